Background: an optimization exercise with open tools, aiming at a short achievable clock period and few clock cycles per item. Do not read the settings as production practice.
The RTL was checked by simulation tests, not by an equivalence proof against the original design.
The runs stand in the order in which they began. Some may have run side by side, so a run need not build on the results above it, and the first need not be the original design.
The series may have gaps, and a smaller design here may also do less where the tests do not look.
Power figures rest on the tool's default switching activity, not on a simulated workload.

--- design.v ---
package doaq_pkg;
   localparam int NUM_ALARMS_DEFAULT = 16;
   localparam int TIME_BITS_DEFAULT = 48;
   localparam int OP_W = 2;
   localparam int SLOT_W = 4;
   localparam int DELAY_W = 32;
   localparam int THRESH_W = 20;
   localparam int MODE_W = 2;
   localparam logic [THRESH_W-1:0] THRESH_RESET = 20'd3000;
   localparam logic [63:0] DELAY_MAX = 64'h0000_0000_FFFF_FFFF;
   localparam logic [OP_W-1:0] OP_SET = 2'd0;
   localparam logic [OP_W-1:0] OP_CANCEL = 2'd1;
   localparam logic [OP_W-1:0] OP_TICK = 2'd2;
   localparam logic KIND_STATUS = 1'b0;
   localparam logic KIND_FIRED = 1'b1;
   localparam logic [MODE_W-1:0] MODE_NONE = 2'd0;
   localparam logic [MODE_W-1:0] MODE_LOCK = 2'd1;
   localparam logic [MODE_W-1:0] MODE_ALARM = 2'd2;
   typedef enum logic [2:0] {
      ST_IDLE,
      ST_DROP,
      ST_INSERT,
      ST_FIRE,
      ST_STATUS
   } state_type;
   typedef struct packed {
      logic              drop;
      logic              compact;
      logic              pop;
      logic [SLOT_W-1:0] drop_slot;
   } cell_cmd_type;
endpackage
module doaq_cell #(
   parameter int TIME_BITS = doaq_pkg::TIME_BITS_DEFAULT
) (
   input  logic                        clock,
   input  logic                        reset,
   input  doaq_pkg::cell_cmd_type      cmd,
   input  logic                        tok_in_valid,
   input  logic [doaq_pkg::SLOT_W-1:0] tok_in_slot,
   input  logic [TIME_BITS-1:0]        tok_in_dl,
   input  logic                        left_hole,
   input  logic                        nb_valid,
   input  logic [doaq_pkg::SLOT_W-1:0] nb_slot,
   input  logic [TIME_BITS-1:0]        nb_dl,
   output logic                        ent_valid,
   output logic [doaq_pkg::SLOT_W-1:0] ent_slot,
   output logic [TIME_BITS-1:0]        ent_dl,
   output logic                        hole,
   output logic                        carry_busy,
   output logic                        tok_out_valid,
   output logic [doaq_pkg::SLOT_W-1:0] tok_out_slot,
   output logic [TIME_BITS-1:0]        tok_out_dl
);
   logic                        valid_ff, valid_in;
   logic [doaq_pkg::SLOT_W-1:0] slot_ff, slot_in;
   logic [TIME_BITS-1:0]        dl_ff, dl_in;
   logic                        hole_ff, hole_in;
   logic                        carry_valid_ff, carry_valid_in;
   logic [doaq_pkg::SLOT_W-1:0] carry_slot_ff, carry_slot_in;
   logic [TIME_BITS-1:0]        carry_dl_ff, carry_dl_in;
   assign carry_valid_in = tok_in_valid;
   assign carry_slot_in = tok_in_slot;
   assign carry_dl_in = tok_in_dl;
   always_comb begin
      valid_in = valid_ff;
      slot_in = slot_ff;
      dl_in = dl_ff;
      hole_in = hole_ff;
      tok_out_valid = 1'b0;
      tok_out_slot = carry_slot_ff;
      tok_out_dl = carry_dl_ff;
      priority if (carry_valid_ff) begin
         if (!valid_ff) begin
            valid_in = 1'b1;
            slot_in = carry_slot_ff;
            dl_in = carry_dl_ff;
         end else begin
            tok_out_valid = 1'b1;
            if (carry_dl_ff <= dl_ff) begin
               slot_in = carry_slot_ff;
               dl_in = carry_dl_ff;
               tok_out_slot = slot_ff;
               tok_out_dl = dl_ff;
            end
         end
      end else if (cmd.drop) begin
         if (valid_ff && (slot_ff == cmd.drop_slot)) begin
            valid_in = 1'b0;
            hole_in = 1'b1;
         end
      end else if (cmd.compact) begin
         if (hole_ff) begin
            hole_in = 1'b0;
            if (nb_valid) begin
               valid_in = 1'b1;
               slot_in = nb_slot;
               dl_in = nb_dl;
            end
         end else if (left_hole && valid_ff) begin
            valid_in = 1'b0;
            hole_in = 1'b1;
         end
      end else if (cmd.pop) begin
         valid_in = nb_valid;
         slot_in = nb_slot;
         dl_in = nb_dl;
      end else begin
         hole_in = hole_ff;
      end
   end
   always_ff @(posedge clock) begin
      if (reset) begin
         valid_ff <= 1'b0;
         hole_ff <= 1'b0;
         carry_valid_ff <= 1'b0;
      end else begin
         valid_ff <= valid_in;
         hole_ff <= hole_in;
         carry_valid_ff <= carry_valid_in;
      end
   end
   always_ff @(posedge clock) begin
      slot_ff <= slot_in;
      dl_ff <= dl_in;
      carry_slot_ff <= carry_slot_in;
      carry_dl_ff <= carry_dl_in;
   end
   assign ent_valid = valid_ff;
   assign ent_slot = slot_ff;
   assign ent_dl = dl_ff;
   assign hole = hole_ff;
   assign carry_busy = carry_valid_ff;
endmodule
module deadline_ordered_alarm_queue #(
   parameter int NUM_ALARMS = doaq_pkg::NUM_ALARMS_DEFAULT,
   parameter int TIME_BITS = doaq_pkg::TIME_BITS_DEFAULT
) (
   input  logic                          clock,
   input  logic                          reset,
   input  logic                          start,
   output logic                          busy,
   input  logic [doaq_pkg::OP_W-1:0]     req_op,
   input  logic [doaq_pkg::SLOT_W-1:0]   req_alarm_slot,
   input  logic [doaq_pkg::DELAY_W-1:0]  req_delay_ms,
   input  logic                          csr_wr_en,
   input  logic [doaq_pkg::THRESH_W-1:0] csr_wr_data,
   output logic                          rsp_valid,
   output logic                          rsp_kind,
   output logic [doaq_pkg::SLOT_W-1:0]   rsp_slot_out,
   output logic [doaq_pkg::MODE_W-1:0]   rsp_wake_mode,
   output logic [doaq_pkg::DELAY_W-1:0]  rsp_next_delay_ms,
   output logic                          rsp_last
);
   doaq_pkg::state_type state_ff, state_in;
   logic [TIME_BITS-1:0]                time_ff, time_in;
   logic [doaq_pkg::THRESH_W-1:0]       thresh_ff, thresh_in;
   logic [doaq_pkg::SLOT_W-1:0]         new_slot_ff, new_slot_in;
   logic [TIME_BITS-1:0]                new_dl_ff, new_dl_in;
   logic                                new_set_ff, new_set_in;
   logic                                rsp_valid_ff, rsp_valid_in;
   logic                                rsp_kind_ff, rsp_kind_in;
   logic [doaq_pkg::SLOT_W-1:0]         rsp_slot_ff, rsp_slot_in;
   logic [doaq_pkg::MODE_W-1:0]         rsp_mode_ff, rsp_mode_in;
   logic [doaq_pkg::DELAY_W-1:0]        rsp_delay_ff, rsp_delay_in;
   logic                                rsp_last_ff, rsp_last_in;
   doaq_pkg::cell_cmd_type              cmd;
   logic                                inject;
   logic [NUM_ALARMS-1:0]               ent_valid_vec;
   logic [doaq_pkg::SLOT_W-1:0]         ent_slot [NUM_ALARMS];
   logic [TIME_BITS-1:0]                ent_dl [NUM_ALARMS];
   logic [NUM_ALARMS-1:0]               hole_vec;
   logic [NUM_ALARMS-1:0]               carry_vec;
   logic [NUM_ALARMS-1:0]               left_hole_vec;
   logic [NUM_ALARMS-1:0]               nb_valid_vec;
   logic [doaq_pkg::SLOT_W-1:0]         nb_slot [NUM_ALARMS];
   logic [TIME_BITS-1:0]                nb_dl [NUM_ALARMS];
   logic [NUM_ALARMS:0]                 tok_valid;
   logic [doaq_pkg::SLOT_W-1:0]         tok_slot [NUM_ALARMS+1];
   logic [TIME_BITS-1:0]                tok_dl [NUM_ALARMS+1];
   logic                                accept;
   logic                                in_range;
   logic                                drop_req;
   logic                                any_hole;
   logic                                any_carry;
   logic                                fire_due;
   logic [TIME_BITS:0]                  dl_sum;
   logic [TIME_BITS-1:0]                head_rem;
   logic                                head_sat;
   logic                                head_lock;
   assign busy = (state_ff != doaq_pkg::ST_IDLE);
   assign accept = start && !busy;
   assign in_range = (int'(req_alarm_slot) < NUM_ALARMS);
   assign drop_req = ((req_op == doaq_pkg::OP_SET) || (req_op == doaq_pkg::OP_CANCEL))
                     && in_range;
   assign any_hole = |hole_vec;
   assign any_carry = |carry_vec;
   assign fire_due = ent_valid_vec[0] && (ent_dl[0] <= time_ff);
   assign dl_sum = (TIME_BITS+1)'(time_ff) + (TIME_BITS+1)'(req_delay_ms);
   assign head_rem = (ent_dl[0] > time_ff) ? (ent_dl[0] - time_ff) : '0;
   assign head_sat = (head_rem > TIME_BITS'(doaq_pkg::DELAY_MAX));
   assign head_lock = (head_rem < TIME_BITS'(thresh_ff));
   assign left_hole_vec = {hole_vec[NUM_ALARMS-2:0], 1'b0};
   assign nb_valid_vec = {1'b0, ent_valid_vec[NUM_ALARMS-1:1]};
   assign tok_valid[0] = inject;
   assign tok_slot[0] = new_slot_ff;
   assign tok_dl[0] = new_dl_ff;
   for (genvar i = 0; i < NUM_ALARMS; i++) begin : g_cell
      if (i == NUM_ALARMS - 1) begin : g_tail
         assign nb_slot[i] = '0;
         assign nb_dl[i] = '0;
      end else begin : g_body
         assign nb_slot[i] = ent_slot[i+1];
         assign nb_dl[i] = ent_dl[i+1];
      end
      doaq_cell #(
         .TIME_BITS(TIME_BITS)
      ) u_cell (
         .clock        (clock),
         .reset        (reset),
         .cmd          (cmd),
         .tok_in_valid (tok_valid[i]),
         .tok_in_slot  (tok_slot[i]),
         .tok_in_dl    (tok_dl[i]),
         .left_hole    (left_hole_vec[i]),
         .nb_valid     (nb_valid_vec[i]),
         .nb_slot      (nb_slot[i]),
         .nb_dl        (nb_dl[i]),
         .ent_valid    (ent_valid_vec[i]),
         .ent_slot     (ent_slot[i]),
         .ent_dl       (ent_dl[i]),
         .hole         (hole_vec[i]),
         .carry_busy   (carry_vec[i]),
         .tok_out_valid(tok_valid[i+1]),
         .tok_out_slot (tok_slot[i+1]),
         .tok_out_dl   (tok_dl[i+1])
      );
   end
   always_comb begin
      state_in = state_ff;
      unique case (state_ff)
         doaq_pkg::ST_IDLE: begin
            if (accept) begin
               priority if (drop_req) begin
                  state_in = doaq_pkg::ST_DROP;
               end else if (req_op == doaq_pkg::OP_TICK) begin
                  state_in = doaq_pkg::ST_FIRE;
               end else begin
                  state_in = doaq_pkg::ST_STATUS;
               end
            end
         end
         doaq_pkg::ST_DROP: begin
            if (!any_hole) begin
               state_in = new_set_ff ? doaq_pkg::ST_INSERT : doaq_pkg::ST_STATUS;
            end
         end
         doaq_pkg::ST_INSERT: begin
            if (!any_carry) begin
               state_in = doaq_pkg::ST_STATUS;
            end
         end
         doaq_pkg::ST_FIRE: begin
            if (!fire_due) begin
               state_in = doaq_pkg::ST_STATUS;
            end
         end
         doaq_pkg::ST_STATUS: begin
            state_in = doaq_pkg::ST_IDLE;
         end
         default: begin
            state_in = doaq_pkg::ST_IDLE;
         end
      endcase
   end
   always_comb begin
      cmd = '0;
      cmd.drop_slot = req_alarm_slot;
      inject = 1'b0;
      rsp_valid_in = 1'b0;
      rsp_kind_in = doaq_pkg::KIND_STATUS;
      rsp_slot_in = ent_slot[0];
      rsp_mode_in = doaq_pkg::MODE_NONE;
      rsp_delay_in = '0;
      rsp_last_in = 1'b0;
      unique case (state_ff)
         doaq_pkg::ST_IDLE: begin
            cmd.drop = accept && drop_req;
         end
         doaq_pkg::ST_DROP: begin
            cmd.compact = 1'b1;
            inject = !any_hole && new_set_ff;
         end
         doaq_pkg::ST_INSERT: begin
            inject = 1'b0;
         end
         doaq_pkg::ST_FIRE: begin
            if (fire_due) begin
               cmd.pop = 1'b1;
               rsp_valid_in = 1'b1;
               rsp_kind_in = doaq_pkg::KIND_FIRED;
            end
         end
         doaq_pkg::ST_STATUS: begin
            rsp_valid_in = 1'b1;
            rsp_last_in = 1'b1;
            if (ent_valid_vec[0]) begin
               rsp_mode_in = head_lock ? doaq_pkg::MODE_LOCK : doaq_pkg::MODE_ALARM;
               rsp_delay_in = head_sat ? '1 : head_rem[doaq_pkg::DELAY_W-1:0];
            end else begin
               rsp_slot_in = '0;
            end
         end
         default: begin
            inject = 1'b0;
         end
      endcase
   end
   always_comb begin
      time_in = time_ff;
      if (accept && (req_op == doaq_pkg::OP_TICK) && (time_ff != '1)) begin
         time_in = time_ff + 1'b1;
      end
      thresh_in = csr_wr_en ? csr_wr_data : thresh_ff;
      new_slot_in = accept ? req_alarm_slot : new_slot_ff;
      new_dl_in = new_dl_ff;
      new_set_in = new_set_ff;
      if (accept) begin
         new_dl_in = dl_sum[TIME_BITS] ? '1 : dl_sum[TIME_BITS-1:0];
         new_set_in = (req_op == doaq_pkg::OP_SET);
      end
   end
   always_ff @(posedge clock) begin
      if (reset) begin
         state_ff <= doaq_pkg::ST_IDLE;
         time_ff <= '0;
         thresh_ff <= doaq_pkg::THRESH_RESET;
         new_set_ff <= 1'b0;
         rsp_valid_ff <= 1'b0;
      end else begin
         state_ff <= state_in;
         time_ff <= time_in;
         thresh_ff <= thresh_in;
         new_set_ff <= new_set_in;
         rsp_valid_ff <= rsp_valid_in;
      end
   end
   always_ff @(posedge clock) begin
      new_slot_ff <= new_slot_in;
      new_dl_ff <= new_dl_in;
      rsp_kind_ff <= rsp_kind_in;
      rsp_slot_ff <= rsp_slot_in;
      rsp_mode_ff <= rsp_mode_in;
      rsp_delay_ff <= rsp_delay_in;
      rsp_last_ff <= rsp_last_in;
   end
   assign rsp_valid = rsp_valid_ff;
   assign rsp_kind = rsp_kind_ff;
   assign rsp_slot_out = rsp_slot_ff;
   assign rsp_wake_mode = rsp_mode_ff;
   assign rsp_next_delay_ms = rsp_delay_ff;
   assign rsp_last = rsp_last_ff;
endmodule
--- run.sh ---
#!/bin/bash
# synth_recipe.tcl (not shown) runs the flow's synth.tcl, then flattens the netlist and writes it again
# the make line also repeats each setting of config.mk as NAME=value (left out here)
make -C /OpenROAD-flow-scripts/flow DESIGN_CONFIG=/design/flow/config.mk WORK_HOME=/design/flow/orfs CLKGATE_MAP_FILE= SYNTH_SCRIPT=/design/flow/synth_recipe.tcl finish
--- config.mk ---
export PLATFORM = sky130hd
export DESIGN_NAME = deadline_ordered_alarm_queue
export DESIGN_NICKNAME = deadline_ordered_alarm_queue
export VERILOG_FILES = /design/flow/design.v
export SDC_FILE = /design/flow/constraint.sdc
export NUM_CORES = 4
export LEC_CHECK = 0
export CAP_MARGIN = 20
export CORE_MARGIN = 2
export CORE_UTILIZATION = 40
export SLEW_MARGIN = 20
--- constraint.sdc ---
create_clock -name core_clock -period 8.0 [get_ports {clock}]
set_input_delay 1.6000 -clock core_clock [delete_from_list [all_inputs] [get_ports {clock}]]
set_output_delay 1.6000 -clock core_clock [all_outputs]
set_load 0.01 [all_outputs]
==> tab_implementation.tex, run 1 <==
\begin{tabular}{lr}
\hline
Metric & Value \\
\hline
\multicolumn{2}{l}{\textbf{Run status}} \\
\quad Run status & no timing/DRC/antenna violations \\
\multicolumn{2}{l}{\textbf{Worst setup path}} \\
\quad WP data required & 8760 ps \\
\quad Crit Path Max Fanout & 21 \\
\quad Critical path endpoint category & flop \\
\quad Family with the most delay on the worst path & simple AND/OR/NAND/NOR gates \\
\quad Buf+Inv Stages, Crit Path & 1 \\
\quad Most common cell type on the critical path & sky130\_fd\_sc\_hd\_\_nand3\_1 \\
\quad Critical Path Source Type & flop \\
\quad Ordered cell list for the critical path & inv\_1 > ha\_1 > nand4\_1 > or2\_2 > nor3\_1 > o31ai\_1 > nand3\_1 > nand2\_1 > nor2\_1 > ha\_1 > a21o\_1 > a21o\_1 > a21oi\_1 > o211ai\_1 > a311oi\_1 > nand3\_1 > o21ai\_0 > and3\_1 > nand3\_1 > o21ai\_0 \\
\quad Slowest cell on the critical path & sky130\_fd\_sc\_hd\_\_nor3\_1 \\
\quad Reg2reg setup slack & 1810 ps \\
\quad Class of the most critical setup path & reg -> reg \\
\quad Maximum cell stage delay along the critical path & 640 ps \\
\quad Data arrival, critical path & 6950 ps \\
\multicolumn{2}{l}{\textbf{Global routing}} \\
\quad Via count of the first global-routing pass & 67600 \\
\quad First-pass GRT wire length & 395 mm \\
\quad Number of antenna violations at the first check in global routing & 2 \\
\quad Largest net degree at the start of global routing & 101 \\
\quad Total track usage & 20.4\% \\
\quad GRT Residual Overflow & 0 \\
\multicolumn{2}{l}{\textbf{Final layout}} \\
\quad Fraction of layout instances using a drive strength above 1 & 13.8\% \\
\quad Flip-flop and latch area & 46400 um\^{}2 \\
\quad Number of non-filler instances in the completed layout & 12500 \\
\quad Cell area after layout & 106000 um\^{}2 \\
\quad Number of filler instances in the final layout & 22200 \\
\quad Area growth syn-to-layout & 11.3\% \\
\quad Multi-input gate area & 44000 um\^{}2 \\
\quad Number of nets in the finished design & 10100 \\
\multicolumn{2}{l}{\textbf{Synth}} \\
\quad Share of the synthesized area in the top cell type & 27.9\% \\
\quad Synthesis Warnings & 12 \\
\quad Commonest register cell after synthesis & sky130\_fd\_sc\_hd\_\_dfxtp\_1 \\
\quad Total nets after synthesis & 10100 \\
\quad Yosys top cell by area & sky130\_fd\_sc\_hd\_\_edfxtp\_1 \\
\quad FFs w/ async S/R, synth & 0\% \\
\quad Top cells by count, synth & sky130\_fd\_sc\_hd\_\_nand2\_1 (1065), sky130\_fd\_sc\_hd\_\_dfxtp\_1 (993), sky130\_fd\_sc\_hd\_\_o21ai\_0 (927), sky130\_fd\_sc\_hd\_\_inv\_1 (898), sky130\_fd\_sc\_hd\_\_edfxtp\_1 (884) \\
\quad Instance count of the mapped netlist & 9174 \\
\quad Post-synthesis instance area & 95100 um\^{}2 \\
\quad Mean instance size in the synthesized netlist & 10.4 um\^{}2 \\
\quad Distinct cell type count of the synthesized netlist & 86 \\
\quad Flip-flop and latch count after synthesis & 1877 \\
\quad Library cell with the highest instance count after synthesis & sky130\_fd\_sc\_hd\_\_nand2\_1 \\
\quad Part of the Yosys area used for sequential elements & 48.8\% \\
\quad Number of flops mapped to enable cells by yosys & 884 \\
\quad Main area contributors after synthesis & sky130\_fd\_sc\_hd\_\_edfxtp\_1 (28\%), sky130\_fd\_sc\_hd\_\_dfxtp\_1 (21\%), sky130\_fd\_sc\_hd\_\_ha\_1 (11\%), sky130\_fd\_sc\_hd\_\_mux2\_2 (9.5\%), sky130\_fd\_sc\_hd\_\_o21ai\_0 (4.9\%) \\
\multicolumn{2}{l}{\textbf{STA}} \\
\quad Final critical-path share of the clock period & 77.4\% \\
\quad Maximum operating frequency & 0.162 GHz \\
\quad RSZ-0062 raised after global routing & no \\
\quad Final sum of negative setup slack & 0 ps \\
\quad Rel. slew slack & 15.4\% \\
\quad Final setup vio count & 0 \\
\quad Slack of the critical path & 1810 ps \\
\quad Skew final & 36.9 ps \\
\quad Post-layout minimum cycle time & 6190 ps \\
\quad Tightest hold margin & 340 ps \\
\quad Final number of hold-violating endpoints & 0 \\
\quad Slew of the pin with the lowest slew margin & 1260 ps \\
\quad Fin. max-slew vios & 0 \\
\multicolumn{2}{l}{\textbf{Floorplanning}} \\
\quad Area of the core & 236000 um\^{}2 \\
\quad Starting utilization of the core area & 40.3\% \\
\quad Row count & 178 \\
\quad Height of the die & 492 um \\
\quad Die area & 242000 um\^{}2 \\
\quad X dimension of the die & 492 um \\
\quad Number of top-level pins & 104 \\
\multicolumn{2}{l}{\textbf{Placement}} \\
\quad Dpl ws & 1640 ps \\
\quad Instance area at placement & 99300 um\^{}2 \\
\quad Placer congestion estimate & 0.935 \\
\quad HPWL after DPL & 188 mm \\
\quad Buffers on Ports & 103 \\
\quad Dpl cells & 12100 \\
\multicolumn{2}{l}{\textbf{Clocking}} \\
\quad Sinks on the clock net & 1877 \\
\quad Post-CTS setup buffer count & 0 \\
\quad Total clock buffers created by CTS & 195 \\
\quad Clock-pin slew reported for the worst setup and hold paths after clock tree synthesis & 60 ps \\
\quad Clock tree root driver cell & sky130\_fd\_sc\_hd\_\_clkbuf\_16 \\
\quad H-tree lvl count & 4 \\
\quad Source-to-sink clock delay at the later pin of the worst-skew pair & 860 ps \\
\quad Clock tree from TritonCTS & done \\
\quad CTS Hold Bufs & 0 \\
\quad Number of gates given a new drive strength after cts & 0 \\
\quad Number of buffers between clock root and the deepest sink & 3 \\
\multicolumn{2}{l}{\textbf{Drt}} \\
\quad Routed length on met1 & 113 mm \\
\quad Total number of vias & 66300 \\
\quad Count of antenna-violating nets left after detailed routing & 0 \\
\quad Number of design rule violations left after detail routing & 0 \\
\quad Via/cell ratio & 5.31 \\
\quad Total met3 wirelength after detailed routing & 8.31 mm \\
\quad Drt pass-1 iters & 6 \\
\quad Routed wire length & 251 mm \\
\quad Top Metal Used & met5 \\
\quad Routed wire length on met2 & 121 mm \\
\quad Routed len/inst & 20.1 um \\
\quad Number of DRC markers after the initial detailed-route iteration & 4315 \\
\multicolumn{2}{l}{\textbf{Pwr}} \\
\quad Power Dens Cells & 246 nW/um\^{}2 \\
\quad Maximum VDD drop & 0.203 mV \\
\quad Leakage power summed over all cells & 42.9 nW \\
\multicolumn{2}{l}{\textbf{Run}} \\
\quad Max cap viols & 0 \\
\multicolumn{2}{l}{\textbf{Hold path}} \\
\quad Hold/Removal Path Class & reg -> reg \\
\hline
\end{tabular}
## where the power goes
part	internal, mW	switching (mW)
clock network	5.31	3.99
logic	2.03	2.03
registers	11.3	1.35
## cells by family (layout without fill, tap and decap cells)
group           count (synthesis)  after routing  share of synthesized area (%)
compound gates               2043           2043                           13.1
xor+xnor                      175            175                           1.61
fa+ha+maj                     870            870                           11.5
buf+inv                      1288           1441                           5.19
flops                        1877           1877                           48.8
mux                           834            834                           9.84
other cells                     0              1                              0
simple gates                 2087           2087                           10.0
## layout make-up
cell class	instances	area share, %
Antenna cell	1	0.00236
Clock buffer	268	5.22
Clock inverter	101	0.963
Inverter	899	3.19
Multi-Input combinational cell	6009	41.6
Sequential cell	1877	43.9
Tap cell	3150	3.72
Timing Repair Buffer	173	1.46
## through the flow
step                      power [mW]  utilization [%]
final                           26.0             44.9
after global routing            27.3             44.9
after CTS                       26.2             44.9
after detailed placement        16.8             42.1
after global placement          16.7             42.1
after floorplan                 15.2                -
## sequential cells by signal (all words and copies together) (netlist names)
name                          count
new_set_ff                        1
rsp_delay_ff                     32
g_cell.u_cell.carry_slot_ff      64
g_cell.u_cell.carry_valid_ff     16
g_cell.u_cell.carry_dl_ff       768
new_slot_ff                       4
rsp_valid_ff                      1
rsp_slot_ff                       4
rsp_mode_ff                       2
rsp_kind_ff                       1
new_dl_ff                        48
g_cell.u_cell.slot_ff            64
g_cell.u_cell.hole_ff            16
thresh_ff                        20
state_ff                          3
rsp_last_ff                       1
g_cell.u_cell.valid_ff           16
time_ff                          48
g_cell.u_cell.dl_ff             768
## worst register-to-register path, stage by stage, from the launching register on
cell                       delay [ps]
sky130_fd_sc_hd__dfxtp_1          610
sky130_fd_sc_hd__inv_1            190
sky130_fd_sc_hd__ha_1             570
sky130_fd_sc_hd__nand4_1          200
sky130_fd_sc_hd__or2_2            350
sky130_fd_sc_hd__nor3_1           640
sky130_fd_sc_hd__o31ai_1          250
sky130_fd_sc_hd__nand3_1          310
sky130_fd_sc_hd__nand2_1          510
sky130_fd_sc_hd__nor2_1           250
sky130_fd_sc_hd__ha_1             270
sky130_fd_sc_hd__a21o_1           180
sky130_fd_sc_hd__a21o_1           170
sky130_fd_sc_hd__a21oi_1          150
sky130_fd_sc_hd__o211ai_1         130
sky130_fd_sc_hd__a311oi_1         370
sky130_fd_sc_hd__nand3_1          110
sky130_fd_sc_hd__o21ai_0          380
sky130_fd_sc_hd__and3_1           230
sky130_fd_sc_hd__nand3_1           70
sky130_fd_sc_hd__o21ai_0          150
## metal layers
metal / GRT usage, % / up-vias
met5: 0 / -
met4: 7.49 / 2
met3: 2.50 / 402
met2: 34.9 / 1185
met1: 26.4 / 32000
li1: - / 32700
## placed cells by master, fill, tap and decap left out, types with 101 or more instances in the layout
cell type	synthesis	layout
sky130_fd_sc_hd__a21o_1	299	298
sky130_fd_sc_hd__a21oi_1	309	302
sky130_fd_sc_hd__clkbuf_16	0	198
sky130_fd_sc_hd__clkdlybuf4s50_1	0	101
sky130_fd_sc_hd__dfxtp_1	993	978
sky130_fd_sc_hd__edfxtp_1	884	884
sky130_fd_sc_hd__ha_1	868	868
sky130_fd_sc_hd__inv_1	898	898
sky130_fd_sc_hd__mux2_2	803	803
sky130_fd_sc_hd__nand2_1	1065	1064
sky130_fd_sc_hd__nand3_1	141	139
sky130_fd_sc_hd__nand4_1	201	201
sky130_fd_sc_hd__nor2_1	284	280
sky130_fd_sc_hd__o21ai_0	927	926
## path summary, 6_finish.rpt
| path | start | endpoint | depth (start not counted) |
|---|---|---|---|
| max reg2reg | time_ff[32] | rsp_mode_ff[0] | 20 |
| min | new_dl_ff[19] | g_cell[0].u_cell.carry_dl_ff[19] | 0 |
| min reg2reg | new_dl_ff[19] | g_cell[0].u_cell.carry_dl_ff[19] | 0 |
| max | time_ff[32] | rsp_mode_ff[0] | 20 |
Testbench counts, summed over its fixed seeds: cycles 102,754, requests 12,016.
==> run 2, diff against run 1 <==
==> design.v (replaced) <==
package doaq_pkg;
   localparam int NUM_ALARMS_DEFAULT = 16;
   localparam int TIME_BITS_DEFAULT = 48;
   localparam int OP_W = 2;
   localparam int SLOT_W = 4;
   localparam int DELAY_W = 32;
   localparam int THRESH_W = 20;
   localparam int MODE_W = 2;
   localparam logic [THRESH_W-1:0] THRESH_RESET = 20'd3000;
   localparam logic [OP_W-1:0] OP_SET = 2'd0;
   localparam logic [OP_W-1:0] OP_CANCEL = 2'd1;
   localparam logic [OP_W-1:0] OP_TICK = 2'd2;
   localparam logic [OP_W-1:0] OP_NOP = 2'd3;
   localparam logic KIND_STATUS = 1'b0;
   localparam logic KIND_FIRED = 1'b1;
   localparam logic [MODE_W-1:0] MODE_NONE = 2'd0;
   localparam logic [MODE_W-1:0] MODE_LOCK = 2'd1;
   localparam logic [MODE_W-1:0] MODE_ALARM = 2'd2;
   function automatic logic less32(input logic [31:0] a, input logic [31:0] b);
      logic [31:0] l0, e0;
      logic [15:0] l1, e1;
      logic [7:0]  l2, e2;
      logic [3:0]  l3, e3;
      logic [1:0]  l4, e4;
      l0 = ~a & b;
      e0 = ~(a ^ b);
      for (int k = 0; k < 16; k++) begin
         l1[k] = l0[2*k+1] | (e0[2*k+1] & l0[2*k]);
         e1[k] = e0[2*k+1] & e0[2*k];
      end
      for (int k = 0; k < 8; k++) begin
         l2[k] = l1[2*k+1] | (e1[2*k+1] & l1[2*k]);
         e2[k] = e1[2*k+1] & e1[2*k];
      end
      for (int k = 0; k < 4; k++) begin
         l3[k] = l2[2*k+1] | (e2[2*k+1] & l2[2*k]);
         e3[k] = e2[2*k+1] & e2[2*k];
      end
      for (int k = 0; k < 2; k++) begin
         l4[k] = l3[2*k+1] | (e3[2*k+1] & l3[2*k]);
         e4[k] = e3[2*k+1] & e3[2*k];
      end
      less32 = l4[1] | (e4[1] & l4[0]);
   endfunction
   function automatic logic below(input logic [31:0] x, input logic [THRESH_W-1:0] t);
      below = (x[31:THRESH_W] == '0) && less32({12'd0, x[THRESH_W-1:0]}, {12'd0, t});
   endfunction
   function automatic logic [31:0] dec_sat32(input logic [31:0] x);
      logic [31:0] p;    
      logic [31:0] q;
      p = {x[30:0], 1'b0};
      for (int s = 1; s < 32; s = s * 2) begin
         q = p;
         for (int k = 0; k < 32; k++) begin
            if (k >= s) begin
               p[k] = q[k] | q[k-s];
            end
         end
      end
      if (x == '0) begin
         dec_sat32 = '0;
      end else begin
         dec_sat32 = x ^ ~p;
      end
   endfunction
   function automatic logic [47:0] inc_sat48(input logic [47:0] t);
      logic [47:0] p;    
      logic [47:0] q;
      p = {t[46:0], 1'b1};
      for (int s = 1; s < 48; s = s * 2) begin
         q = p;
         for (int k = 0; k < 48; k++) begin
            if (k >= s) begin
               p[k] = q[k] & q[k-s];
            end
         end
      end
      if (t == '1) begin
         inc_sat48 = t;
      end else begin
         inc_sat48 = t ^ p;
      end
   endfunction
endpackage
module doaq_cell (
   input  logic                         clock,
   input  logic                         reset,
   input  logic                         tick,
   input  logic                         shift,
   input  logic                         m0_valid,
   input  logic [doaq_pkg::SLOT_W-1:0]  m0_slot,
   input  logic [doaq_pkg::DELAY_W-1:0] m0_rem,
   input  logic [doaq_pkg::DELAY_W-1:0] m0_rem_dec,
   input  logic                         m1_valid,
   input  logic [doaq_pkg::SLOT_W-1:0]  m1_slot,
   input  logic [doaq_pkg::DELAY_W-1:0] m1_rem,
   input  logic [doaq_pkg::DELAY_W-1:0] m1_rem_dec,
   output logic                         valid,
   output logic [doaq_pkg::SLOT_W-1:0]  slot,
   output logic [doaq_pkg::DELAY_W-1:0] rem,
   output logic [doaq_pkg::DELAY_W-1:0] rem_dec
);
   logic                         valid_ff;
   logic [doaq_pkg::SLOT_W-1:0]  slot_ff;
   logic [doaq_pkg::DELAY_W-1:0] rem_ff;
   logic [doaq_pkg::DELAY_W-1:0] rem0, rem1;
   assign rem_dec = doaq_pkg::dec_sat32(rem_ff);
   assign rem0 = tick ? m0_rem_dec : m0_rem;
   assign rem1 = tick ? m1_rem_dec : m1_rem;
   always_ff @(posedge clock) begin
      if (reset) begin
         valid_ff <= 1'b0;
      end else begin
         valid_ff <= shift ? m1_valid : m0_valid;
      end
   end
   always_ff @(posedge clock) begin
      slot_ff <= shift ? m1_slot : m0_slot;
      rem_ff <= shift ? rem1 : rem0;
   end
   assign valid = valid_ff;
   assign slot = slot_ff;
   assign rem = rem_ff;
endmodule
module deadline_ordered_alarm_queue #(
   parameter int NUM_ALARMS = doaq_pkg::NUM_ALARMS_DEFAULT,
   parameter int TIME_BITS = doaq_pkg::TIME_BITS_DEFAULT
) (
   input  logic                          clock,
   input  logic                          reset,
   input  logic                          start,
   output logic                          busy,
   input  logic [doaq_pkg::OP_W-1:0]     req_op,
   input  logic [doaq_pkg::SLOT_W-1:0]   req_alarm_slot,
   input  logic [doaq_pkg::DELAY_W-1:0]  req_delay_ms,
   input  logic                          csr_wr_en,
   input  logic [doaq_pkg::THRESH_W-1:0] csr_wr_data,
   output logic                          rsp_valid,
   output logic                          rsp_kind,
   output logic [doaq_pkg::SLOT_W-1:0]   rsp_slot_out,
   output logic [doaq_pkg::MODE_W-1:0]   rsp_wake_mode,
   output logic [doaq_pkg::DELAY_W-1:0]  rsp_next_delay_ms,
   output logic                          rsp_last
);
   localparam int N = NUM_ALARMS;
   localparam int SW = doaq_pkg::SLOT_W;
   localparam int DW = doaq_pkg::DELAY_W;
   localparam int TW = doaq_pkg::THRESH_W;
   logic [TIME_BITS-1:0] time_ff;
   logic [TW-1:0]        thresh_ff;
   logic                 busy_ff;
   logic                 pend_valid_ff;
   logic [SW-1:0]        pend_slot_ff;
   logic [DW-1:0]        pend_rem_ff;
   logic [DW-1:0]        pend_rem_dec;
   logic                 rsp_valid_ff;
   logic                 rsp_kind_ff;
   logic [SW-1:0]        rsp_slot_ff;
   logic [1:0]           rsp_mode_ff;
   logic [DW-1:0]        rsp_delay_ff;
   logic                 rsp_last_ff;
   logic [N:0]           ent_valid;
   logic [SW-1:0]        ent_slot [N+1];
   logic [DW-1:0]        ent_rem [N+1];
   logic [DW-1:0]        ent_rem_dec [N+1];
   assign ent_valid[N] = 1'b0;
   assign ent_slot[N] = '0;
   assign ent_rem[N] = '0;
   assign ent_rem_dec[N] = '0;
   assign pend_rem_dec = doaq_pkg::dec_sat32(pend_rem_ff);
   logic [N:0] stays;
   always_comb begin
      for (int i = 0; i < N; i++) begin
         stays[i] = !pend_valid_ff
                     || (ent_valid[i] && doaq_pkg::less32(ent_rem[i], pend_rem_ff));
      end
      stays[N] = !pend_valid_ff;
   end
   logic [N+1:0]  mg_valid;
   logic [SW-1:0] mg_slot [N+2];
   logic [DW-1:0] mg_rem [N+2];
   logic [DW-1:0] mg_rem_dec [N+2];
   always_comb begin
      for (int j = 0; j <= N; j++) begin
         if (stays[j]) begin
            mg_valid[j] = ent_valid[j];
            mg_slot[j] = ent_slot[j];
            mg_rem[j] = ent_rem[j];
            mg_rem_dec[j] = ent_rem_dec[j];
         end else if ((j == 0) || stays[(j > 0) ? j - 1 : 0]) begin
            mg_valid[j] = 1'b1;
            mg_slot[j] = pend_slot_ff;
            mg_rem[j] = pend_rem_ff;
            mg_rem_dec[j] = pend_rem_dec;
         end else begin
            mg_valid[j] = ent_valid[(j > 0) ? j - 1 : 0];
            mg_slot[j] = ent_slot[(j > 0) ? j - 1 : 0];
            mg_rem[j] = ent_rem[(j > 0) ? j - 1 : 0];
            mg_rem_dec[j] = ent_rem_dec[(j > 0) ? j - 1 : 0];
         end
      end
      mg_valid[N+1] = 1'b0;
      mg_slot[N+1] = '0;
      mg_rem[N+1] = '0;
      mg_rem_dec[N+1] = '0;
   end
   logic          h0_valid, h1_valid;
   logic [SW-1:0] h0_slot, h1_slot;
   logic [DW-1:0] h0_rem, h1_rem, h0_rem_dec;
   assign h0_valid = mg_valid[0];
   assign h0_slot = mg_slot[0];
   assign h0_rem = mg_rem[0];
   assign h0_rem_dec = mg_rem_dec[0];
   assign h1_valid = mg_valid[1];
   assign h1_slot = mg_slot[1];
   assign h1_rem = mg_rem[1];
   logic accept, op_set, op_cancel, op_tick;
   logic do_set, do_cancel, do_tick, do_pop, do_remove;
   logic due0, zero0;
   logic [TW-1:0] thr_in;
   assign busy = busy_ff;
   assign accept = start && !busy_ff;
   assign op_set = (req_op == doaq_pkg::OP_SET);
   assign op_cancel = (req_op == doaq_pkg::OP_CANCEL);
   assign op_tick = (req_op == doaq_pkg::OP_TICK);
   assign thr_in = csr_wr_en ? csr_wr_data : thresh_ff;
   assign due0 = h0_valid && (h0_rem[DW-1:1] == '0);
   assign zero0 = ent_valid[0] && (ent_rem[0] == '0);
   assign do_set = accept && op_set;
   assign do_cancel = accept && op_cancel;
   assign do_tick = accept && op_tick;
   assign do_remove = do_set || do_cancel;
   assign do_pop = (do_tick && due0) || (busy_ff && zero0);
   logic          satmode;
   logic [DW-1:0] satv;
   logic [DW-1:0] new_rem;
   assign satmode = (time_ff[TIME_BITS-1:DW] == '1);
   assign satv = ~time_ff[DW-1:0];
   assign new_rem = (satmode && doaq_pkg::less32(satv, req_delay_ms)) ? satv : req_delay_ms;
   logic [N-1:0] seen [N];
   logic [N-1:0] gone_at [N];
   always_comb begin
      for (int v = 0; v < N; v++) begin
         for (int i = 0; i < N; i++) begin
            seen[v][i] = (ent_valid[i] && (ent_slot[i] == SW'(v)))
                         || ((i > 0) && seen[v][(i > 0) ? i - 1 : 0]);
            if (stays[i]) begin
               gone_at[v][i] = seen[v][i];
            end else begin
               gone_at[v][i] = (pend_valid_ff && (pend_slot_ff == SW'(v)))
                               || ((i > 0) && seen[v][(i > 0) ? i - 1 : 0]);
            end
         end
      end
   end
   logic [N-1:0] shift;
   assign shift = do_pop ? '1 : do_remove ? gone_at[req_alarm_slot] : '0;
   for (genvar i = 0; i < N; i++) begin : g_cell
      doaq_cell u_cell (
         .clock     (clock),
         .reset     (reset),
         .tick      (do_tick),
         .shift     (shift[i]),
         .m0_valid  (mg_valid[i]),
         .m0_slot   (mg_slot[i]),
         .m0_rem    (mg_rem[i]),
         .m0_rem_dec(mg_rem_dec[i]),
         .m1_valid  (mg_valid[i+1]),
         .m1_slot   (mg_slot[i+1]),
         .m1_rem    (mg_rem[i+1]),
         .m1_rem_dec(mg_rem_dec[i+1]),
         .valid     (ent_valid[i]),
         .slot      (ent_slot[i]),
         .rem       (ent_rem[i]),
         .rem_dec   (ent_rem_dec[i])
      );
   end
   logic          m_h0;
   logic          hd_valid;
   logic [SW-1:0] hd_slot;
   logic [DW-1:0] hd_rem;
   logic          hd_low;
   logic          low_h0, low_h1;
   logic          new_head;
   logic          c_e0, c_e1, c_pend, c_h0, c_h1;
   logic          new_low;
   assign m_h0 = h0_valid && (h0_slot == req_alarm_slot);
   assign hd_valid = m_h0 ? h1_valid : h0_valid;
   assign hd_slot = m_h0 ? h1_slot : h0_slot;
   assign hd_rem = m_h0 ? h1_rem : h0_rem;
   function automatic logic low_in(input logic [DW-1:0] x, input logic wr,
                                   input logic [TW-1:0] wdata, input logic [TW-1:0] thr);
      low_in = wr ? doaq_pkg::below(x, wdata) : doaq_pkg::below(x, thr);
   endfunction
   logic low_e0, low_e1, low_p, lowd_e0, lowd_p, low_h0dec;
   assign low_e0 = low_in(ent_rem[0], csr_wr_en, csr_wr_data, thresh_ff);
   assign low_e1 = low_in(ent_rem[1], csr_wr_en, csr_wr_data, thresh_ff);
   assign low_p = low_in(pend_rem_ff, csr_wr_en, csr_wr_data, thresh_ff);
   assign lowd_e0 = low_in(ent_rem_dec[0], csr_wr_en, csr_wr_data, thresh_ff);
   assign lowd_p = low_in(pend_rem_dec, csr_wr_en, csr_wr_data, thresh_ff);
   assign low_h0 = stays[0] ? low_e0 : low_p;
   assign low_h1 = stays[1] ? low_e1 : (stays[0] ? low_p : low_e0);
   assign low_h0dec = stays[0] ? lowd_e0 : lowd_p;
   assign hd_low = m_h0 ? low_h1 : low_h0;
   function automatic logic ahead(input logic [DW-1:0] x, input logic [DW-1:0] d,
                                  input logic sm, input logic [DW-1:0] sv);
      ahead = !doaq_pkg::less32(x, d) || (sm && !doaq_pkg::less32(x, sv));
   endfunction
   assign c_e0 = ahead(ent_rem[0], req_delay_ms, satmode, satv);
   assign c_e1 = ahead(ent_rem[1], req_delay_ms, satmode, satv);
   assign c_pend = ahead(pend_rem_ff, req_delay_ms, satmode, satv);
   assign c_h0 = stays[0] ? c_e0 : c_pend;
   assign c_h1 = stays[1] ? c_e1 : (stays[0] ? c_pend : c_e0);
   assign new_head = m_h0 ? (!h1_valid || c_h1) : (!h0_valid || c_h0);
   assign new_low = low_in(req_delay_ms, csr_wr_en, csr_wr_data, thresh_ff)
                    || (satmode && low_in(satv, csr_wr_en, csr_wr_data, thresh_ff));
   logic          busy_in;
   logic          rsp_valid_in, rsp_kind_in, rsp_last_in;
   logic [SW-1:0] rsp_slot_in;
   logic [1:0]    rsp_mode_in;
   logic [DW-1:0] rsp_delay_in;
   always_comb begin
      busy_in = 1'b0;
      rsp_valid_in = 1'b0;
      rsp_kind_in = doaq_pkg::KIND_STATUS;
      rsp_last_in = 1'b0;
      rsp_slot_in = '0;
      rsp_mode_in = doaq_pkg::MODE_NONE;
      rsp_delay_in = '0;
      if (busy_ff) begin
         rsp_valid_in = 1'b1;
         if (zero0) begin
            busy_in = 1'b1;
            rsp_kind_in = doaq_pkg::KIND_FIRED;
            rsp_slot_in = ent_slot[0];
         end else begin
            rsp_last_in = 1'b1;
            if (ent_valid[0]) begin
               rsp_slot_in = ent_slot[0];
               rsp_delay_in = ent_rem[0];
               rsp_mode_in = doaq_pkg::below(ent_rem[0], thresh_ff) ? doaq_pkg::MODE_LOCK
                                                                    : doaq_pkg::MODE_ALARM;
            end
         end
      end else if (accept) begin
         rsp_valid_in = 1'b1;
         rsp_last_in = 1'b1;
         unique case (req_op)
            doaq_pkg::OP_SET: begin
               if (new_head) begin
                  rsp_slot_in = req_alarm_slot;
                  rsp_delay_in = new_rem;
                  rsp_mode_in = new_low ? doaq_pkg::MODE_LOCK : doaq_pkg::MODE_ALARM;
               end else begin
                  rsp_slot_in = hd_slot;
                  rsp_delay_in = hd_rem;
                  rsp_mode_in = hd_low ? doaq_pkg::MODE_LOCK : doaq_pkg::MODE_ALARM;
               end
            end
            doaq_pkg::OP_CANCEL: begin
               if (hd_valid) begin
                  rsp_slot_in = hd_slot;
                  rsp_delay_in = hd_rem;
                  rsp_mode_in = hd_low ? doaq_pkg::MODE_LOCK : doaq_pkg::MODE_ALARM;
               end
            end
            doaq_pkg::OP_TICK: begin
               if (due0) begin
                  busy_in = 1'b1;
                  rsp_kind_in = doaq_pkg::KIND_FIRED;
                  rsp_last_in = 1'b0;
                  rsp_slot_in = h0_slot;
               end else if (h0_valid) begin
                  rsp_slot_in = h0_slot;
                  rsp_delay_in = h0_rem_dec;
                  rsp_mode_in = low_h0dec ? doaq_pkg::MODE_LOCK : doaq_pkg::MODE_ALARM;
               end
            end
            default: begin
               if (h0_valid) begin
                  rsp_slot_in = h0_slot;
                  rsp_delay_in = h0_rem;
                  rsp_mode_in = low_h0 ? doaq_pkg::MODE_LOCK : doaq_pkg::MODE_ALARM;
               end
            end
         endcase
      end
   end
   always_ff @(posedge clock) begin
      if (reset) begin
         time_ff <= '0;
         thresh_ff <= doaq_pkg::THRESH_RESET;
         busy_ff <= 1'b0;
         pend_valid_ff <= 1'b0;
         rsp_valid_ff <= 1'b0;
      end else begin
         if (do_tick) begin
            time_ff <= doaq_pkg::inc_sat48(time_ff);
         end
         thresh_ff <= thr_in;
         busy_ff <= busy_in;
         pend_valid_ff <= do_set;
         rsp_valid_ff <= rsp_valid_in;
      end
   end
   always_ff @(posedge clock) begin
      if (do_set) begin
         pend_slot_ff <= req_alarm_slot;
         pend_rem_ff <= new_rem;
      end
      rsp_kind_ff <= rsp_kind_in;
      rsp_slot_ff <= rsp_slot_in;
      rsp_mode_ff <= rsp_mode_in;
      rsp_delay_ff <= rsp_delay_in;
      rsp_last_ff <= rsp_last_in;
   end
   assign rsp_valid = rsp_valid_ff;
   assign rsp_kind = rsp_kind_ff;
   assign rsp_slot_out = rsp_slot_ff;
   assign rsp_wake_mode = rsp_mode_ff;
   assign rsp_next_delay_ms = rsp_delay_ff;
   assign rsp_last = rsp_last_ff;
endmodule
--- a/config.mk
+++ b/config.mk
@@ -7,5 +7,7 @@
 export LEC_CHECK = 0
-export CAP_MARGIN = 20
+export CAP_MARGIN = 35
 export CORE_MARGIN = 2
 export CORE_UTILIZATION = 40
-export SLEW_MARGIN = 20
+export SETUP_SLACK_MARGIN = 5
+export SLEW_MARGIN = 30
+export TNS_END_PERCENT = 10
==> tab_implementation.tex, run 2 <==
\begin{tabular}{lr}
\hline
Metric & Value \\
\hline
\multicolumn{2}{l}{\textbf{Final layout}} \\
\quad Area growth syn-to-layout & 20.4\% \\
\quad Cell area after layout & 112000 um\^{}2 (+5.9\%) \\
\quad Max reg flops & 512 \\
\quad Most common cell after layout, fill and taps aside & sky130\_fd\_sc\_hd\_\_nand2\_1 \\
\quad Number of nets in the finished design & 14500 (+43\%) \\
\quad Most frequent cells in the layout & sky130\_fd\_sc\_hd\_\_nand2\_1 (1312), sky130\_fd\_sc\_hd\_\_nor2\_1 (1182), sky130\_fd\_sc\_hd\_\_a21oi\_1 (1087), sky130\_fd\_sc\_hd\_\_o21ai\_0 (1059), sky130\_fd\_sc\_hd\_\_ha\_1 (966) \\
\quad Top reg by flops & g\_cell.u\_cell.rem\_ff \\
\quad Fraction of layout instances using a drive strength above 1 & 15.5\% (+1.6 points) \\
\quad Largest registers in the final layout & g\_cell.u\_cell.rem\_ff: 512 flops, g\_cell.u\_cell.slot\_ff: 64 flops, time\_ff: 48 flops \\
\multicolumn{2}{l}{\textbf{Synth}} \\
\quad Mux cell area share after synthesis & 8.75\% (-1.1 points) \\
\quad Compound-gate portion of the synthesized area & 28.9\% (+16 points) \\
\quad Distinct cell type count of the synthesized netlist & 121 (+41\%) \\
\quad Library cell with the highest instance count after synthesis & sky130\_fd\_sc\_hd\_\_nand2\_1 \\
\quad Part of the Yosys area used for sequential elements & 16.7\% (-32 points) \\
\quad Top cells by count, synth & sky130\_fd\_sc\_hd\_\_nand2\_1 (1346), sky130\_fd\_sc\_hd\_\_nor2\_1 (1219), sky130\_fd\_sc\_hd\_\_o21ai\_0 (1143), sky130\_fd\_sc\_hd\_\_a21oi\_1 (1127), sky130\_fd\_sc\_hd\_\_ha\_1 (997) \\
\quad Commonest register cell after synthesis & sky130\_fd\_sc\_hd\_\_dfxtp\_1 \\
\quad Instance count of the mapped netlist & 13100 (+43\%) \\
\quad Number of flops mapped to enable cells by yosys & 72 (-92\%) \\
\quad Dominant combinational cell family by area after synthesis & compound AO/OA/AOI/OAI gates \\
\quad Post-synthesis adder-cell area fraction & 13.4\% (+1.9 points) \\
\quad Main area contributors after synthesis & sky130\_fd\_sc\_hd\_\_dfxtp\_1 (14\%), sky130\_fd\_sc\_hd\_\_ha\_1 (13\%), sky130\_fd\_sc\_hd\_\_mux2i\_1 (6.3\%), sky130\_fd\_sc\_hd\_\_o21ai\_0 (6.1\%), sky130\_fd\_sc\_hd\_\_a21oi\_1 (6.1\%) \\
\quad FFs w/ async S/R, synth & 0\% (unchanged) \\
\quad Total nets after synthesis & 14200 (+41\%) \\
\quad Yosys top cell by area & sky130\_fd\_sc\_hd\_\_dfxtp\_1 \\
\quad Simple-gate share of the synthesized area & 22.6\% (+13 points) \\
\quad Synthesis Warnings & 18 (+6) \\
\quad Xor/xnor cell area share of the yosys netlist & 2.84\% (+1.2 points) \\
\quad Post-synthesis instance area & 93200 um\^{}2 (-2.0\%) \\
\quad Flip-flop and latch count after synthesis & 739 (-61\%) \\
\quad Mean instance size in the synthesized netlist & 7.08 um\^{}2 (-32\%) \\
\quad Share of the synthesized area in the top cell type & 14.3\% (-14 points) \\
\multicolumn{2}{l}{\textbf{Worst setup path}} \\
\quad Family with the most delay on the worst path & simple AND/OR/NAND/NOR gates \\
\quad Ordered cell list for the critical path & buf\_6 > buf\_6 > or4\_4 > or3\_4 > buf\_4 > buf\_4 > nor4\_4 > buf\_4 > nand3\_1 > nor3\_2 > mux2i\_2 > buf\_4 > o211ai\_1 > o21ai\_0 > nor2\_1 > o21ai\_0 > mux2i\_1 \\
\quad Depth of the worst register-to-register path & 17 (-15\%) \\
\quad Crit Path Max Fanout & 9 (-57\%) \\
\quad WP data required & 8640 ps (-120 ps) \\
\quad Reg2reg setup slack & 2960 ps (+1150 ps) \\
\quad FF-to-FF End & g\_cell[12].u\_cell.rem\_ff[31] \\
\quad Class of the most critical setup path & reg -> reg \\
\quad Maximum cell stage delay along the critical path & 680 ps (+40 ps) \\
\quad Buf+Inv Stages, Crit Path & 6 (+5) \\
\quad Slowest cell on the critical path & sky130\_fd\_sc\_hd\_\_o21ai\_0 \\
\quad Startpoint of the most critical register-to-register path & pend\_rem\_ff[15] \\
\quad Critical Path Source Type & flop \\
\quad Data arrival, critical path & 5680 ps (-1270 ps) \\
\quad Most common cell type on the critical path & sky130\_fd\_sc\_hd\_\_buf\_4 \\
\quad Critical path endpoint category & flop \\
\quad Critical path depth & 17 (-15\%) \\
\multicolumn{2}{l}{\textbf{Placement}} \\
\quad Dpl ws & 1270 ps (-373 ps) \\
\quad HPWL after DPL & 402 mm (+110\%) \\
\quad Instance area at placement & 99100 um\^{}2 (-0.19\%) \\
\quad Placer congestion estimate & 1.11 (+19\%) \\
\quad Buffers on Ports & 103 (unchanged) \\
\multicolumn{2}{l}{\textbf{Hold path}} \\
\quad Min-Delay Endpoint & time\_ff[36] \\
\quad Hold/Removal Path Class & reg -> reg \\
\quad HP Start & time\_ff[36] \\
\quad Hold Path Stages & 2 (+2) \\
\multicolumn{2}{l}{\textbf{STA}} \\
\quad RSZ-0062 raised after global routing & yes \\
\quad Post-layout minimum cycle time & 5040 ps (-1150 ps) \\
\quad Slack of the critical path & 2960 ps (+1150 ps) \\
\quad Skew final & 27.3 ps (-9.62 ps) \\
\quad Final critical-path share of the clock period & 63.0\% (-14 points) \\
\quad Maximum operating frequency & 0.199 GHz (+23\%) \\
\quad Final number of hold-violating endpoints & 0 (unchanged) \\
\quad Fin. max-slew vios & 0 (unchanged) \\
\quad Final sum of negative setup slack & 0 ps (unchanged) \\
\quad Final setup vio count & 0 (unchanged) \\
\quad Rel. slew slack & 14.1\% (-1.3 points) \\
\quad Slew of the pin with the lowest slew margin & 1290 ps (+27.9 ps) \\
\multicolumn{2}{l}{\textbf{Pwr}} \\
\quad Power Dens Cells & 236 nW/um\^{}2 (-3.8\%) \\
\quad Leakage power summed over all cells & 46.1 nW (+7.6\%) \\
\quad Maximum VDD drop & 0.195 mV (-3.7\%) \\
\multicolumn{2}{l}{\textbf{Drt}} \\
\quad Number of DRC markers after the initial detailed-route iteration & 18100 (+320\%) \\
\quad Count of antenna-violating nets left after detailed routing & 0 (unchanged) \\
\quad Drt pass-1 iters & 10 (+4) \\
\quad Routed len/inst & 33.7 um (+67\%) \\
\quad Via/cell ratio & 6.97 (+31\%) \\
\quad Total number of vias & 115000 (+74\%) \\
\quad Number of design rule violations left after detail routing & 0 (unchanged) \\
\quad Routed wire length & 558 mm (+120\%) \\
\multicolumn{2}{l}{\textbf{Floorplanning}} \\
\quad Height of the die & 487 um (-1.0\%) \\
\quad Row count & 177 (-0.56\%) \\
\quad Die area & 237000 um\^{}2 (-2.0\%) \\
\quad Starting utilization of the core area & 40.1\% (-0.18 points) \\
\quad X dimension of the die & 487 um (-1.0\%) \\
\quad Area of the core & 232000 um\^{}2 (-1.6\%) \\
\quad Number of top-level pins & 104 (unchanged) \\
\multicolumn{2}{l}{\textbf{Global routing}} \\
\quad Via count of the first global-routing pass & 103000 (+52\%) \\
\quad Largest net degree at the start of global routing & 115 (+14\%) \\
\quad Number of antenna violations at the first check in global routing & 62 (+60) \\
\quad First-pass GRT wire length & 763 mm (+93\%) \\
\quad GRT Residual Overflow & 0 (unchanged) \\
\quad Total track usage & 44.0\% (+24 points) \\
\multicolumn{2}{l}{\textbf{Run}} \\
\quad Max cap viols & 0 (unchanged) \\
\multicolumn{2}{l}{\textbf{Clocking}} \\
\quad H-tree lvl count & 3 (-1) \\
\quad Clock tree from TritonCTS & done \\
\quad Source-to-sink clock delay at the later pin of the worst-skew pair & 810 ps (-50 ps) \\
\quad Clock-pin slew reported for the worst setup and hold paths after clock tree synthesis & 60 ps (about the same) \\
\quad Total clock buffers created by CTS & 102 (-48\%) \\
\quad Number of buffers between clock root and the deepest sink & 3 (unchanged) \\
\quad Clock tree root driver cell & sky130\_fd\_sc\_hd\_\_clkbuf\_16 \\
\quad CTS Hold Bufs & 0 (unchanged) \\
\quad Sinks on the clock net & 739 (-61\%) \\
\multicolumn{2}{l}{\textbf{Run status}} \\
\quad Run status & no timing/DRC/antenna violations \\
\hline
\end{tabular}
[run 2: cell count changes after synthesis, sizes merged, moves of 201 or more]
cell | before | now
a21oi | 329 | 1129
clkbuf | 341 | 745
dfxtp | 993 | 667
edfxtp | 884 | 72
inv | 899 | 670
mux2 | 803 | 162
mux2i | 31 | 586
nand2 | 1065 | 1347
nor2 | 284 | 1223
nor3 | 95 | 451
o211ai | 34 | 284
o21ai | 928 | 1156
o221ai | 4 | 205
[run 2: worst max-delay path by stage]
stage               slack (ps)                         from                           end
detailed placement        1270            req_alarm_slot[1]              rsp_delay_ff[29]
global placement           990             req_delay_ms[23]                rsp_mode_ff[0]
CTS                       3230  g_cell[11].u_cell.rem_ff[0]  g_cell[12].u_cell.rem_ff[23]
finish                    2960              pend_rem_ff[15]  g_cell[12].u_cell.rem_ff[31]
floorplan                 3520            req_alarm_slot[3]   g_cell[7].u_cell.rem_ff[14]
global route              3050              pend_rem_ff[15]                rsp_mode_ff[1]
[run 2: timing repair]
item | 4_1_cts | 5_1_grt
pin swaps | 102 | 93
endpoints found under the hold margin | 0 | 0
setup buffers | 283 | 170
endpoints found under the setup margin | 827 | 828
gates resized for setup | 617 | 433
gates cloned | 36 | 26
[run 2: per-stage QoR]
step / hold slack [ps] / power (mW) / cells / util [%]
2_1_floorplan: 458 / 14.9 / 13100 / -
6_report: 483 / 26.5 / 16600 / 48.3
3_5_place_dp: 480 / 19.6 / 15800 / 42.7
5_1_grt: 526 / 27.7 / 16500 / 48.3
3_3_place_gp: 472 / 19.6 / 15800 / 42.6
4_1_cts: 488 / 25.4 / 16300 / 46.7
[run 2: area by class of cell]
type	count	area (um^2)
Sequential cell	739	15600
Multi-Input combinational cell	10800	75100
Tap cell	3043	3810
Timing Repair Buffer	1098	11300
Inverter	674	2750
Fill cell	23500	120000
Clock inverter	46	573
Clock buffer	137	2920
Antenna cell	30	75.1
[run 2: layer usage]
metal	global-route usage, %	share of wire, %	wire length, um
met1	56.6	38	211000
met4	29.2	8.1	45300
met3	16.1	15	86100
met2	60.9	39	215000
met5	0	0.066	368
[run 2: where the power goes]
part | switching [mW] | internal [mW] | leakage, nW
sequential | 2.21 | 5.04 | 6.31
clock | 2.19 | 2.88 | 1.70
combinational | 8.90 | 5.28 | 38.1
total | 13.3 | 13.2 | 46.1
[run 2: tightest hold or removal path: stages (launching register included)]
cell                      delay, ps
sky130_fd_sc_hd__dfxtp_1        310
sky130_fd_sc_hd__o21ai_0         70
sky130_fd_sc_hd__a21oi_1         60
[run 2: kinds of logic (layout without fill, tap and decap cells)]
group,after synthesis,after routing
AO/OA/AOI/OAI,4260,4268
buffers and inverters,1642,1955
adder cells (fa/ha/maj),997,997
flip-flops,739,739
AND/OR/NAND/NOR,4440,4451
other,0,30
XOR/XNOR,302,302
multiplexers,768,768
Testbench counts for the RTL of run 2, summed over its fixed seeds: cycles 15,319, requests 12,016.
==> run 3, diff against run 2 <==
--- a/design.v
+++ b/design.v
@@ -47,2 +47,7 @@
    endfunction
+   function automatic logic below_dec(input logic [31:0] x, input logic [THRESH_W-1:0] t);
+      below_dec = (x[31:THRESH_W] == '0)
+                  && !less32({12'd0, t}, {12'd0, x[THRESH_W-1:0]})
+                  && ((x[THRESH_W-1:0] != '0) || (t != '0));
+   endfunction
    function automatic logic [31:0] dec_sat32(input logic [31:0] x);
@@ -124,2 +129,24 @@
 endmodule
+module doaq_pick #(
+   parameter int N = doaq_pkg::NUM_ALARMS_DEFAULT
+) (
+   input  logic                        pop,
+   input  logic                        remove,
+   input  logic [doaq_pkg::SLOT_W-1:0] slot,
+   input  logic [N*N-1:0]              gone_at,
+   output logic [N-1:0]                shift
+);
+   logic [N-1:0] slot_dec;
+   always_comb begin
+      for (int v = 0; v < N; v++) begin
+         slot_dec[v] = remove && (slot == doaq_pkg::SLOT_W'(v));
+      end
+      for (int i = 0; i < N; i++) begin
+         shift[i] = pop;
+         for (int v = 0; v < N; v++) begin
+            shift[i] = shift[i] || (slot_dec[v] && gone_at[v*N+i]);
+         end
+      end
+   end
+endmodule
 module deadline_ordered_alarm_queue #(
@@ -170,7 +197,21 @@
    assign pend_rem_dec = doaq_pkg::dec_sat32(pend_rem_ff);
-   logic [N:0] stays;
+   logic [N:0]   stays;
+   logic [N:0]   stays_ff;
+   logic [N-1:0] shift_ff;
+   logic [N-1:0] ahead_ff;        
+   logic         ahead_pend_ff;   
+   logic [N+1:0] mg_ahead;
    always_comb begin
+      for (int j = 0; j <= N; j++) begin
+         if (stays_ff[j]) begin
+            mg_ahead[j] = (j < N) ? ahead_ff[(j < N) ? j : 0] : 1'b0;
+         end else if ((j == 0) || stays_ff[(j > 0) ? j - 1 : 0]) begin
+            mg_ahead[j] = ahead_pend_ff;
+         end else begin
+            mg_ahead[j] = ahead_ff[(j > 0) ? j - 1 : 0];
+         end
+      end
+      mg_ahead[N+1] = 1'b0;
       for (int i = 0; i < N; i++) begin
-         stays[i] = !pend_valid_ff
-                     || (ent_valid[i] && doaq_pkg::less32(ent_rem[i], pend_rem_ff));
+         stays[i] = !pend_valid_ff || (shift_ff[i] ? mg_ahead[i+1] : mg_ahead[i]);
       end
@@ -240,3 +281,3 @@
    logic [N-1:0] seen [N];
-   logic [N-1:0] gone_at [N];
+   logic [N*N-1:0] gone_at;
    always_comb begin
@@ -247,5 +288,5 @@
             if (stays[i]) begin
-               gone_at[v][i] = seen[v][i];
+               gone_at[v*N+i] = seen[v][i];
             end else begin
-               gone_at[v][i] = (pend_valid_ff && (pend_slot_ff == SW'(v)))
+               gone_at[v*N+i] = (pend_valid_ff && (pend_slot_ff == SW'(v)))
                                || ((i > 0) && seen[v][(i > 0) ? i - 1 : 0]);
@@ -256,3 +297,11 @@
    logic [N-1:0] shift;
-   assign shift = do_pop ? '1 : do_remove ? gone_at[req_alarm_slot] : '0;
+   doaq_pick #(
+      .N(N)
+   ) u_pick (
+      .pop    (do_pop),
+      .remove (do_remove),
+      .slot   (req_alarm_slot),
+      .gone_at(gone_at),
+      .shift  (shift)
+   );
    for (genvar i = 0; i < N; i++) begin : g_cell
@@ -286,3 +335,4 @@
    logic          new_low;
-   assign m_h0 = h0_valid && (h0_slot == req_alarm_slot);
+   assign m_h0 = stays[0] ? (ent_valid[0] && (ent_slot[0] == req_alarm_slot))
+                          : (pend_valid_ff && (pend_slot_ff == req_alarm_slot));
    assign hd_valid = m_h0 ? h1_valid : h0_valid;
@@ -298,4 +348,6 @@
    assign low_p = low_in(pend_rem_ff, csr_wr_en, csr_wr_data, thresh_ff);
-   assign lowd_e0 = low_in(ent_rem_dec[0], csr_wr_en, csr_wr_data, thresh_ff);
-   assign lowd_p = low_in(pend_rem_dec, csr_wr_en, csr_wr_data, thresh_ff);
+   assign lowd_e0 = csr_wr_en ? doaq_pkg::below_dec(ent_rem[0], csr_wr_data)
+                              : doaq_pkg::below_dec(ent_rem[0], thresh_ff);
+   assign lowd_p = csr_wr_en ? doaq_pkg::below_dec(pend_rem_ff, csr_wr_data)
+                             : doaq_pkg::below_dec(pend_rem_ff, thresh_ff);
    assign low_h0 = stays[0] ? low_e0 : low_p;
@@ -311,2 +363,10 @@
    assign c_pend = ahead(pend_rem_ff, req_delay_ms, satmode, satv);
+   logic [N-1:0] ahead_in;
+   logic         ahead_pend_in;
+   always_comb begin
+      for (int k = 0; k < N; k++) begin
+         ahead_in[k] = ent_valid[k] && !ahead(ent_rem[k], req_delay_ms, satmode, satv);
+      end
+   end
+   assign ahead_pend_in = pend_valid_ff && !c_pend;
    assign c_h0 = stays[0] ? c_e0 : c_pend;
@@ -410,2 +470,6 @@
       end
+      ahead_ff <= ahead_in;
+      ahead_pend_ff <= ahead_pend_in;
+      stays_ff <= stays;
+      shift_ff <= shift;
       rsp_kind_ff <= rsp_kind_in;
--- a/config.mk
+++ b/config.mk
@@ -12,2 +12,4 @@
 export SLEW_MARGIN = 30
+export SYNTH_HIERARCHICAL = 1
+export SYNTH_MINIMUM_KEEP_SIZE = 0
 export TNS_END_PERCENT = 10
==> tab_implementation.tex, run 3 <==
\begin{tabular}{lr}
\hline
Metric & Value \\
\hline
\multicolumn{2}{l}{\textbf{Clocking}} \\
\quad Clock-pin slew reported for the worst setup and hold paths after clock tree synthesis & 70 ps (about the same) \\
\quad Number of buffers between clock root and the deepest sink & 3 (unchanged) \\
\quad H-tree lvl count & 3 (unchanged) \\
\quad Sinks on the clock net & 789 (+6.8\%) \\
\quad Total clock buffers created by CTS & 107 (+4.9\%) \\
\quad Source-to-sink clock delay at the later pin of the worst-skew pair & 820 ps (about the same) \\
\quad Clock tree root driver cell & sky130\_fd\_sc\_hd\_\_clkbuf\_16 \\
\quad Clock tree from TritonCTS & done \\
\multicolumn{2}{l}{\textbf{Worst setup path}} \\
\quad Critical path endpoint category & flop \\
\quad Critical Path Source Type & input port \\
\quad Crit Path Max Fanout & 7 (-2) \\
\quad FF-to-FF End & g\_cell[12].u\_cell.rem\_ff[21] \\
\quad Startpoint of the most critical register-to-register path & g\_cell[0].u\_cell.slot\_ff[2] \\
\quad Worst Setup SP & req\_delay\_ms[3] \\
\quad Data arrival, critical path & 5190 ps (-490 ps) \\
\quad Last element of the critical path & rsp\_delay\_ff[25] \\
\quad Class of the most critical setup path & in -> reg \\
\quad WP data required & 8700 ps (+60 ps) \\
\quad Depth of the worst register-to-register path & 18 (+1) \\
\quad Reg2reg setup slack & 3580 ps (+620 ps) \\
\multicolumn{2}{l}{\textbf{Pwr}} \\
\quad Maximum VDD drop & 0.193 mV (-1.0\%) \\
\quad Leakage power summed over all cells & 51.0 nW (+10\%) \\
\quad Post-layout total power & 33.2 mW (+25\%) \\
\quad Power Dens Cells & 268 nW/um\^{}2 (+13\%) \\
\multicolumn{2}{l}{\textbf{Synth}} \\
\quad Post-synthesis instance area & 110000 um\^{}2 (+18\%) \\
\quad Mean instance size in the synthesized netlist & 7.30 um\^{}2 (+3.0\%) \\
\quad Library cell with the highest instance count after synthesis & sky130\_fd\_sc\_hd\_\_nand2\_1 \\
\quad Xor/xnor cell area share of the yosys netlist & 2.08\% (-0.75 points) \\
\quad Commonest register cell after synthesis & sky130\_fd\_sc\_hd\_\_dfxtp\_1 \\
\quad Part of the Yosys area used for sequential elements & 14.7\% (-2.0 points) \\
\quad Distinct cell type count of the synthesized netlist & 94 (-22\%) \\
\quad Simple-gate share of the synthesized area & 26.8\% (+4.3 points) \\
\quad Mux cell area share after synthesis & 13.3\% (+4.5 points) \\
\quad Compound-gate portion of the synthesized area & 21.5\% (-7.4 points) \\
\quad Top cells by count, synth & sky130\_fd\_sc\_hd\_\_nand2\_1 (2227), sky130\_fd\_sc\_hd\_\_nor2\_1 (2008), sky130\_fd\_sc\_hd\_\_ha\_1 (1369), sky130\_fd\_sc\_hd\_\_a21oi\_1 (1085), sky130\_fd\_sc\_hd\_\_o21ai\_0 (1048) \\
\quad Flip-flop and latch count after synthesis & 789 (+6.8\%) \\
\quad Post-synthesis adder-cell area fraction & 15.6\% (+2.2 points) \\
\quad Main area contributors after synthesis & sky130\_fd\_sc\_hd\_\_ha\_1 (16\%), sky130\_fd\_sc\_hd\_\_dfxtp\_1 (14\%), sky130\_fd\_sc\_hd\_\_mux4\_2 (10\%), sky130\_fd\_sc\_hd\_\_nand2\_1 (7.6\%), sky130\_fd\_sc\_hd\_\_nor2\_1 (6.8\%) \\
\quad Number of flops mapped to enable cells by yosys & 36 (-50\%) \\
\quad FFs w/ async S/R, synth & 0\% (unchanged) \\
\quad Yosys top cell by area & sky130\_fd\_sc\_hd\_\_ha\_1 \\
\quad Share of the synthesized area in the top cell type & 15.6\% (+1.2 points) \\
\quad Synthesis Warnings & 23 (+5) \\
\quad Total nets after synthesis & 16500 (+16\%) \\
\quad Instance count of the mapped netlist & 15100 (+15\%) \\
\quad Dominant combinational cell family by area after synthesis & simple AND/OR/NAND/NOR gates \\
\multicolumn{2}{l}{\textbf{Global routing}} \\
\quad Total track usage & 35.1\% (-9.0 points) \\
\quad GRT Residual Overflow & 0 (unchanged) \\
\quad Number of antenna violations at the first check in global routing & 27 (-56\%) \\
\quad Largest net degree at the start of global routing & 174 (+51\%) \\
\quad First-pass GRT wire length & 742 mm (-2.7\%) \\
\quad Via count of the first global-routing pass & 109000 (+6.3\%) \\
\multicolumn{2}{l}{\textbf{Drt}} \\
\quad Total number of vias & 119000 (+3.1\%) \\
\quad Routed wire length & 515 mm (-7.7\%) \\
\quad Number of DRC markers after the initial detailed-route iteration & 15300 (-15\%) \\
\quad Count of antenna-violating nets left after detailed routing & 0 (unchanged) \\
\quad Via/cell ratio & 6.39 (-8.3\%) \\
\quad Number of design rule violations left after detail routing & 0 (unchanged) \\
\quad Drt pass-1 iters & 7 (-3) \\
\quad Routed len/inst & 27.7 um (-18\%) \\
\multicolumn{2}{l}{\textbf{STA}} \\
\quad Fin. max-slew vios & 0 (unchanged) \\
\quad Skew final & 51.5 ps (+24.1 ps) \\
\quad Final sum of negative setup slack & 0 ps (unchanged) \\
\quad Maximum operating frequency & 0.223 GHz (+12\%) \\
\quad Final critical-path share of the clock period & 56.1\% (-6.9 points) \\
\quad Post-layout minimum cycle time & 4480 ps (-553 ps) \\
\quad Final number of hold-violating endpoints & 0 (unchanged) \\
\quad Final setup vio count & 0 (unchanged) \\
\quad Slew of the pin with the lowest slew margin & 982 ps (-303 ps) \\
\quad RSZ-0062 raised after global routing & yes \\
\quad Rel. slew slack & 34.5\% (+20 points) \\
\multicolumn{2}{l}{\textbf{Final layout}} \\
\quad Largest registers in the final layout & g\_cell.u\_cell.rem\_ff: 512 flops, g\_cell.u\_cell.slot\_ff: 64 flops, time\_ff: 48 flops \\
\quad Most frequent cells in the layout & sky130\_fd\_sc\_hd\_\_nand2\_1 (2202), sky130\_fd\_sc\_hd\_\_nor2\_1 (1980), sky130\_fd\_sc\_hd\_\_ha\_1 (1338), sky130\_fd\_sc\_hd\_\_a21oi\_1 (1076), sky130\_fd\_sc\_hd\_\_o21ai\_0 (1031) \\
\quad Max reg flops & 512 (unchanged) \\
\quad Area growth syn-to-layout & 12.7\% \\
\quad Most common cell after layout, fill and taps aside & sky130\_fd\_sc\_hd\_\_nand2\_1 \\
\quad Top reg by flops & g\_cell.u\_cell.rem\_ff \\
\quad Cell area after layout & 124000 um\^{}2 (+11\%) \\
\quad Number of nets in the finished design & 16400 (+13\%) \\
\quad End-of-flow core utilization & 45.3\% (-3.0 points) \\
\quad Fraction of layout instances using a drive strength above 1 & 14.5\% (-0.92 points) \\
\multicolumn{2}{l}{\textbf{Placement}} \\
\quad HPWL after DPL & 387 mm (-3.7\%) \\
\quad Buffers on Ports & 103 (unchanged) \\
\quad Instance area at placement & 115000 um\^{}2 (+16\%) \\
\quad Placer congestion estimate & 1.06 (-4.6\%) \\
\multicolumn{2}{l}{\textbf{Floorplanning}} \\
\quad Area of the core & 274000 um\^{}2 (+18\%) \\
\quad X dimension of the die & 529 um (+8.6\%) \\
\quad Height of the die & 529 um (+8.6\%) \\
\quad Starting utilization of the core area & 40.2\% (+0.096 points) \\
\quad Die area & 279000 um\^{}2 (+18\%) \\
\quad Row count & 192 (+8.5\%) \\
\quad Number of top-level pins & 104 (unchanged) \\
\multicolumn{2}{l}{\textbf{Run status}} \\
\quad Run status & no timing/DRC/antenna violations \\
\multicolumn{2}{l}{\textbf{Hold path}} \\
\quad Hold/Removal Path Class & reg -> reg \\
\multicolumn{2}{l}{\textbf{Run}} \\
\quad Max cap viols & 0 (unchanged) \\
\hline
\end{tabular}
run 3: changes by cell type after synthesis, moves of 201 or more:
| cell | before | now |
|---|---|---|
| sky130_fd_sc_hd__nor2_1 | 1219 | 2008 |
| sky130_fd_sc_hd__o221ai_1 | 204 | 3 |
| sky130_fd_sc_hd__a31oi_1 | 213 | 532 |
| sky130_fd_sc_hd__nand2_1 | 1346 | 2227 |
| sky130_fd_sc_hd__mux2i_1 | 585 | 124 |
| sky130_fd_sc_hd__ha_1 | 997 | 1369 |
| sky130_fd_sc_hd__mux4_2 | 20 | 512 |
run 3: layout make-up:
class,instances,area (um^2)
antenna,9,22.5
clock buffer,154,3140
clock inverter,42,619
fill,27600,150000
inverter,725,2830
multi-input combinational,12600,89700
sequential,789,16300
tap,3589,4490
timing repair buffer,715,6980
run 3: worst max-delay path, cell delays in order:
cell	delay (ps)
sky130_fd_sc_hd__buf_2	430
sky130_fd_sc_hd__ha_1	320
sky130_fd_sc_hd__o21ai_0	80
sky130_fd_sc_hd__a21oi_1	80
sky130_fd_sc_hd__o21ai_0	240
sky130_fd_sc_hd__o211ai_1	360
sky130_fd_sc_hd__a311oi_2	500
sky130_fd_sc_hd__nor4b_1	120
sky130_fd_sc_hd__o21a_2	340
sky130_fd_sc_hd__or3_4	460
sky130_fd_sc_hd__or3b_1	390
sky130_fd_sc_hd__a31o_1	230
run 3: cell families (layout without fill, tap and decap cells):
logic type,after synthesis,count (layout)
fa+ha+maj,1369,1369
buf+inv,1719,1636
xor+xnor,262,262
simple gates,6261,6275
other cells,0,9
flops,789,789
mux,798,798
compound gates,3882,3883
run 3: metal layers:
layer	global-route usage (%)	share of wire, %	routed length (um)
met5	0	0.0097	50
met4	17.4	6.0	31000
met3	6.22	11	54100
met2	52.3	42	215000
met1	48.3	42	214000
run 3: what timing repair did:
action                     CTS  global route
setup endpoints to repair  826           817
hold buffers                 0             0
pin swaps                   94            57
cloned                      27            15
resized for setup          494           157
setup buffers              135            83
run 3: power breakdown:
part / internal [mW] / switching (mW)
combinational: 8.17 / 10.6
clock: 3.13 / 2.27
sequential: 5.45 / 3.64
total: 16.8 / 16.5
run 3: modules after synthesis (local to each module, per instance), a selection:
module	cells inside	times used	flops+latches	area [um^2]
doaq_cell	216	16	37	2440
deadline_ordered_alarm_queue	11400	1	197	69300
run 3: worst min-delay path by stage:
stage | start | to | slack [ps] | cells after the start
after floorplan | time_ff[35] | time_ff[35] | 470 | 2
after CTS | time_ff[43] | time_ff[43] | 510 | 2
after global routing | time_ff[43] | time_ff[43] | 550 | 2
after detailed placement | time_ff[43] | time_ff[43] | 500 | 2
after global placement | time_ff[35] | time_ff[35] | 490 | 2
final | time_ff[43] | time_ff[43] | 510 | 2
run 3: through the flow:
step	setup WS (ps)	hold slack, ps	std cells
finish	3520	513	18600
global route	3540	551	18600
CTS	3650	513	18500
detailed placement	1730	496	18100
global placement	1490	490	18100
floorplan	3980	472	15100
Testbench counts for the RTL of run 3, summed over its fixed seeds: cycles 15,319, requests 12,016.
==> run 4, diff against run 3 <==
--- a/design.v
+++ b/design.v
@@ -92,3 +92,5 @@
    input  logic                         reset,
-   input  logic                         tick,
+   input  logic                         start,
+   input  logic                         busy,
+   input  logic [doaq_pkg::OP_W-1:0]    op,
    input  logic                         shift,
@@ -112,2 +114,4 @@
    assign rem_dec = doaq_pkg::dec_sat32(rem_ff);
+   logic tick;
+   assign tick = start && !busy && (op == doaq_pkg::OP_TICK);
    assign rem0 = tick ? m0_rem_dec : m0_rem;
@@ -132,5 +136,8 @@
 ) (
-   input  logic                        pop,
-   input  logic                        remove,
+   input  logic                        start,
+   input  logic                        busy,
+   input  logic [doaq_pkg::OP_W-1:0]   op,
    input  logic [doaq_pkg::SLOT_W-1:0] slot,
+   input  logic                        due0,
+   input  logic                        zero0,
    input  logic [N*N-1:0]              gone_at,
@@ -138,12 +145,17 @@
 );
-   logic [N-1:0] slot_dec;
+   logic [N-1:0] slot_dec, at;
+   logic         take, tick_pop, remove;
+   assign take = start && !busy;
+   assign tick_pop = (op == doaq_pkg::OP_TICK) && due0;
+   assign remove = (op == doaq_pkg::OP_SET) || (op == doaq_pkg::OP_CANCEL);
    always_comb begin
       for (int v = 0; v < N; v++) begin
-         slot_dec[v] = remove && (slot == doaq_pkg::SLOT_W'(v));
+         slot_dec[v] = (slot == doaq_pkg::SLOT_W'(v));
       end
       for (int i = 0; i < N; i++) begin
-         shift[i] = pop;
+         at[i] = 1'b0;
          for (int v = 0; v < N; v++) begin
-            shift[i] = shift[i] || (slot_dec[v] && gone_at[v*N+i]);
+            at[i] = at[i] || (slot_dec[v] && gone_at[v*N+i]);
          end
+         shift[i] = (busy && zero0) || (take && (tick_pop || (remove && at[i])));
       end
@@ -188,2 +200,6 @@
    logic                 rsp_last_ff;
+   logic                 rsp_new_ff;
+   logic [SW-1:0]        new_slot_ff;
+   logic [1:0]           new_mode_ff;
+   logic [DW-1:0]        new_delay_ff;
    logic [N:0]           ent_valid;
@@ -267,4 +283,5 @@
    assign thr_in = csr_wr_en ? csr_wr_data : thresh_ff;
-   assign due0 = h0_valid && (h0_rem[DW-1:1] == '0);
-   assign zero0 = ent_valid[0] && (ent_rem[0] == '0);
+   logic e0_le1_ff, e0_zero_ff, pend_le1_ff;
+   assign due0 = stays[0] ? (ent_valid[0] && e0_le1_ff) : pend_le1_ff;
+   assign zero0 = ent_valid[0] && e0_zero_ff;
    assign do_set = accept && op_set;
@@ -285,4 +302,6 @@
          for (int i = 0; i < N; i++) begin
-            seen[v][i] = (ent_valid[i] && (ent_slot[i] == SW'(v)))
-                         || ((i > 0) && seen[v][(i > 0) ? i - 1 : 0]);
+            seen[v][i] = 1'b0;
+            for (int k = 0; k <= i; k++) begin
+               seen[v][i] = seen[v][i] || (ent_valid[k] && (ent_slot[k] == SW'(v)));
+            end
             if (stays[i]) begin
@@ -300,5 +319,8 @@
    ) u_pick (
-      .pop    (do_pop),
-      .remove (do_remove),
+      .start  (start),
+      .busy   (busy_ff),
+      .op     (req_op),
       .slot   (req_alarm_slot),
+      .due0   (due0),
+      .zero0  (zero0),
       .gone_at(gone_at),
@@ -310,3 +332,5 @@
          .reset     (reset),
-         .tick      (do_tick),
+         .start     (start),
+         .busy      (busy_ff),
+         .op        (req_op),
          .shift     (shift[i]),
@@ -376,2 +400,42 @@
                     || (satmode && low_in(satv, csr_wr_en, csr_wr_data, thresh_ff));
+   function automatic logic le1(input logic [DW-1:0] x);
+      le1 = (x[DW-1:1] == '0);
+   endfunction
+   function automatic logic le2(input logic [DW-1:0] x);
+      le2 = (x[DW-1:2] == '0) && !(x[1] && x[0]);
+   endfunction
+   logic e0_le1_in, e0_zero_in, pend_le1_in;
+   logic m0_le1, m0_le2, m0_zero, m1_le1, m1_le2, m1_zero;
+   always_comb begin
+      if (stays[0]) begin
+         m0_le1 = le1(ent_rem[0]);
+         m0_le2 = le2(ent_rem[0]);
+         m0_zero = (ent_rem[0] == '0);
+      end else begin
+         m0_le1 = le1(pend_rem_ff);
+         m0_le2 = le2(pend_rem_ff);
+         m0_zero = (pend_rem_ff == '0);
+      end
+      if (stays[1]) begin
+         m1_le1 = le1(ent_rem[1]);
+         m1_le2 = le2(ent_rem[1]);
+         m1_zero = (ent_rem[1] == '0);
+      end else if (stays[0]) begin
+         m1_le1 = le1(pend_rem_ff);
+         m1_le2 = le2(pend_rem_ff);
+         m1_zero = (pend_rem_ff == '0);
+      end else begin
+         m1_le1 = le1(ent_rem[0]);
+         m1_le2 = le2(ent_rem[0]);
+         m1_zero = (ent_rem[0] == '0);
+      end
+      if (shift[0]) begin
+         e0_le1_in = do_tick ? m1_le2 : m1_le1;
+         e0_zero_in = do_tick ? m1_le1 : m1_zero;
+      end else begin
+         e0_le1_in = do_tick ? m0_le2 : m0_le1;
+         e0_zero_in = do_tick ? m0_le1 : m0_zero;
+      end
+   end
+   assign pend_le1_in = le1(req_delay_ms) || (satmode && le1(satv));
    logic          busy_in;
@@ -409,11 +473,5 @@
             doaq_pkg::OP_SET: begin
-               if (new_head) begin
-                  rsp_slot_in = req_alarm_slot;
-                  rsp_delay_in = new_rem;
-                  rsp_mode_in = new_low ? doaq_pkg::MODE_LOCK : doaq_pkg::MODE_ALARM;
-               end else begin
-                  rsp_slot_in = hd_slot;
-                  rsp_delay_in = hd_rem;
-                  rsp_mode_in = hd_low ? doaq_pkg::MODE_LOCK : doaq_pkg::MODE_ALARM;
-               end
+               rsp_slot_in = hd_slot;
+               rsp_delay_in = hd_rem;
+               rsp_mode_in = hd_low ? doaq_pkg::MODE_LOCK : doaq_pkg::MODE_ALARM;
             end
@@ -466,3 +524,6 @@
    always_ff @(posedge clock) begin
+      e0_le1_ff <= e0_le1_in;
+      e0_zero_ff <= e0_zero_in;
       if (do_set) begin
+         pend_le1_ff <= pend_le1_in;
          pend_slot_ff <= req_alarm_slot;
@@ -474,2 +535,6 @@
       shift_ff <= shift;
+      rsp_new_ff <= do_set && new_head;
+      new_slot_ff <= req_alarm_slot;
+      new_delay_ff <= new_rem;
+      new_mode_ff <= new_low ? doaq_pkg::MODE_LOCK : doaq_pkg::MODE_ALARM;
       rsp_kind_ff <= rsp_kind_in;
@@ -482,5 +547,5 @@
    assign rsp_kind = rsp_kind_ff;
-   assign rsp_slot_out = rsp_slot_ff;
-   assign rsp_wake_mode = rsp_mode_ff;
-   assign rsp_next_delay_ms = rsp_delay_ff;
+   assign rsp_slot_out = rsp_new_ff ? new_slot_ff : rsp_slot_ff;
+   assign rsp_wake_mode = rsp_new_ff ? new_mode_ff : rsp_mode_ff;
+   assign rsp_next_delay_ms = rsp_new_ff ? new_delay_ff : rsp_delay_ff;
    assign rsp_last = rsp_last_ff;
==> tab_implementation.tex, run 4 <==
\begin{tabular}{lr}
\hline
Metric & Value \\
\hline
\multicolumn{2}{l}{\textbf{Run status}} \\
\quad Run status & no timing/DRC/antenna violations \\
\multicolumn{2}{l}{\textbf{Drt}} \\
\quad Total number of vias & 132000 (+11\%) \\
\quad Number of design rule violations left after detail routing & 0 (unchanged) \\
\quad Routed wire length & 661 mm (+28\%) \\
\quad Routed len/inst & 34.9 um (+26\%) \\
\quad Count of antenna-violating nets left after detailed routing & 0 (unchanged) \\
\quad Drt pass-1 iters & 10 (+3) \\
\quad Via/cell ratio & 6.97 (+9.1\%) \\
\quad Number of DRC markers after the initial detailed-route iteration & 21900 (+43\%) \\
\multicolumn{2}{l}{\textbf{Floorplanning}} \\
\quad Die area & 286000 um\^{}2 (+2.3\%) \\
\quad Height of the die & 535 um (+1.2\%) \\
\quad Starting utilization of the core area & 40.3\% (about the same) \\
\quad Row count & 194 (+1.0\%) \\
\quad Area of the core & 280000 um\^{}2 (+2.3\%) \\
\quad Number of top-level pins & 104 (unchanged) \\
\quad X dimension of the die & 535 um (+1.2\%) \\
\multicolumn{2}{l}{\textbf{Final layout}} \\
\quad Fraction of layout instances using a drive strength above 1 & 15.7\% (+1.2 points) \\
\quad Top reg by flops & g\_cell.u\_cell.rem\_ff \\
\quad Max reg flops & 512 (unchanged) \\
\quad Number of filler instances in the final layout & 28100 (+1.8\%) \\
\quad Area growth syn-to-layout & 14.3\% \\
\quad Number of non-filler instances in the completed layout & 18900 (+1.7\%) \\
\quad Multi-input gate area & 92000 um\^{}2 (+2.6\%) \\
\quad Largest registers in the final layout & g\_cell.u\_cell.rem\_ff: 512 flops, g\_cell.u\_cell.slot\_ff: 64 flops, time\_ff: 48 flops \\
\quad Most common cell after layout, fill and taps aside & sky130\_fd\_sc\_hd\_\_nand2\_1 \\
\quad Flip-flop and latch area & 17100 um\^{}2 (+5.1\%) \\
\quad Number of nets in the finished design & 16400 (+0.57\%) \\
\quad Most frequent cells in the layout & sky130\_fd\_sc\_hd\_\_nand2\_1 (2466), sky130\_fd\_sc\_hd\_\_nor2\_1 (1836), sky130\_fd\_sc\_hd\_\_ha\_1 (1358), sky130\_fd\_sc\_hd\_\_a31oi\_1 (836), sky130\_fd\_sc\_hd\_\_dfxtp\_1 (754) \\
\multicolumn{2}{l}{\textbf{Synth}} \\
\quad Share of the synthesized area in the top cell type & 15.2\% (-0.35 points) \\
\quad Main area contributors after synthesis & sky130\_fd\_sc\_hd\_\_ha\_1 (15\%), sky130\_fd\_sc\_hd\_\_dfxtp\_1 (14\%), sky130\_fd\_sc\_hd\_\_mux4\_2 (10\%), sky130\_fd\_sc\_hd\_\_nand2\_1 (8.3\%), sky130\_fd\_sc\_hd\_\_nor2\_1 (6.2\%) \\
\quad Part of the Yosys area used for sequential elements & 15.1\% (+0.42 points) \\
\quad Post-synthesis instance area & 113000 um\^{}2 (+2.4\%) \\
\quad Synthesis Warnings & 23 (unchanged) \\
\quad Number of flops mapped to enable cells by yosys & 37 (+2.8\%) \\
\quad Mean instance size in the synthesized netlist & 7.43 um\^{}2 (+1.8\%) \\
\quad Commonest register cell after synthesis & sky130\_fd\_sc\_hd\_\_dfxtp\_1 \\
\quad Total nets after synthesis & 16600 (+0.53\%) \\
\quad Library cell with the highest instance count after synthesis & sky130\_fd\_sc\_hd\_\_nand2\_1 \\
\quad Flip-flop and latch count after synthesis & 831 (+5.3\%) \\
\quad FFs w/ async S/R, synth & 0\% (unchanged) \\
\quad Instance count of the mapped netlist & 15200 (+0.57\%) \\
\quad Distinct cell type count of the synthesized netlist & 107 (+14\%) \\
\quad Yosys top cell by area & sky130\_fd\_sc\_hd\_\_ha\_1 \\
\quad Top cells by count, synth & sky130\_fd\_sc\_hd\_\_nand2\_1 (2487), sky130\_fd\_sc\_hd\_\_nor2\_1 (1864), sky130\_fd\_sc\_hd\_\_ha\_1 (1370), sky130\_fd\_sc\_hd\_\_a31oi\_1 (874), sky130\_fd\_sc\_hd\_\_dfxtp\_1 (794) \\
\multicolumn{2}{l}{\textbf{Placement}} \\
\quad Buffers on Ports & 103 (unchanged) \\
\quad HPWL after DPL & 465 mm (+20\%) \\
\quad Placer congestion estimate & 1.08 (+1.9\%) \\
\quad Dpl cells & 18300 (+1.1\%) \\
\multicolumn{2}{l}{\textbf{Clocking}} \\
\quad Total clock buffers created by CTS & 112 (+4.7\%) \\
\quad Number of buffers between clock root and the deepest sink & 3 (unchanged) \\
\quad CTS Hold Bufs & 0 (unchanged) \\
\quad Clock tree from TritonCTS & done \\
\quad Source-to-sink clock delay at the later pin of the worst-skew pair & 930 ps (+110 ps) \\
\quad H-tree lvl count & 3 (unchanged) \\
\quad Sinks on the clock net & 831 (+5.3\%) \\
\quad Clock tree root driver cell & sky130\_fd\_sc\_hd\_\_clkbuf\_16 \\
\quad Clock-pin slew reported for the worst setup and hold paths after clock tree synthesis & 60 ps (about the same) \\
\multicolumn{2}{l}{\textbf{STA}} \\
\quad Rel. slew slack & 24.4\% (-10 points) \\
\quad Final sum of negative setup slack & 0 ps (unchanged) \\
\quad Final setup vio count & 0 (unchanged) \\
\quad Maximum operating frequency & 0.230 GHz (+2.9\%) \\
\quad Skew final & 118 ps (+66.3 ps) \\
\quad Fin. max-slew vios & 0 (unchanged) \\
\quad Final number of hold-violating endpoints & 0 (unchanged) \\
\quad Final critical-path share of the clock period & 54.5\% (-1.6 points) \\
\quad RSZ-0062 raised after global routing & yes \\
\quad Slew of the pin with the lowest slew margin & 1130 ps (+147 ps) \\
\quad Post-layout minimum cycle time & 4360 ps (-127 ps) \\
\multicolumn{2}{l}{\textbf{Worst setup path}} \\
\quad Ordered cell list for the critical path & mux2i\_1 > nor2\_1 > a21oi\_4 > nand2b\_1 > o211a\_4 > inv\_6 > o2111ai\_1 > a22o\_1 > a221oi\_2 > a41oi\_4 > buf\_12 > mux4\_2 \\
\quad Startpoint of the most critical register-to-register path & stays\_ff[13] \\
\quad Maximum cell stage delay along the critical path & 560 ps (+60 ps) \\
\quad FF-to-FF End & g\_cell[13].u\_cell.rem\_ff[1] \\
\quad Class of the most critical setup path & reg -> reg \\
\quad Last element of the critical path & g\_cell[13].u\_cell.rem\_ff[1] \\
\quad Critical Path Source Type & flop \\
\quad Crit Path Max Fanout & 64 (+57) \\
\quad Depth of the worst register-to-register path & 12 (-6) \\
\quad Slowest cell on the critical path & sky130\_fd\_sc\_hd\_\_mux4\_2 \\
\quad Critical path endpoint category & flop \\
\quad WP data required & 8740 ps (+40 ps) \\
\quad Worst Setup SP & stays\_ff[13] \\
\quad Data arrival, critical path & 5100 ps (-90 ps) \\
\quad Reg2reg setup slack & 3640 ps (+60 ps) \\
\multicolumn{2}{l}{\textbf{Pwr}} \\
\quad Power Dens Cells & 283 nW/um\^{}2 (+5.7\%) \\
\quad Leakage power summed over all cells & 52.9 nW (+3.9\%) \\
\quad Maximum VDD drop & 0.219 mV (+13\%) \\
\multicolumn{2}{l}{\textbf{Run}} \\
\quad Max cap viols & 0 (unchanged) \\
\multicolumn{2}{l}{\textbf{Global routing}} \\
\quad Total track usage & 44.3\% (+9.2 points) \\
\quad GRT Residual Overflow & 0 (unchanged) \\
\quad First-pass GRT wire length & 906 mm (+22\%) \\
\quad Via count of the first global-routing pass & 116000 (+6.6\%) \\
\quad Largest net degree at the start of global routing & 104 (-40\%) \\
\quad Number of antenna violations at the first check in global routing & 90 (+230\%) \\
\multicolumn{2}{l}{\textbf{Hold path}} \\
\quad Hold/Removal Path Class & reg -> reg \\
\hline
\end{tabular}
==> run 4: cell count changes after synthesis, moves of 84 or more <==
| cell | delta |
|---|---|
| sky130_fd_sc_hd__a21o_1 | +84 |
| sky130_fd_sc_hd__a21oi_1 | -369 |
| sky130_fd_sc_hd__a31oi_1 | +342 |
| sky130_fd_sc_hd__nand2_1 | +260 |
| sky130_fd_sc_hd__nor2_1 | -144 |
| sky130_fd_sc_hd__o21ai_0 | -389 |
==> run 4: worst max-delay path: cells and delay by family (launching register included) <==
family / cells / cell delay (ps)
multiplexers: 2 / 770
buffers and inverters: 2 / 590
flip-flops: 1 / 380
AND/OR/NAND/NOR: 2 / 290
AO/OA/AOI/OAI: 6 / 1970
==> run 4: power by group <==
| part | switching (mW) | internal, mW | leakage [nW] | total (mW) |
|---|---|---|---|---|
| Clock | 2.47 | 3.18 | 1.90 | 5.65 |
| Combinational | 12.5 | 8.55 | 44.1 | 21.1 |
| Sequential | 4.08 | 5.68 | 6.95 | 9.77 |
==> run 4: repair_timing <==
item	in CTS	in global routing
endpoints found under the setup margin	834	825
setup buffers	122	115
pin swaps	77	46
gates resized for setup	446	398
gates cloned	27	16
==> run 4: worst min path at each step <==
stage	startpoint	depth (start not counted)	slack, ps	endpoint
finish	time_ff[43]	2	500	time_ff[43]
global placement	time_ff[43]	2	470	time_ff[43]
floorplan	time_ff[43]	2	460	time_ff[43]
detailed placement	time_ff[43]	2	490	time_ff[43]
global route	time_ff[41]	2	530	time_ff[41]
CTS	time_ff[43]	2	500	time_ff[43]
==> run 4: layer usage <==
layer	wire length (um)	part of all wire, %	up-vias	GRT usage, %
met4	68000	10	65	37.4
met1	232000	35	61800	52.7
met3	107000	16	2956	21.1
met2	252000	38	11100	59.1
li1	-	-	56100	-
met5	1290	0.20	-	1.13
==> run 4: cell type report <==
type	count	share of cell area (%)
inverter	743	2.32
sequential	831	13.3
tap	3724	3.62
timing repair inverter	4	0.0389
multi-input combinational	12600	71.4
timing repair buffer	753	6.13
clock inverter	42	0.486
antenna	88	0.171
clock buffer	170	2.53
==> run 4: stage by stage <==
| stage | utilization, % | total power, mW | hold slack (ps) | setup WS [ps] | cell area [um^2] |
|---|---|---|---|---|---|
| after global placement | 42.1 | 28.6 | 474 | 1900 | 118000 |
| final | 46.0 | 36.5 | 500 | 3640 | 129000 |
| after CTS | 44.8 | 34.6 | 502 | 3840 | 125000 |
| after floorplan | - | 21.5 | 458 | 4270 | 113000 |
| after global routing | 45.9 | 38.1 | 525 | 3730 | 129000 |
| after detailed placement | 42.2 | 28.8 | 493 | 1900 | 118000 |
==> run 4: per-module statistics from Yosys (local to each module, per instance), a selection <==
module	cells	times used	flip-flops and latches	area, um^2
deadline_ordered_alarm_queue	11400	1	239	71300
doaq_cell	217	16	37	2450
==> run 4: logic make-up (layout without fill, tap and decap cells) <==
kind of cell	Yosys count	in the layout	synth area share, %
buf+inv	1779	1712	6.25
compound gates	3700	3714	21.4
fa+ha+maj	1370	1370	15.2
simple gates	6385	6387	26.7
other cells	0	88	0
flops	831	831	15.1
mux	842	842	13.4
xor+xnor	259	259	2.01
Testbench counts for the RTL of run 4, summed over its fixed seeds: cycles 15,319, requests 12,016.

separate check: timing with driven ports:
How much do the figures lean on ideal ports? The routed layouts below were timed once more, with nothing changed but the port constraints. Step 1: set_driving_cell puts a clkbuf_16 on clock and a buf_2 on each other input, an assumption about the parent block. Step 2, shift: input delay + t, output delay - t, t = (earliest + latest rising clock arrival at the registers) / 2. This alone moves slack from input paths to output paths. Three values: ideal, step 1, step 2; two values: the first two.
run | t (ns) | setup WS [ns] | hold slack, ns | worst register clock-pin slew, ns
run 1 | 0.928 | 1.808 / 1.808 / 1.482 | 0.340 / 0.340 / 0.340 | 0.07 / 0.07
run 2 | 0.905 | 2.963 / 2.963 / 2.350 | 0.483 / 0.483 / 0.483 | 0.07 / 0.07
run 3 | 0.899 | 3.516 / 3.534 / 2.636 | 0.513 / 0.513 / 0.513 | 0.07 / 0.07
run 4 | 0.976 | 3.643 / 3.643 / 2.751 | 0.500 / 0.500 / 0.500 | 0.07 / 0.07
After both steps setup and hold are still met in every run listed. The setup slack of run 4, which loses most, moves by 0.000 ns with the drivers and by -0.892 ns with both steps.
